This is an optimization exercise on Yosys and OpenROAD, whose aim is small area, a short achievable clock period and few clock cycles per item, not a production implementation.
Where RTL was checked, it was by simulation tests only, not by an equivalence proof against the original.
The runs stand in the order in which they began. Some may have run side by side, so a run need not build on the results above it, and the first need not be the original design.
Some runs may be left out. An edit can pass the tests and still lose a function that they never use.
The RTL of run 2 was laid out without a check of its function.
Power figures rest on the tool's default switching activity, not on a simulated workload.

**flow/constraint.sdc**
```tcl
create_clock -name core_clock -period 7.5 [get_ports {clock}]
set_input_delay 1.5000 -clock core_clock [delete_from_list [all_inputs] [get_ports {clock}]]
set_output_delay 1.5000 -clock core_clock [all_outputs]
set_load 0.01 [all_outputs]
```
**flow/config.mk**
```make
export PLATFORM = sky130hd
export DESIGN_NAME = newton_square_root
export DESIGN_NICKNAME = newton_square_root
export VERILOG_FILES = /design/flow/design.v
export SDC_FILE = /design/flow/constraint.sdc
export NUM_CORES = 4
export LEC_CHECK = 0
export CAP_MARGIN = 20
export CORE_MARGIN = 2
export CORE_UTILIZATION = 40
export SLEW_MARGIN = 20
```
**flow/design.v**
```verilog
`timescale 1ns / 1ps
`default_nettype none
package nsr_pkg;
   localparam int TOL_WIDTH   = 16;
   localparam int CAP_WIDTH   = 7;
   localparam int CSR_WIDTH   = 16;
   localparam int INDEX_WIDTH = 1;
   typedef logic [INDEX_WIDTH-1:0] csr_index_type;
   localparam csr_index_type CSR_TOLERANCE     = 1'b0;
   localparam csr_index_type CSR_ITERATION_CAP = 1'b1;
   localparam logic [TOL_WIDTH-1:0] TOLERANCE_RESET     = 16'd7;
   localparam logic [CAP_WIDTH-1:0] ITERATION_CAP_RESET = 7'd32;
   typedef enum logic [2:0] {
      ST_IDLE,
      ST_DIVIDE,
      ST_UPDATE,
      ST_CHECK,
      ST_FINISH
   } nsr_state_type;
endpackage
`default_nettype wire
`timescale 1ns / 1ps
`default_nettype none
module nsr_divider #(
   parameter int VALUE_WIDTH   = 32,
   parameter int FRACTION_BITS = 16
) (
   input  wire logic                   clock,
   input  wire logic                   reset,
   input  wire logic                   start,
   input  wire logic [VALUE_WIDTH-1:0] numerator,
   input  wire logic [VALUE_WIDTH-1:0] denominator,
   output logic                        done,
   output logic [VALUE_WIDTH-1:0]      quotient
);
   localparam int STEPS       = VALUE_WIDTH + FRACTION_BITS;
   localparam int COUNT_WIDTH = $clog2(STEPS + 1);
   logic [VALUE_WIDTH:0]       rem_ff, rem_in;
   logic [VALUE_WIDTH-1:0]     quot_ff, quot_in;
   logic [VALUE_WIDTH-1:0]     num_ff, num_in;
   logic [VALUE_WIDTH-1:0]     den_ff, den_in;
   logic                       over_ff, over_in;
   logic [COUNT_WIDTH-1:0]     count_ff, count_in;
   logic                       busy_ff, busy_in;
   logic                       done_ff, done_in;
   logic [VALUE_WIDTH:0]       rem_shift;
   logic                       fits;
   assign rem_shift = {rem_ff[VALUE_WIDTH-1:0], num_ff[VALUE_WIDTH-1]};
   assign fits      = rem_shift >= {1'b0, den_ff};
   always_comb begin
      rem_in   = rem_ff;
      quot_in  = quot_ff;
      num_in   = num_ff;
      den_in   = den_ff;
      over_in  = over_ff;
      count_in = count_ff;
      busy_in  = busy_ff;
      done_in  = 1'b0;
      if (start) begin
         rem_in   = '0;
         quot_in  = '0;
         num_in   = numerator;
         den_in   = denominator;
         over_in  = 1'b0;
         count_in = COUNT_WIDTH'(STEPS);
         busy_in  = 1'b1;
      end else if (busy_ff) begin
         rem_in   = fits ? rem_shift - {1'b0, den_ff} : rem_shift;
         quot_in  = {quot_ff[VALUE_WIDTH-2:0], fits};
         over_in  = over_ff | quot_ff[VALUE_WIDTH-1];
         num_in   = {num_ff[VALUE_WIDTH-2:0], 1'b0};
         count_in = count_ff - 1'b1;
         if (count_ff == COUNT_WIDTH'(1)) begin
            busy_in = 1'b0;
            done_in = 1'b1;
         end
      end
   end
   always_ff @(posedge clock) begin
      rem_ff   <= rem_in;
      quot_ff  <= quot_in;
      num_ff   <= num_in;
      den_ff   <= den_in;
      over_ff  <= over_in;
      count_ff <= count_in;
      if (reset) begin
         busy_ff <= 1'b0;
         done_ff <= 1'b0;
      end else begin
         busy_ff <= busy_in;
         done_ff <= done_in;
      end
   end
   assign done     = done_ff;
   assign quotient = over_ff ? '1 : quot_ff;
endmodule
`default_nettype wire
`timescale 1ns / 1ps
`default_nettype none
module newton_square_root #(
   parameter int FRACTION_BITS = 16,
   parameter int VALUE_WIDTH   = 32
) (
   input  wire logic                          clock,
   input  wire logic                          reset,
   input  wire logic                          csr_write_enable,
   input  wire nsr_pkg::csr_index_type        csr_index,
   input  wire logic [nsr_pkg::CSR_WIDTH-1:0] csr_write_data,
   input  wire logic                          req_valid,
   output logic                               req_stall,
   input  wire logic [VALUE_WIDTH-1:0]        req_radicand,
   output logic                               rsp_valid,
   input  wire logic                          rsp_stall,
   output logic [VALUE_WIDTH-1:0]             rsp_root,
   output logic [nsr_pkg::CAP_WIDTH-1:0]      rsp_rounds_used,
   output logic                               rsp_cap_reached
);
   localparam logic [VALUE_WIDTH-1:0] ONE_FIXED = VALUE_WIDTH'(1) << FRACTION_BITS;
   nsr_pkg::nsr_state_type              state_ff, state_in;
   logic [nsr_pkg::TOL_WIDTH-1:0]       tolerance_ff, tolerance_in;
   logic [nsr_pkg::CAP_WIDTH-1:0]       cap_ff, cap_in;
   logic [VALUE_WIDTH-1:0]              rad_ff, rad_in;
   logic [VALUE_WIDTH-1:0]              guess_ff, guess_in;
   logic [VALUE_WIDTH-1:0]              quot_hold_ff, quot_hold_in;
   logic [nsr_pkg::CAP_WIDTH-1:0]       rounds_ff, rounds_in;
   logic                                err_over_ff, err_over_in;
   logic                                rsp_valid_ff, rsp_valid_in;
   logic [VALUE_WIDTH-1:0]              rsp_root_ff, rsp_root_in;
   logic [nsr_pkg::CAP_WIDTH-1:0]       rsp_rounds_ff, rsp_rounds_in;
   logic                                rsp_cap_ff, rsp_cap_in;
   logic                                out_free;
   logic                                div_start;
   logic [VALUE_WIDTH-1:0]              div_num;
   logic [VALUE_WIDTH-1:0]              div_den;
   logic                                div_done;
   logic [VALUE_WIDTH-1:0]              div_quot;
   logic [VALUE_WIDTH:0]                sum;
   logic [VALUE_WIDTH-1:0]              err;
   logic [nsr_pkg::CAP_WIDTH-1:0]       cap_eff;
   nsr_divider #(
      .VALUE_WIDTH   (VALUE_WIDTH),
      .FRACTION_BITS (FRACTION_BITS)
   ) u_divider (
      .clock       (clock),
      .reset       (reset),
      .start       (div_start),
      .numerator   (div_num),
      .denominator (div_den),
      .done        (div_done),
      .quotient    (div_quot)
   );
   assign out_free   = !rsp_valid_ff || !rsp_stall;
   assign sum        = {1'b0, div_quot} + {1'b0, guess_ff};
   assign err        = (guess_ff >= quot_hold_ff) ? guess_ff - quot_hold_ff
                                                  : quot_hold_ff - guess_ff;
   assign cap_eff    = (cap_ff == '0) ? nsr_pkg::CAP_WIDTH'(1) : cap_ff;
   always_comb begin
      tolerance_in = tolerance_ff;
      cap_in       = cap_ff;
      if (csr_write_enable) begin
         unique case (csr_index)
            nsr_pkg::CSR_TOLERANCE:     tolerance_in = csr_write_data;
            nsr_pkg::CSR_ITERATION_CAP: cap_in = csr_write_data[nsr_pkg::CAP_WIDTH-1:0];
            default: ;
         endcase
      end
   end
   always_comb begin
      state_in      = state_ff;
      rad_in        = rad_ff;
      guess_in      = guess_ff;
      quot_hold_in  = quot_hold_ff;
      rounds_in     = rounds_ff;
      err_over_in   = err_over_ff;
      rsp_valid_in  = rsp_valid_ff && rsp_stall;
      rsp_root_in   = rsp_root_ff;
      rsp_rounds_in = rsp_rounds_ff;
      rsp_cap_in    = rsp_cap_ff;
      req_stall     = 1'b1;
      div_start     = 1'b0;
      div_num       = rad_ff;
      div_den       = guess_ff;
      unique case (state_ff)
         nsr_pkg::ST_IDLE: begin
            req_stall = 1'b0;
            div_num   = req_radicand;
            div_den   = ONE_FIXED;
            if (req_valid) begin
               div_start = 1'b1;
               rad_in    = req_radicand;
               guess_in  = ONE_FIXED;
               rounds_in = '0;
               state_in  = nsr_pkg::ST_DIVIDE;
            end
         end
         nsr_pkg::ST_DIVIDE: begin
            if (div_done) begin
               state_in = nsr_pkg::ST_UPDATE;
            end
         end
         nsr_pkg::ST_UPDATE: begin
            guess_in     = sum[VALUE_WIDTH:1];
            quot_hold_in = div_quot;
            rounds_in    = rounds_ff + 1'b1;
            state_in     = nsr_pkg::ST_CHECK;
         end
         nsr_pkg::ST_CHECK: begin
            err_over_in = err > VALUE_WIDTH'(tolerance_ff);
            if (err_over_in && rounds_ff < cap_eff) begin
               div_start = 1'b1;
               state_in  = nsr_pkg::ST_DIVIDE;
            end else begin
               state_in = nsr_pkg::ST_FINISH;
            end
         end
         nsr_pkg::ST_FINISH: begin
            if (out_free) begin
               rsp_valid_in  = 1'b1;
               rsp_root_in   = guess_ff;
               rsp_rounds_in = rounds_ff;
               rsp_cap_in    = err_over_ff;
               state_in      = nsr_pkg::ST_IDLE;
            end
         end
         default: state_in = nsr_pkg::ST_IDLE;
      endcase
   end
   always_ff @(posedge clock) begin
      rad_ff        <= rad_in;
      guess_ff      <= guess_in;
      quot_hold_ff  <= quot_hold_in;
      rounds_ff     <= rounds_in;
      err_over_ff   <= err_over_in;
      rsp_root_ff   <= rsp_root_in;
      rsp_rounds_ff <= rsp_rounds_in;
      rsp_cap_ff    <= rsp_cap_in;
      if (reset) begin
         state_ff     <= nsr_pkg::ST_IDLE;
         tolerance_ff <= nsr_pkg::TOLERANCE_RESET;
         cap_ff       <= nsr_pkg::ITERATION_CAP_RESET;
         rsp_valid_ff <= 1'b0;
      end else begin
         state_ff     <= state_in;
         tolerance_ff <= tolerance_in;
         cap_ff       <= cap_in;
         rsp_valid_ff <= rsp_valid_in;
      end
   end
   assign rsp_valid       = rsp_valid_ff;
   assign rsp_root        = rsp_root_ff;
   assign rsp_rounds_used = rsp_rounds_ff;
   assign rsp_cap_reached = rsp_cap_ff;
endmodule
`default_nettype wire
```
**flow/run.sh**
```bash
#!/bin/bash
# synth_recipe.tcl (not shown) runs the flow's synth.tcl, then flattens the netlist and writes it again
# the make line also repeats each setting of config.mk as NAME=value (left out here)
make -C /OpenROAD-flow-scripts/flow DESIGN_CONFIG=/design/flow/config.mk WORK_HOME=/design/flow/orfs CLKGATE_MAP_FILE= SYNTH_SCRIPT=/design/flow/synth_recipe.tcl finish
```
==> impl_metrics.json, run 1 <==
{
  "status": "no timing/DRC/antenna violations",
  "synth_edf_count": 208,
  "p_leak_nw": 9.02,
  "yosysSeqAreaShare": 0.434,
  "cts_made_buffers": 37,
  "cts.sinks": 308,
  "synth-async-reset-ratio": 0,
  "cts.path.max_buffers": 3,
  "grt_use_total": 0.192,
  "die_height_um": 222,
  "syn_avg_cell_area_sq_um": 9.67,
  "layout-area-overhead-vs-synth_pct": 14.7,
  "finalCriticalPeriod_ns": 6.80,
  "htreeDepth": 2,
  "cts_hold_buffers": 0,
  "cts_root_buffer": "clkbuf_16",
  "wirelength_um": 47700,
  "num_vias": 14600,
  "drtIter0Drc": 1047,
  "arrival_ns": 7.09,
  "ys_warn_count": 2,
  "cp_num_buf_inv": 4,
  "die_width_um": 222,
  "setup_viol": 0,
  "post_drt_wl_per_cell_um": 17.9,
  "ys_types": 68,
  "first_pass_iters": 6,
  "worstPathMaxFanout": 30,
  "final_net_count": 2240,
  "required_ns": 7.79,
  "place.gp.congestion": 0.912,
  "max_freq_mhz": 147,
  "die_area_sq_um": 49300,
  "port_buffers": 95,
  "synth_area_sq_um": 19000,
  "viasPerCell": 5.46,
  "grt.overflow.total": 0,
  "regArea_sq_um": 8250,
  "final_util": 0.466,
  "slowest_stage": "or4_1",
  "end_kind": "flop",
  "syn-num-nets": 2174,
  "tns_ns": 0,
  "peakVddDrop_uv": 205,
  "fin_worst_skew_ns": 0.0303,
  "timing_hold_violations_final": 0,
  "hold_path_class": "reg2reg",
  "cts_tree": "built",
  "start_util": 0.406,
  "grt_first_pass_wirelength_um": 76600,
  "fin_crit_sh": 0.907,
  "antenna_found_initial": 0,
  "synth_ff_type": "edfxtp_1",
  "start_kind": "flop",
  "tightest_slew_ns": 1.12,
  "p_per_area_nw_per_um2": 216,
  "grt_pass1_vias": 14300,
  "slowest_delay_ns": 0.53,
  "post_cts_buffers": 0,
  "drive_gt1_frac": 0.0879,
  "path_clk_slew_ns": 0.06,
  "drv_slew": 0,
  "clock_latency_ns": 0.55,
  "crit_type": "reg2reg",
  "grt_max_degree": 76,
  "drcViolationCount": 0,
  "rsz0062_at_grt": "no",
  "relSlewSlack": 0.250,
  "postRouteAntennaNets": 0,
  "multi_input_area_sq_um": 9840,
  "diodes": 0,
  "pin_count": 96,
  "drv_cap": 0,
  "yosys_register_bits": 308,
  "rows": 79,
  "fillers": 4430,
  "core_area_sq_um": 46800,
  "netlist_instances": 1965,
  "crit_family": "compound AO/OA/AOI/OAI gates",
  "place_hpwl_um": 35500
}
state kept, by name, summed over array words and instances, names as in the netlist:
name and cells:
u_divider.quot_ff 32, guess_ff 32, rsp_root_ff 32, quot_hold_ff 32, rsp_rounds_ff 7, cap_ff 7, u_divider.over_ff 1, rsp_valid_ff 1
state_ff 3, rsp_cap_ff 1, u_divider.rem_ff 32, u_divider.busy_ff 1, rad_ff 32, u_divider.count_ff 6, u_divider.num_ff 32, tolerance_ff 16
u_divider.den_ff 32, err_over_ff 1, u_divider.done_ff 1, rounds_ff 7
metrics by stage:
| stage | power [mW] | setup slack [ns] | std cells | area [sq um] | hold WS, ns |
|---|---|---|---|---|---|
| final | 4.70 | 0.695 | 2666 | 21800 | 0.420 |
| after floorplan | 2.72 | 0.557 | 1965 | 19000 | 0.400 |
| after CTS | 4.75 | 0.362 | 2665 | 21800 | 0.420 |
| after global routing | 4.94 | 0.0776 | 2666 | 21800 | 0.437 |
| after detailed placement | 2.94 | 0.387 | 2598 | 20600 | 0.405 |
| after global placement | 2.93 | 0.609 | 2598 | 20600 | 0.406 |
path summary, 6_finish.rpt:
check | from | depth (start not counted) | endpoint | slack, ns
worst max-delay path | guess_ff[0] | 26 | u_divider.num_ff[25] | 0.70
worst min-delay path | err_over_ff | 0 | rsp_cap_ff | 0.42
worst max register to register | guess_ff[0] | 26 | u_divider.num_ff[25] | 0.70
worst min register to register | err_over_ff | 0 | rsp_cap_ff | 0.42
power breakdown:
part	internal [mW]	switching, mW
clock network	1.08	0.707
logic	0.401	0.514
registers	1.92	0.0771
total	3.40	1.30
kinds of logic after synthesis:
logic type | after synthesis | synth area share
xor gates and xnor gates | 92 | 0.0424
muxes | 90 | 0.0475
and+or+nand+nor | 573 | 0.137
adders and majority gates | 155 | 0.104
AOI/OAI and AO/OA | 504 | 0.185
DFF | 308 | 0.434
buffers and inverters | 243 | 0.0503
synthesized netlist by cell type (6+ instances only):
cell type	number	share of area
a211o_1	8	0.0037
a211oi_1	27	0.011
a211oi_2	17	0.011
a21boi_0	9	0.0036
a21o_1	67	0.026
a21oi_1	144	0.038
a31oi_1	14	0.0046
and2_1	9	0.0030
and3_1	7	0.0023
buf_2	23	0.0061
clkbuf_1	65	0.013
dfxtp_1	100	0.11
edfxtp_1	208	0.33
ha_1	151	0.099
inv_1	150	0.030
mux2i_1	89	0.047
nand2_1	185	0.037
nand2b_1	18	0.0059
nand3_1	30	0.0079
nand4_1	27	0.0089
nor2_1	198	0.039
nor2b_1	13	0.0043
nor3_1	24	0.0063
o211ai_1	13	0.0051
o21a_1	29	0.011
o21ai_0	69	0.018
o21bai_1	16	0.0063
o221a_2	28	0.017
o221ai_1	6	0.0028
o22ai_1	6	0.0020
o31a_1	6	0.0028
o31ai_1	8	0.0032
or2_2	42	0.014
xnor2_1	51	0.024
xor2_1	41	0.019
area by class of cell:
| cell class | count | share of cell area |
|---|---|---|
| Clock buffer | 52 | 0.0479 |
| Multi-Input combinational cell | 1414 | 0.452 |
| Clock inverter | 15 | 0.00741 |
| Tap cell | 607 | 0.0349 |
| Timing Repair Buffer | 120 | 0.0534 |
| Sequential cell | 308 | 0.379 |
| Inverter | 150 | 0.0258 |
cells in the final DEF (no fill, tap or decap), types with 7 or more instances in the layout:
cell / n
nor3_1: 22
a211oi_2: 17
clkdlybuf4s50_1: 95
a211o_1: 8
nand2_1: 183
and3_1: 7
nor2_1: 197
clkbuf_1: 10
o221a_2: 28
a31oi_1: 14
a21o_1: 67
a211oi_1: 27
edfxtp_1: 208
o21a_1: 29
a21oi_1: 142
nand2b_1: 18
clkbuf_16: 38
or2_2: 42
o21ai_0: 69
dfxtp_1: 99
ha_1: 151
o31ai_1: 8
o21bai_1: 16
buf_4: 23
o211ai_1: 13
xor2_1: 41
a21boi_0: 9
mux2i_1: 89
nand3_1: 30
and2_1: 9
nor2b_1: 13
nand4_1: 27
inv_1: 149
xnor2_1: 51
metal layers:
layer / track usage / vias to the layer above / wire length, um
met4: 0.0623 / 0 / 1250
met3: 0.0337 / 73 / 2380
met5: 0 / - / 0
li1: - / 7191 / -
met1: 0.259 / 6947 / 22200
met2: 0.313 / 339 / 21800
what timing repair did:
item                                    in CTS  in global routing
hold endpoints to repair                     0                  0
resized for setup                            0                  1
endpoints found under the setup margin       0                 61
Testbench counts, summed over its fixed seeds: cycles 267,813, roots 512.
==> run 2: changes to the inputs <==
==> flow/design.v (replaced) <==
`timescale 1ns / 1ps
`default_nettype none
package nsr_pkg;
   localparam int TOL_WIDTH   = 16;
   localparam int CAP_WIDTH   = 7;
   localparam int CSR_WIDTH   = 16;
   localparam int INDEX_WIDTH = 1;
   typedef logic [INDEX_WIDTH-1:0] csr_index_type;
   localparam csr_index_type CSR_TOLERANCE     = 1'b0;
   localparam csr_index_type CSR_ITERATION_CAP = 1'b1;
   localparam logic [TOL_WIDTH-1:0] TOLERANCE_RESET     = 16'd7;
   localparam logic [CAP_WIDTH-1:0] ITERATION_CAP_RESET = 7'd32;
endpackage
`default_nettype wire
`timescale 1ns / 1ps
`default_nettype none
module nsr_divider #(
   parameter int VALUE_WIDTH = 32,
   parameter int STEPS       = 2
) (
   input  wire logic [VALUE_WIDTH-1:0] rem_in,
   input  wire logic [STEPS-1:0]       num_bits,    
   input  wire logic [VALUE_WIDTH-1:0] divisor,
   output logic      [VALUE_WIDTH-1:0] rem_out,
   output logic      [STEPS-1:0]       quot_bits    
);
   logic [VALUE_WIDTH-1:0] rem [STEPS+1];
   logic [VALUE_WIDTH:0]   shifted [STEPS];
   logic [VALUE_WIDTH+1:0] diff [STEPS];
   always_comb begin
      rem[0] = rem_in;
      for (int i = 0; i < STEPS; i++) begin
         shifted[i] = {rem[i], num_bits[STEPS-1-i]};
         diff[i]    = {1'b0, shifted[i]} - {2'b00, divisor};
         quot_bits[STEPS-1-i] = !diff[i][VALUE_WIDTH+1];
         rem[i+1]   = diff[i][VALUE_WIDTH+1] ? shifted[i][VALUE_WIDTH-1:0]
                                             : diff[i][VALUE_WIDTH-1:0];
      end
      rem_out = rem[STEPS];
   end
endmodule
`default_nettype wire
`timescale 1ns / 1ps
`default_nettype none
module newton_square_root #(
   parameter int FRACTION_BITS = 16,
   parameter int VALUE_WIDTH   = 32,
   parameter int STEPS         = 2
) (
   input  wire logic                          clock,
   input  wire logic                          reset,
   input  wire logic                          csr_write_enable,
   input  wire nsr_pkg::csr_index_type        csr_index,
   input  wire logic [nsr_pkg::CSR_WIDTH-1:0] csr_write_data,
   input  wire logic                          req_valid,
   output logic                               req_stall,
   input  wire logic [VALUE_WIDTH-1:0]        req_radicand,
   output logic                               rsp_valid,
   input  wire logic                          rsp_stall,
   output logic [VALUE_WIDTH-1:0]             rsp_root,
   output logic [nsr_pkg::CAP_WIDTH-1:0]      rsp_rounds_used,
   output logic                               rsp_cap_reached
);
   localparam int CW = nsr_pkg::CAP_WIDTH;
   localparam int TW = nsr_pkg::TOL_WIDTH;
   localparam int FW = FRACTION_BITS;
   localparam int VW = VALUE_WIDTH;
   localparam int DIV_CYCLES = VW / STEPS;
   localparam int CNT_W = $clog2(DIV_CYCLES);
   localparam logic [VW-1:0] ONE_FIXED = VW'(1) << FW;
   typedef enum logic [1:0] {
      PH_IDLE = 2'd0,
      PH_DIV  = 2'd1,
      PH_UPD  = 2'd2,
      PH_DONE = 2'd3
   } phase_type;
   phase_type           phase_ff, phase_in;
   logic                pend_ff, pend_in;         
   logic [TW-1:0]       tolerance_ff, tolerance_in;
   logic [CW-1:0]       cap_ff, cap_in;
   logic [VW-1:0]       rad_ff, rad_in;
   logic [VW-1:0]       guess_ff, guess_in;
   logic [VW-1:0]       rem_ff, rem_in;
   logic [VW-1:0]       nq_ff, nq_in;             
   logic                ovf_ff, ovf_in;
   logic [CNT_W-1:0]    cnt_ff, cnt_in;
   logic [CW-1:0]       rounds_ff, rounds_in;
   logic                over_ff, over_in;
   logic [VW-1:0]       rem_step;
   logic [STEPS-1:0]    quot_bits;
   logic [VW-1:0]       quot;
   logic [VW:0]         sum;
   logic [VW:0]         diff;
   logic [VW-1:0]       mag;
   logic                err_over;
   logic [CW-1:0]       rounds_next;
   logic [CW-1:0]       cap_eff;
   logic                take_rsp;
   logic                accept;
   nsr_divider #(
      .VALUE_WIDTH (VW),
      .STEPS       (STEPS)
   ) u_divider (
      .rem_in    (rem_ff),
      .num_bits  (nq_ff[VW-1 -: STEPS]),
      .divisor   (guess_ff),
      .rem_out   (rem_step),
      .quot_bits (quot_bits)
   );
   assign quot     = ovf_ff ? '1 : nq_ff;
   assign sum      = {1'b0, quot} + {1'b0, guess_ff};
   assign diff     = {1'b0, guess_ff} - {1'b0, quot};
   assign mag      = diff[VW:1] ^ {VW{diff[VW]}};
   assign err_over = diff[VW] ? (mag >= VW'(tolerance_ff)) : (mag > VW'(tolerance_ff));
   assign rounds_next = rounds_ff + 1'b1;
   assign cap_eff  = (cap_ff == '0) ? CW'(1) : cap_ff;
   assign take_rsp  = (phase_ff == PH_DONE) && !rsp_stall;
   assign req_stall = !((phase_ff == PH_IDLE) || (phase_ff == PH_DONE && !pend_ff));
   assign accept    = req_valid && !req_stall;
   always_comb begin
      tolerance_in = tolerance_ff;
      cap_in       = cap_ff;
      if (csr_write_enable) begin
         if (csr_index == nsr_pkg::CSR_TOLERANCE) tolerance_in = csr_write_data;
         else                                     cap_in = csr_write_data[CW-1:0];
      end
   end
   always_comb begin
      phase_in  = phase_ff;
      pend_in   = pend_ff;
      rad_in    = rad_ff;
      guess_in  = guess_ff;
      rem_in    = rem_ff;
      nq_in     = nq_ff;
      ovf_in    = ovf_ff;
      cnt_in    = cnt_ff;
      rounds_in = rounds_ff;
      over_in   = over_ff;
      unique case (phase_ff)
         PH_IDLE: begin
            if (req_valid) begin
               rad_in    = req_radicand;
               nq_in     = req_radicand;
               ovf_in    = 1'b0;
               guess_in  = ONE_FIXED;
               rounds_in = '0;
               phase_in  = PH_UPD;
            end
         end
         PH_DIV: begin
            rem_in = rem_step;
            nq_in  = {nq_ff[VW-STEPS-1:0], quot_bits};
            cnt_in = cnt_ff + 1'b1;
            if (cnt_ff == CNT_W'(DIV_CYCLES - 1)) phase_in = PH_UPD;
         end
         PH_UPD: begin
            guess_in  = sum[VW:1];
            rounds_in = rounds_next;
            over_in   = err_over;
            rem_in    = VW'(rad_ff[VW-1:FW]);
            nq_in     = {rad_ff[FW-1:0], {(VW-FW){1'b0}}};
            cnt_in    = '0;
            ovf_in    = (sum[VW:FW+1] == '0) && (rad_ff[VW-1:FW] >= sum[FW:1]);
            if (err_over && rounds_next < cap_eff) phase_in = PH_DIV;
            else                                   phase_in = PH_DONE;
         end
         PH_DONE: begin
            if (!pend_ff && req_valid) begin
               rad_in  = req_radicand;
               nq_in   = req_radicand;
               pend_in = 1'b1;
            end
            if (!rsp_stall) begin
               if (pend_ff || req_valid) begin
                  ovf_in    = 1'b0;
                  guess_in  = ONE_FIXED;
                  rounds_in = '0;
                  phase_in  = PH_UPD;
               end else begin
                  phase_in  = PH_IDLE;
               end
               pend_in = 1'b0;
            end
         end
         default: phase_in = PH_IDLE;
      endcase
   end
   always_ff @(posedge clock) begin
      rad_ff    <= rad_in;
      guess_ff  <= guess_in;
      rem_ff    <= rem_in;
      nq_ff     <= nq_in;
      ovf_ff    <= ovf_in;
      cnt_ff    <= cnt_in;
      rounds_ff <= rounds_in;
      over_ff   <= over_in;
      if (reset) begin
         phase_ff     <= PH_IDLE;
         pend_ff      <= 1'b0;
         tolerance_ff <= nsr_pkg::TOLERANCE_RESET;
         cap_ff       <= nsr_pkg::ITERATION_CAP_RESET;
      end else begin
         phase_ff     <= phase_in;
         pend_ff      <= pend_in;
         tolerance_ff <= tolerance_in;
         cap_ff       <= cap_in;
      end
   end
   assign rsp_valid       = (phase_ff == PH_DONE);
   assign rsp_root        = guess_ff;
   assign rsp_rounds_used = rounds_ff;
   assign rsp_cap_reached = over_ff;
endmodule
`default_nettype wire
==> impl_metrics.json, run 2 <==
{
  "grt_max_degree": 72,
  "finalCriticalPeriod_ns": 7.01,
  "die_height_um": 199,
  "drive_gt1_frac": 0.0770,
  "fin_worst_skew_ns": 0.0141,
  "yosys_register_bits": 167,
  "relSlewSlack": 0.311,
  "crit_type": "reg2reg",
  "cts_resized": 0,
  "ys_types": 90,
  "hold_path_class": "reg2reg",
  "status": "no timing/DRC/antenna violations",
  "drtIter0Drc": 957,
  "slowest_delay_ns": 0.56,
  "syn-num-nets": 1975,
  "drcViolationCount": 0,
  "tightest_slew_ns": 1.03,
  "fin_crit_sh": 0.934,
  "cts.sinks": 167,
  "end_kind": "flop",
  "final_cell_mix": "ha_1, nor2_1, a21oi_1, inv_1, edfxtp_1",
  "mostFrequentLayoutCell": "ha_1",
  "synth.area.top_cells": "edfxtp_1, ha_1, xnor2_1, a21oi_1, nor2_1",
  "grt_pass1_vias": 12600,
  "port_buffers": 95,
  "timing.rr.end": "rem_ff[15]",
  "busiest_layer": "met2",
  "post_drt_wl_per_cell_um": 19.1,
  "layout-area-overhead-vs-synth_pct": 14.5,
  "drv_slew": 0,
  "place.gp.congestion": 0.949,
  "antenna_found_initial": 0,
  "pin_count": 96,
  "final_net_count": 2051,
  "wirelength_um": 44800,
  "hp-start": "tolerance_ff[15]",
  "required_ns": 7.74,
  "grt_first_pass_wirelength_um": 70000,
  "die_area_sq_um": 39500,
  "postRouteAntennaNets": 0,
  "synth_edf_count": 141,
  "diodes": 0,
  "slowest_stage": "or4_1",
  "netlist_instances": 1743,
  "clock_latency_ns": 0.46,
  "cts_hold_buffers": 0,
  "viasPerCell": 5.62,
  "arrival_ns": 7.24,
  "reg2reg_depth": 22,
  "synth_area_leader_cell": "edfxtp_1",
  "tns_ns": 0,
  "first_pass_iters": 7,
  "synth_common_cells": "ha_1, nor2_1, a21oi_1",
  "grt_use_total": 0.229,
  "start_util": 0.404,
  "post_cts_buffers": 0,
  "ff2ff_setup_slack_ns": 0.49,
  "grt.overflow.total": 0,
  "cp_num_buf_inv": 2,
  "crit_chain": "inv_1, ha_1, o21a_1, o31a_1, o31ai_1, buf_4, o211ai_1, a211oi_1, o311a_1, o21ai_4, mux2_2, ha_1, o21a_1, o31a_1, o311a_1, a41oi_1, or4_1, o211ai_1, nand4_1, a31oi_1, nor2b_2, o311ai_1",
  "ys_warn_count": 5,
  "timing_hold_violations_final": 0,
  "rows": 71,
  "drv_cap": 0,
  "cts_root_buffer": "clkbuf_16",
  "syn_avg_cell_area_sq_um": 8.70,
  "cts.path.max_buffers": 2,
  "crit_family": "compound AO/OA/AOI/OAI gates",
  "met1_usage": 0.329,
  "worstPathMaxFanout": 18,
  "met2_usage": 0.368,
  "min_to": "tolerance_ff[15]",
  "layout.cells.non_filler": 2343,
  "htreeDepth": 4,
  "rsz0062_at_grt": "no",
  "start_kind": "flop",
  "r2r_start": "guess_ff[2]",
  "path_clk_slew_ns": 0.07,
  "whs_path_depth": 2,
  "setup_viol": 0,
  "die_width_um": 199,
  "cts_made_buffers": 17,
  "grtUsageMet3": 0.0256,
  "yosysSeqAreaShare": 0.314,
  "synth.most_common_cell": "ha_1",
  "synth_top_cell_area_share": 0.279,
  "synth-async-reset-ratio": 0,
  "num_vias": 13200,
  "dp_cells": 2304,
  "synth_ff_type": "edfxtp_1",
  "cts_tree": "built",
  "synth_area_sq_um": 15200,
  "place_hpwl_um": 35100,
  "max_freq_mhz": 143,
  "core_area_sq_um": 37500
}
==> run 2: cell count changes in the layout (fill, tap and decap cells not counted), sizes merged, moves of 48 or more <==
cell	before	now
dfxtp	100	26
nand2	185	111
mux2i	89	19
edfxtp	208	141
xnor2	51	99
==> run 2: layer usage <==
metal  wire [um]  vias up
met5           0        -
met4         738        0
met3        2380       41
met2       20500      372
met1       21200     6316
li1            -     6428
==> run 2: final cells by class <==
type | instances | area (sq um)
Tap cell | 511 | 639
Sequential cell | 167 | 4750
Fill cell | 3687 | 20100
Multi-Input combinational cell | 1355 | 9600
Clock buffer | 20 | 447
Inverter | 154 | 578
Clock inverter | 12 | 136
Timing Repair Buffer | 124 | 1210
==> run 2: how the worst max path moves through the flow <==
stage,endpoint,depth (start not counted),slack [ns],startpoint
floorplan,rem_ff[11],26,1.51,guess_ff[1]
global placement,rem_ff[24],24,0.31,guess_ff[2]
detailed placement,rem_ff[27],24,0.21,guess_ff[1]
CTS,rem_ff[27],24,0.21,guess_ff[2]
global route,rem_ff[15],22,0.002,guess_ff[3]
finish,rem_ff[15],22,0.49,guess_ff[2]
==> run 2: through the flow <==
stage,hold slack (ns),util,setup WS (ns),area [sq um]
after floorplan,0.433,-,1.51,15200
after global placement,0.448,0.445,0.313,16700
after detailed placement,0.448,0.446,0.212,16700
after CTS,0.458,0.461,0.211,17300
after global routing,0.482,0.463,0.00188,17400
final,0.455,0.463,0.494,17400
==> run 2: worst register-to-register path, delay by kind of cell, from the launching register on <==
| kind | cells | cell delay [ns] |
|---|---|---|
| adders and majority gates | 2 | 0.73 |
| AOI/OAI and AO/OA | 14 | 3.91 |
| DFF | 1 | 0.42 |
| muxes | 1 | 0.41 |
| buffers and inverters | 2 | 0.25 |
| and+or+nand+nor | 3 | 1.08 |
==> run 2: cell families after synthesis <==
kind of cell | Yosys count | share of synthesized area
DFF | 167 | 0.314
adders and majority gates | 178 | 0.149
xor gates and xnor gates | 126 | 0.0738
muxes | 33 | 0.0230
buffers and inverters | 222 | 0.0575
AOI/OAI and AO/OA | 494 | 0.216
and+or+nand+nor | 523 | 0.167
Power of run 2 is left out: the tool's default activity adds up to more than one toggle a clock period on the data nets, which glitch-free logic cannot reach.
==> run 3: changes to the inputs <==
--- a/flow/design.v
+++ b/flow/design.v
@@ -65,8 +65,9 @@
    localparam int TW = nsr_pkg::TOL_WIDTH;
    localparam int FW = FRACTION_BITS;
    localparam int VW = VALUE_WIDTH;
-   localparam int DIV_CYCLES = VW / STEPS;
-   localparam int CNT_W = $clog2(DIV_CYCLES);
+   localparam int DIV_CYCLES = (25 + STEPS - 1) / STEPS;
+   localparam int DIV_BITS   = DIV_CYCLES * STEPS;
+   localparam int CNT_W      = (DIV_CYCLES > 1) ? $clog2(DIV_CYCLES) : 1;
    localparam logic [VW-1:0] ONE_FIXED = VW'(1) << FW;
    typedef enum logic [1:0] {
       PH_IDLE = 2'd0,
@@ -82,7 +83,7 @@
    logic [VW-1:0]       guess_ff, guess_in;
    logic [VW-1:0]       rem_ff, rem_in;
    logic [VW-1:0]       nq_ff, nq_in;             
-   logic                ovf_ff, ovf_in;
+   logic                ovf_ff, ovf_in;           
    logic [CNT_W-1:0]    cnt_ff, cnt_in;
    logic [CW-1:0]       rounds_ff, rounds_in;
    logic                over_ff, over_in;
@@ -95,14 +96,12 @@
    logic                err_over;
    logic [CW-1:0]       rounds_next;
    logic [CW-1:0]       cap_eff;
-   logic                take_rsp;
-   logic                accept;
    nsr_divider #(
       .VALUE_WIDTH (VW),
       .STEPS       (STEPS)
    ) u_divider (
       .rem_in    (rem_ff),
-      .num_bits  (nq_ff[VW-1 -: STEPS]),
+      .num_bits  (nq_ff[DIV_BITS-1 -: STEPS]),
       .divisor   (guess_ff),
       .rem_out   (rem_step),
       .quot_bits (quot_bits)
@@ -114,9 +113,7 @@
    assign err_over = diff[VW] ? (mag >= VW'(tolerance_ff)) : (mag > VW'(tolerance_ff));
    assign rounds_next = rounds_ff + 1'b1;
    assign cap_eff  = (cap_ff == '0) ? CW'(1) : cap_ff;
-   assign take_rsp  = (phase_ff == PH_DONE) && !rsp_stall;
    assign req_stall = !((phase_ff == PH_IDLE) || (phase_ff == PH_DONE && !pend_ff));
-   assign accept    = req_valid && !req_stall;
    always_comb begin
       tolerance_in = tolerance_ff;
       cap_in       = cap_ff;
@@ -150,6 +147,7 @@
          PH_DIV: begin
             rem_in = rem_step;
             nq_in  = {nq_ff[VW-STEPS-1:0], quot_bits};
+            ovf_in = (guess_ff == '0);
             cnt_in = cnt_ff + 1'b1;
             if (cnt_ff == CNT_W'(DIV_CYCLES - 1)) phase_in = PH_UPD;
          end
@@ -157,10 +155,9 @@
             guess_in  = sum[VW:1];
             rounds_in = rounds_next;
             over_in   = err_over;
-            rem_in    = VW'(rad_ff[VW-1:FW]);
-            nq_in     = {rad_ff[FW-1:0], {(VW-FW){1'b0}}};
+            rem_in    = VW'(rad_ff >> (DIV_BITS - FW));
+            nq_in     = VW'({rad_ff[DIV_BITS-FW-1:0], {FW{1'b0}}});
             cnt_in    = '0;
-            ovf_in    = (sum[VW:FW+1] == '0) && (rad_ff[VW-1:FW] >= sum[FW:1]);
             if (err_over && rounds_next < cap_eff) phase_in = PH_DIV;
             else                                   phase_in = PH_DONE;
          end
==> impl_metrics.json, run 3 <==
{
  "cts.sinks": 167,
  "die_height_um": 197,
  "r2r_start": "guess_ff[1]",
  "drcViolationCount": 0,
  "crit_type": "reg2reg",
  "num_vias": 13200,
  "synth_area_sq_um": 14800,
  "timing.rr.end": "rem_ff[30]",
  "cts_root_buffer": "clkbuf_16",
  "post_drt_wl_per_cell_um": 20.3,
  "min_to": "tolerance_ff[8]",
  "netlist_instances": 1745,
  "setup_viol": 0,
  "tns_ns": 0,
  "syn_avg_cell_area_sq_um": 8.50,
  "port_buffers": 95,
  "synth.area.top_cells": "edfxtp_1, ha_1, a21oi_1, xnor2_1, inv_1",
  "pin_count": 96,
  "max_freq_mhz": 144,
  "final_cell_mix": "a21oi_1, inv_1, ha_1, nor2_1, edfxtp_1",
  "htreeDepth": 4,
  "fin_worst_skew_ns": 0.0219,
  "finalCriticalPeriod_ns": 6.94,
  "synth.most_common_cell": "a21oi_1",
  "drtIter0Drc": 1168,
  "end_kind": "flop",
  "cts_tree": "built",
  "cts_made_buffers": 17,
  "grt_use_total": 0.241,
  "wirelength_um": 46400,
  "ys_warn_count": 5,
  "fin_crit_sh": 0.925,
  "drv_slew": 0,
  "synth_common_cells": "a21oi_1, inv_1, ha_1",
  "place_hpwl_um": 36100,
  "synth-async-reset-ratio": 0,
  "start_kind": "flop",
  "place.gp.congestion": 0.930,
  "die_width_um": 197,
  "syn-num-nets": 1960,
  "rows": 70,
  "grt_max_degree": 77,
  "cp-startpoint": "guess_ff[1]",
  "grt.overflow.total": 0,
  "postRouteAntennaNets": 0,
  "timing_hold_violations_final": 0,
  "synth_area_leader_cell": "edfxtp_1",
  "required_ns": 7.78,
  "whs_path_depth": 2,
  "grt_first_pass_wirelength_um": 72100,
  "path_clk_slew_ns": 0.08,
  "drv_cap": 0,
  "layout-area-overhead-vs-synth_pct": 14.1,
  "status": "no timing/DRC/antenna violations",
  "cts.path.max_buffers": 2,
  "first_pass_iters": 5,
  "hp-start": "tolerance_ff[8]",
  "antenna_found_initial": 5,
  "synth_top_cell_area_share": 0.286,
  "tightest_slew_ns": 1.01,
  "hold_path_class": "reg2reg",
  "ys_types": 82,
  "yosysSeqAreaShare": 0.321,
  "mostFrequentLayoutCell": "a21oi_1",
  "synth_edf_count": 141,
  "cts_hold_buffers": 0,
  "rsz0062_at_grt": "no",
  "clock_latency_ns": 0.46,
  "viasPerCell": 5.77,
  "ff2ff_setup_slack_ns": 0.56,
  "worstPathMaxFanout": 10,
  "final_net_count": 2025,
  "relSlewSlack": 0.328,
  "synth_ff_type": "edfxtp_1",
  "core_area_sq_um": 36500,
  "arrival_ns": 7.21,
  "start_util": 0.406,
  "fillers": 3540,
  "reg2reg_depth": 21,
  "diodes": 0,
  "yosys_register_bits": 167,
  "drive_gt1_frac": 0.0724,
  "grt_pass1_vias": 12800,
  "die_area_sq_um": 38600
}
## run 3: layout make-up
type / instances / area (sq um) / area share
Inverter: 159 / 597 / 0.0353
Sequential cell: 167 / 4750 / 0.281
Tap cell: 468 / 586 / 0.0346
Multi-Input combinational cell: 1347 / 9250 / 0.547
Clock inverter: 15 / 153 / 0.00902
Timing Repair Buffer: 118 / 1160 / 0.0683
Clock buffer: 17 / 425 / 0.0251
## run 3: cells by family after synthesis
logic type                 Yosys count  share of synthesized area
and+or+nand+nor                    541                      0.177
AOI/OAI and AO/OA                  499                      0.214
buffers and inverters              231                     0.0603
DFF                                167                      0.321
adders and majority gates          161                      0.138
xor gates and xnor gates           124                     0.0733
muxes                               22                     0.0164
## run 3: how the worst max path moves through the flow
stage	to	cells after the start
after CTS	rem_ff[2]	24
after detailed placement	rem_ff[2]	24
after global placement	rem_ff[2]	24
after floorplan	rem_ff[30]	23
final	rem_ff[30]	21
after global routing	rem_ff[30]	21
## run 3: repair_timing
action,4_1_cts,5_1_grt
setup buffers,0,0
endpoints found under the setup margin,0,1
gates resized for setup,0,1
## run 3: critical path: stages (launching register included)
cell	delay (ns)
edfxtp_1	0.59
inv_1	0.26
ha_1	0.33
nor2b_1	0.17
o31a_1	0.20
o2111ai_1	0.17
a31o_2	0.31
a21o_1	0.24
o2111a_1	0.35
nor2_4	0.32
mux2_2	0.40
ha_1	0.33
a21o_1	0.20
a221oi_1	0.51
nand3_1	0.15
a221o_1	0.40
a221o_1	0.40
a311o_1	0.44
a211oi_1	0.41
o21ai_0	0.18
xnor2_1	0.15
a211oi_1	0.22
## run 3: per-layer routing
metal  track usage  wire length [um]
met5             0                10
met4        0.0783              1200
met3        0.0414              3160
met2         0.385             20800
met1         0.331             21200
## run 3: per-stage QoR
step	setup slack [ns]	utilization	hold WS (ns)	std cells	area [sq um]
floorplan	1.40	-	0.433	1745	14800
global placement	0.627	0.446	0.447	2258	16300
detailed placement	0.572	0.446	0.449	2258	16300
CTS	0.507	0.462	0.460	2290	16900
global route	0.108	0.463	0.481	2291	16900
finish	0.564	0.463	0.457	2291	16900
Testbench counts for the RTL of run 3, summed over its fixed seeds: cycles 67,098, roots 512.
Power of run 3 is left out for the same reason.
==> run 4: changes to the inputs <==
--- a/flow/design.v
+++ b/flow/design.v
@@ -15,28 +15,41 @@
 `timescale 1ns / 1ps
 `default_nettype none
 module nsr_divider #(
-   parameter int VALUE_WIDTH = 32,
-   parameter int STEPS       = 2
+   parameter int VALUE_WIDTH = 32
 ) (
    input  wire logic [VALUE_WIDTH-1:0] rem_in,
-   input  wire logic [STEPS-1:0]       num_bits,    
+   input  wire logic [1:0]             num_bits,    
    input  wire logic [VALUE_WIDTH-1:0] divisor,
+   input  wire logic [VALUE_WIDTH+1:0] divisor3,    
+   input  wire logic                   use_triple,
    output logic      [VALUE_WIDTH-1:0] rem_out,
-   output logic      [STEPS-1:0]       quot_bits    
+   output logic      [1:0]             quot_bits    
 );
-   logic [VALUE_WIDTH-1:0] rem [STEPS+1];
-   logic [VALUE_WIDTH:0]   shifted [STEPS];
-   logic [VALUE_WIDTH+1:0] diff [STEPS];
-   always_comb begin
-      rem[0] = rem_in;
-      for (int i = 0; i < STEPS; i++) begin
-         shifted[i] = {rem[i], num_bits[STEPS-1-i]};
-         diff[i]    = {1'b0, shifted[i]} - {2'b00, divisor};
-         quot_bits[STEPS-1-i] = !diff[i][VALUE_WIDTH+1];
-         rem[i+1]   = diff[i][VALUE_WIDTH+1] ? shifted[i][VALUE_WIDTH-1:0]
-                                             : diff[i][VALUE_WIDTH-1:0];
-      end
-      rem_out = rem[STEPS];
+   localparam int VW = VALUE_WIDTH;
+   logic [VW+1:0] x;
+   logic [VW+2:0] d1, d2, d3;
+   logic          ge1, ge2, ge3;
+   always_comb begin
+      x   = {rem_in, num_bits};
+      d1  = {1'b0, x} - {3'b000, divisor};
+      d2  = {1'b0, x} - {2'b00, divisor, 1'b0};
+      d3  = {1'b0, x} - {1'b0, divisor3};
+      ge1 = !d1[VW+2];
+      ge2 = !d2[VW+2];
+      ge3 = !d3[VW+2] && use_triple;
+      if (ge3) begin
+         quot_bits = 2'd3;
+         rem_out   = d3[VW-1:0];
+      end else if (ge2) begin
+         quot_bits = 2'd2;
+         rem_out   = d2[VW-1:0];
+      end else if (ge1) begin
+         quot_bits = 2'd1;
+         rem_out   = d1[VW-1:0];
+      end else begin
+         quot_bits = 2'd0;
+         rem_out   = x[VW-1:0];
+      end
    end
 endmodule
 `default_nettype wire
@@ -45,7 +58,7 @@
 module newton_square_root #(
    parameter int FRACTION_BITS = 16,
    parameter int VALUE_WIDTH   = 32,
-   parameter int STEPS         = 2
+   parameter int SKIP          = 8
 ) (
    input  wire logic                          clock,
    input  wire logic                          reset,
@@ -65,9 +78,9 @@
    localparam int TW = nsr_pkg::TOL_WIDTH;
    localparam int FW = FRACTION_BITS;
    localparam int VW = VALUE_WIDTH;
-   localparam int DIV_CYCLES = (25 + STEPS - 1) / STEPS;
-   localparam int DIV_BITS   = DIV_CYCLES * STEPS;
-   localparam int CNT_W      = (DIV_CYCLES > 1) ? $clog2(DIV_CYCLES) : 1;
+   localparam int STEPS = 2;
+   localparam int DIV_BITS   = ((25 + STEPS - 1) / STEPS) * STEPS;
+   localparam int POS_W      = $clog2(DIV_BITS + 1);
    localparam logic [VW-1:0] ONE_FIXED = VW'(1) << FW;
    typedef enum logic [1:0] {
       PH_IDLE = 2'd0,
@@ -81,36 +94,69 @@
    logic [CW-1:0]       cap_ff, cap_in;
    logic [VW-1:0]       rad_ff, rad_in;
    logic [VW-1:0]       guess_ff, guess_in;
+   logic [VW+1:0]       triple_ff;                
    logic [VW-1:0]       rem_ff, rem_in;
    logic [VW-1:0]       nq_ff, nq_in;             
    logic                ovf_ff, ovf_in;           
-   logic [CNT_W-1:0]    cnt_ff, cnt_in;
+   logic [POS_W-1:0]    pos_ff, pos_in;           
    logic [CW-1:0]       rounds_ff, rounds_in;
    logic                over_ff, over_in;
    logic [VW-1:0]       rem_step;
    logic [STEPS-1:0]    quot_bits;
+   logic                skip;
    logic [VW-1:0]       quot;
    logic [VW:0]         sum;
-   logic [VW:0]         diff;
-   logic [VW-1:0]       mag;
    logic                err_over;
    logic [CW-1:0]       rounds_next;
    logic [CW-1:0]       cap_eff;
    nsr_divider #(
-      .VALUE_WIDTH (VW),
-      .STEPS       (STEPS)
+      .VALUE_WIDTH (VW)
    ) u_divider (
-      .rem_in    (rem_ff),
-      .num_bits  (nq_ff[DIV_BITS-1 -: STEPS]),
-      .divisor   (guess_ff),
-      .rem_out   (rem_step),
-      .quot_bits (quot_bits)
+      .rem_in     (rem_ff),
+      .num_bits   (nq_ff[DIV_BITS-1 -: STEPS]),
+      .divisor    (guess_ff),
+      .divisor3   (triple_ff),
+      .use_triple (pos_ff != '0),
+      .rem_out    (rem_step),
+      .quot_bits  (quot_bits)
    );
-   assign quot     = ovf_ff ? '1 : nq_ff;
+   generate
+      if (SKIP > STEPS) begin : g_skip
+         logic [VW-1:0] above;
+         logic [VW-1:0] hit;
+         always_comb begin
+            for (int i = 0; i < VW; i++) begin
+               above[i] = (i == VW - 1) ? 1'b1 : !(|(guess_ff >> (i + 1)));
+            end
+            for (int i = 0; i < VW; i++) begin
+               hit[i] = rem_ff[i] && ((i + SKIP >= VW) ? 1'b1 : above[(i + SKIP) % VW]);
+            end
+            skip = !(|hit) && !above[SKIP-1] && (pos_ff <= POS_W'(DIV_BITS - SKIP));
+         end
+      end else begin : g_noskip
+         assign skip = 1'b0;
+      end
+   endgenerate
+   assign quot     = nq_ff;
    assign sum      = {1'b0, quot} + {1'b0, guess_ff};
-   assign diff     = {1'b0, guess_ff} - {1'b0, quot};
-   assign mag      = diff[VW:1] ^ {VW{diff[VW]}};
-   assign err_over = diff[VW] ? (mag >= VW'(tolerance_ff)) : (mag > VW'(tolerance_ff));
+   always_comb begin
+      logic [VW+1:0] a_x, a_y, a_z, b_x, b_y, b_z;
+      logic [VW+1:0] a_s, a_c, b_s, b_c;
+      logic [VW+1:0] a_sum, b_sum;
+      a_x = {2'b00, guess_ff};
+      a_y = ~{2'b00, quot};
+      a_z = {~{{(VW+1-TW){1'b0}}, tolerance_ff}, 1'b0};
+      b_x = {2'b00, quot};
+      b_y = ~{2'b00, guess_ff};
+      b_z = {~{{(VW+1-TW){1'b0}}, tolerance_ff}, 1'b1};
+      a_s = a_x ^ a_y ^ a_z;
+      a_c = (a_x & a_y) | (a_x & a_z) | (a_y & a_z);
+      b_s = b_x ^ b_y ^ b_z;
+      b_c = (b_x & b_y) | (b_x & b_z) | (b_y & b_z);
+      a_sum = a_s + {a_c[VW:0], 1'b1};
+      b_sum = b_s + {b_c[VW:0], 1'b1};
+      err_over = !a_sum[VW+1] || !b_sum[VW+1];
+   end
    assign rounds_next = rounds_ff + 1'b1;
    assign cap_eff  = (cap_ff == '0) ? CW'(1) : cap_ff;
    assign req_stall = !((phase_ff == PH_IDLE) || (phase_ff == PH_DONE && !pend_ff));
@@ -127,29 +173,33 @@
       pend_in   = pend_ff;
       rad_in    = rad_ff;
       guess_in  = guess_ff;
-      rem_in    = rem_ff;
       nq_in     = nq_ff;
       ovf_in    = ovf_ff;
-      cnt_in    = cnt_ff;
       rounds_in = rounds_ff;
       over_in   = over_ff;
+      if (skip) begin
+         rem_in = VW'({rem_ff, nq_ff[DIV_BITS-1 -: (SKIP > 0 ? SKIP : 1)]});
+         pos_in = pos_ff + POS_W'(SKIP);
+      end else begin
+         rem_in = rem_step;
+         pos_in = pos_ff + POS_W'(STEPS);
+      end
       unique case (phase_ff)
          PH_IDLE: begin
             if (req_valid) begin
                rad_in    = req_radicand;
                nq_in     = req_radicand;
+               guess_in  = ONE_FIXED;
                ovf_in    = 1'b0;
-               guess_in  = ONE_FIXED;
                rounds_in = '0;
                phase_in  = PH_UPD;
             end
          end
          PH_DIV: begin
-            rem_in = rem_step;
-            nq_in  = {nq_ff[VW-STEPS-1:0], quot_bits};
-            ovf_in = (guess_ff == '0);
-            cnt_in = cnt_ff + 1'b1;
-            if (cnt_ff == CNT_W'(DIV_CYCLES - 1)) phase_in = PH_UPD;
+            if (ovf_ff)    nq_in = '1;
+            else if (skip) nq_in = nq_ff << SKIP;
+            else           nq_in = {nq_ff[VW-STEPS-1:0], quot_bits};
+            if (pos_in == POS_W'(DIV_BITS)) phase_in = PH_UPD;
          end
          PH_UPD: begin
             guess_in  = sum[VW:1];
@@ -157,7 +207,8 @@
             over_in   = err_over;
             rem_in    = VW'(rad_ff >> (DIV_BITS - FW));
             nq_in     = VW'({rad_ff[DIV_BITS-FW-1:0], {FW{1'b0}}});
-            cnt_in    = '0;
+            pos_in    = '0;
+            ovf_in    = (quot == '0) && (guess_ff[VW-1:1] == '0);
             if (err_over && rounds_next < cap_eff) phase_in = PH_DIV;
             else                                   phase_in = PH_DONE;
          end
@@ -169,8 +220,8 @@
             end
             if (!rsp_stall) begin
                if (pend_ff || req_valid) begin
+                  guess_in  = ONE_FIXED;
                   ovf_in    = 1'b0;
-                  guess_in  = ONE_FIXED;
                   rounds_in = '0;
                   phase_in  = PH_UPD;
                end else begin
@@ -185,10 +236,11 @@
    always_ff @(posedge clock) begin
       rad_ff    <= rad_in;
       guess_ff  <= guess_in;
+      triple_ff <= {2'b00, guess_ff} + {1'b0, guess_ff, 1'b0};
       rem_ff    <= rem_in;
       nq_ff     <= nq_in;
       ovf_ff    <= ovf_in;
-      cnt_ff    <= cnt_in;
+      pos_ff    <= pos_in;
       rounds_ff <= rounds_in;
       over_ff   <= over_in;
       if (reset) begin
--- a/flow/config.mk
+++ b/flow/config.mk
@@ -8,4 +8,5 @@
 export CAP_MARGIN = 20
 export CORE_MARGIN = 2
 export CORE_UTILIZATION = 40
+export SETUP_SLACK_MARGIN = 4.0
 export SLEW_MARGIN = 20
==> impl_metrics.json, run 4 <==
{
  "cts.sinks": 201,
  "fillers": 4876,
  "setup_slack_ns": 4.05,
  "die_width_um": 231,
  "viasPerCell": 5.90,
  "die_height_um": 231,
  "drv_slew": 0,
  "place.gp.congestion": 1.02,
  "core_area_sq_um": 51100,
  "fin_crit_sh": 0.460,
  "start_kind": "flop",
  "crit_type": "reg2reg",
  "dp_cells": 3143,
  "cts_hold_buffers": 0,
  "arrival_ns": 3.89,
  "relSlewSlack": 0.275,
  "hold_path_class": "reg2reg",
  "tns_ns": 0,
  "synth_area_leader_cell": "ha_1",
  "grt_use_total": 0.279,
  "clock_latency_ns": 0.57,
  "layout.cells.non_filler": 3329,
  "regArea_sq_um": 5080,
  "start_util": 0.403,
  "drv_cap": 0,
  "grt_first_pass_wirelength_um": 114000,
  "cts_tree": "built",
  "grt_pass1_vias": 19200,
  "layout-area-overhead-vs-synth_pct": 21.4,
  "synth_top_cell_area_share": 0.194,
  "final_net_count": 3040,
  "largest_register_ff_count": 34,
  "yosysSeqAreaShare": 0.247,
  "diodes": 0,
  "rsz0062_at_grt": "yes",
  "ys_warn_count": 2,
  "netlist_instances": 2430,
  "place_ws_ns": 3.20,
  "r2r_start": "guess_ff[15]",
  "ff2ff_setup_slack_ns": 4.05,
  "crit_chain": "clkinvlp_4, buf_4, ha_1, nand3_1, a211oi_2, o21ai_2, o211ai_1, buf_4, a31oi_2, o31a_1, mux2i_1, a21oi_1, nor2_1, a221o_1",
  "worstPathMaxFanout": 7,
  "synth.most_common_cell": "ha_1",
  "synth.area.top_cells": "ha_1, edfxtp_1, dfxtp_1, a21oi_1, inv_1",
  "cts_root_buffer": "clkbuf_16",
  "setup_viol": 0,
  "timing.rr.end": "rem_ff[29]",
  "tightest_slew_ns": 1.08,
  "yosys_register_bits": 201,
  "rows": 83,
  "cts.path.max_buffers": 3,
  "wirelength_um": 77100,
  "num_vias": 19700,
  "htreeDepth": 1,
  "reg2reg_depth": 14,
  "mostFrequentLayoutCell": "ha_1",
  "synth-async-reset-ratio": 0,
  "fin_worst_skew_ns": 0.0147,
  "cts_made_buffers": 25,
  "slowest_stage": "edfxtp_1",
  "postRouteAntennaNets": 0,
  "syn_avg_cell_area_sq_um": 8.47,
  "place_hpwl_um": 57600,
  "synth_area_sq_um": 20600,
  "finalCriticalPeriod_ns": 3.45,
  "cp-endpoint": "rem_ff[29]",
  "first_pass_iters": 5,
  "slowest_delay_ns": 0.47,
  "timing_hold_violations_final": 0,
  "post_drt_wl_per_cell_um": 23.2,
  "cpMostUsedCell": "buf_4",
  "max_freq_mhz": 290,
  "syn-num-nets": 2840,
  "multi_input_area_sq_um": 15100,
  "grt.overflow.total": 0,
  "pin_count": 96,
  "synth_common_cells": "ha_1, inv_1, a21oi_1",
  "synth_edf_count": 105,
  "cp-startpoint": "guess_ff[15]",
  "top_register": "triple_ff",
  "drive_gt1_frac": 0.142,
  "synth_ff_type": "edfxtp_1",
  "drcViolationCount": 0,
  "port_buffers": 95,
  "die_area_sq_um": 53300,
  "end_kind": "flop",
  "drtIter0Drc": 1750,
  "path_clk_slew_ns": 0.06,
  "final_cell_mix": "ha_1, inv_1, a21oi_1, nor2_1, nand2_1",
  "status": "no timing/DRC/antenna violations",
  "antenna_found_initial": 0,
  "grt_max_degree": 60,
  "ys_types": 104,
  "required_ns": 7.95
}
run 4: cell count changes after synthesis, sizes merged, moves of 33 or more:
cell / previous run / this run
dfxtp: 26 / 96
inv: 159 / 246
o21ai: 89 / 156
edfxtp: 141 / 105
fa: 4 / 37
ha: 157 / 319
nor2: 149 / 194
run 4: cells by family after synthesis:
family / Yosys count / synth area share
and+or+nand+nor: 661 / 0.159
buffers and inverters: 321 / 0.0618
muxes: 20 / 0.0103
xor gates and xnor gates: 127 / 0.0540
AOI/OAI and AO/OA: 744 / 0.239
adders and majority gates: 356 / 0.230
DFF: 201 / 0.247
run 4: critical path, delay by kind of cell, from the launching register on:
kind | cells | cell delay [ns]
buffers and inverters | 3 | 0.48
adders and majority gates | 1 | 0.41
and+or+nand+nor | 2 | 0.28
DFF | 1 | 0.47
AOI/OAI and AO/OA | 7 | 1.53
muxes | 1 | 0.14
run 4: through the flow:
| stage | instance area, sq um | hold WS, ns | util |
|---|---|---|---|
| after detailed placement | 22200 | 0.451 | 0.434 |
| final | 25000 | 0.454 | 0.489 |
| after floorplan | 20600 | 0.421 | - |
| after global routing | 25000 | 0.468 | 0.489 |
| after global placement | 22200 | 0.446 | 0.434 |
| after CTS | 24100 | 0.459 | 0.471 |
run 4: worst min path at each step:
stage	from	endpoint	slack, ns	cells after the start
3_5_place_dp	tolerance_ff[10]	tolerance_ff[10]	0.45	2
3_3_place_gp	tolerance_ff[6]	tolerance_ff[6]	0.45	2
4_1_cts	tolerance_ff[10]	tolerance_ff[10]	0.46	2
2_1_floorplan	rad_ff[22]	rem_ff[12]	0.42	2
5_1_grt	tolerance_ff[10]	tolerance_ff[10]	0.47	2
6_report	tolerance_ff[10]	tolerance_ff[10]	0.45	2
run 4: layout make-up:
cell class	count	area share
Sequential cell	201	0.203
Clock buffer	36	0.0296
Inverter	246	0.0395
Tap cell	680	0.0341
Clock inverter	10	0.00296
Multi-Input combinational cell	1911	0.604
Timing Repair Buffer	245	0.0868
run 4: metal layers:
| metal | wire length (um) | global-route usage | vias up |
|---|---|---|---|
| met3 | 5970 | 0.0331 | 192 |
| met5 | 0 | 0 | - |
| met2 | 34900 | 0.464 | 885 |
| met1 | 32300 | 0.365 | 9469 |
| met4 | 3880 | 0.118 | 0 |
| li1 | - | - | 9109 |
run 4: repair_timing:
| item | CTS | global route |
|---|---|---|
| setup endpoints to repair | 122 | 58 |
| cloned | 4 | 0 |
| gates resized for setup | 95 | 109 |
| hold endpoints to repair | 0 | 0 |
| setup buffers | 82 | 54 |
| pin swaps | 26 | 47 |
Testbench counts for the RTL of run 4, summed over its fixed seeds: cycles 61,143, roots 512.
Power of run 4 is left out for the same reason.
==> run 5: changes to the inputs <==
--- a/flow/design.v
+++ b/flow/design.v
@@ -58,7 +58,8 @@
 module newton_square_root #(
    parameter int FRACTION_BITS = 16,
    parameter int VALUE_WIDTH   = 32,
-   parameter int SKIP          = 8
+   parameter int SKIP          = 8,
+   parameter int SKIP_SMALL    = 4
 ) (
    input  wire logic                          clock,
    input  wire logic                          reset,
@@ -103,7 +104,6 @@
    logic                over_ff, over_in;
    logic [VW-1:0]       rem_step;
    logic [STEPS-1:0]    quot_bits;
-   logic                skip;
    logic [VW-1:0]       quot;
    logic [VW:0]         sum;
    logic                err_over;
@@ -120,23 +120,26 @@
       .rem_out    (rem_step),
       .quot_bits  (quot_bits)
    );
-   generate
-      if (SKIP > STEPS) begin : g_skip
-         logic [VW-1:0] above;
-         logic [VW-1:0] hit;
-         always_comb begin
-            for (int i = 0; i < VW; i++) begin
-               above[i] = (i == VW - 1) ? 1'b1 : !(|(guess_ff >> (i + 1)));
-            end
-            for (int i = 0; i < VW; i++) begin
-               hit[i] = rem_ff[i] && ((i + SKIP >= VW) ? 1'b1 : above[(i + SKIP) % VW]);
-            end
-            skip = !(|hit) && !above[SKIP-1] && (pos_ff <= POS_W'(DIV_BITS - SKIP));
-         end
-      end else begin : g_noskip
-         assign skip = 1'b0;
-      end
-   endgenerate
+   logic [VW-1:0] above;
+   logic          skip_big, skip_small;
+   function automatic logic zeros_ahead(input logic [VW-1:0] rem,
+                                        input logic [VW-1:0] abv, input int j);
+      logic hit;
+      hit = 1'b0;
+      for (int i = 0; i < VW; i++) begin
+         hit = hit | (rem[i] && ((i + j >= VW) ? 1'b1 : abv[(i + j) % VW]));
+      end
+      zeros_ahead = !hit && !abv[j-1];
+   endfunction
+   always_comb begin
+      for (int i = 0; i < VW; i++) begin
+         above[i] = (i == VW - 1) ? 1'b1 : !(|(guess_ff >> (i + 1)));
+      end
+      skip_big   = zeros_ahead(rem_ff, above, SKIP) &&
+                   (pos_ff <= POS_W'(DIV_BITS - SKIP));
+      skip_small = zeros_ahead(rem_ff, above, SKIP_SMALL) &&
+                   (pos_ff <= POS_W'(DIV_BITS - SKIP_SMALL));
+   end
    assign quot     = nq_ff;
    assign sum      = {1'b0, quot} + {1'b0, guess_ff};
    always_comb begin
@@ -177,9 +180,12 @@
       ovf_in    = ovf_ff;
       rounds_in = rounds_ff;
       over_in   = over_ff;
-      if (skip) begin
-         rem_in = VW'({rem_ff, nq_ff[DIV_BITS-1 -: (SKIP > 0 ? SKIP : 1)]});
+      if (skip_big) begin
+         rem_in = VW'({rem_ff, nq_ff[DIV_BITS-1 -: SKIP]});
          pos_in = pos_ff + POS_W'(SKIP);
+      end else if (skip_small) begin
+         rem_in = VW'({rem_ff, nq_ff[DIV_BITS-1 -: SKIP_SMALL]});
+         pos_in = pos_ff + POS_W'(SKIP_SMALL);
       end else begin
          rem_in = rem_step;
          pos_in = pos_ff + POS_W'(STEPS);
@@ -197,7 +203,8 @@
          end
          PH_DIV: begin
             if (ovf_ff)    nq_in = '1;
-            else if (skip) nq_in = nq_ff << SKIP;
+            else if (skip_big)   nq_in = nq_ff << SKIP;
+            else if (skip_small) nq_in = nq_ff << SKIP_SMALL;
             else           nq_in = {nq_ff[VW-STEPS-1:0], quot_bits};
             if (pos_in == POS_W'(DIV_BITS)) phase_in = PH_UPD;
          end
--- a/flow/config.mk
+++ b/flow/config.mk
@@ -5,6 +5,7 @@
 export SDC_FILE = /design/flow/constraint.sdc
 export NUM_CORES = 4
 export LEC_CHECK = 0
+export ABC_AREA = 1
 export CAP_MARGIN = 20
 export CORE_MARGIN = 2
 export CORE_UTILIZATION = 40
==> impl_metrics.json, run 5 <==
{
  "arrival_ns": 3.93,
  "hold_path_class": "reg2reg",
  "post_drt_wl_per_cell_um": 25.1,
  "top_register": "triple_ff",
  "drv_cap": 0,
  "r2r_start": "rem_ff[16]",
  "required_ns": 7.97,
  "synth_top_cell_area_share": 0.187,
  "crit_type": "reg2reg",
  "cts.path.max_buffers": 3,
  "core_area_sq_um": 53600,
  "ys_types": 65,
  "mostFrequentLayoutCell": "nand2_1",
  "fin_crit_sh": 0.461,
  "path_clk_slew_ns": 0.06,
  "first_pass_iters": 9,
  "ff2ff_setup_slack_ns": 4.05,
  "relSlewSlack": 0.277,
  "grt.overflow.total": 0,
  "hp-start": "cap_ff[1]",
  "layout.cells.non_filler": 3872,
  "whs_ns": 0.481,
  "drcViolationCount": 0,
  "postRouteAntennaNets": 0,
  "port_buffers": 95,
  "cts_tree": "built",
  "htreeDepth": 1,
  "synth_ff_type": "edfxtp_1",
  "cts_made_buffers": 27,
  "synth.most_common_cell": "nand2_1",
  "pin_count": 96,
  "max_freq_mhz": 289,
  "synth_area_sq_um": 21600,
  "die_width_um": 236,
  "num_vias": 22500,
  "place_hpwl_um": 75500,
  "yosys_register_bits": 201,
  "rows": 85,
  "grt_first_pass_wirelength_um": 140000,
  "fin_worst_skew_ns": 0.0213,
  "timing_hold_violations_final": 0,
  "drive_gt1_frac": 0.110,
  "netlist_instances": 2955,
  "largest_register_ff_count": 34,
  "place_ws_ns": 3.11,
  "end_kind": "flop",
  "min_to": "cap_ff[1]",
  "place.gp.congestion": 0.987,
  "finalCriticalPeriod_ns": 3.45,
  "synth_common_cells": "nand2_1, inv_1, ha_1",
  "worstPathMaxFanout": 8,
  "timing.rr.end": "rem_ff[27]",
  "antenna_found_initial": 0,
  "final_cell_mix": "nand2_1, inv_1, ha_1, a21oi_1, nor2_1",
  "diodes": 0,
  "reg2reg_depth": 12,
  "layout-area-overhead-vs-synth_pct": 19.1,
  "fillers": 5428,
  "synth_edf_count": 105,
  "ys_warn_count": 2,
  "setup_slack_ns": 4.05,
  "syn-num-nets": 3368,
  "die_area_sq_um": 55800,
  "drtIter0Drc": 2261,
  "wirelength_um": 97300,
  "tightest_slew_ns": 1.08,
  "rsz0062_at_grt": "yes",
  "viasPerCell": 5.82,
  "setup_viol": 0,
  "tns_ns": 0,
  "drv_slew": 0,
  "start_util": 0.403,
  "synth-async-reset-ratio": 0,
  "whs_path_depth": 2,
  "grt_pass1_vias": 21800,
  "cts.sinks": 201,
  "yosysSeqAreaShare": 0.235,
  "syn_avg_cell_area_sq_um": 7.30,
  "synth.area.top_cells": "ha_1, edfxtp_1, dfxtp_1, nand2_1, a21oi_1",
  "final_net_count": 3568,
  "cts_root_buffer": "clkbuf_16",
  "clock_latency_ns": 0.60,
  "synth_area_leader_cell": "ha_1",
  "dp_cells": 3700,
  "grt_max_degree": 42,
  "grt_use_total": 0.334,
  "start_kind": "flop",
  "status": "no timing/DRC/antenna violations",
  "die_height_um": 236
}
## run 5: cell count changes in the layout (fill, tap and decap cells not counted), moves of 29 or more
cell / delta
a21o_1: -58
a21oi_1: +102
inv_1: +140
nand2_1: +347
nand2b_1: -39
nand3_1: +108
nand4_1: +31
nor2_1: +81
nor2b_1: -29
o21ai_0: +40
xnor2_1: -40
## run 5: per-stage QoR
step            util  instance area (sq um)
3_3_place_gp   0.434                  23300
6_report       0.480                  25700
5_1_grt        0.480                  25700
3_5_place_dp   0.434                  23300
4_1_cts        0.466                  25000
2_1_floorplan      -                  21600
## run 5: worst max-delay path, cell delays in order (launching register included)
cell      delay (ns)
dfxtp_1         0.69
ha_1            0.41
a21oi_2         0.30
o21ai_1         0.27
a21oi_1         0.35
nand3_1         0.42
nand2_1         0.21
a21oi_1         0.08
nand3b_1        0.18
o211ai_1        0.17
nand3_1         0.13
nand2_1         0.08
a21oi_1         0.06
## run 5: cells by family after synthesis
kind of cell,Yosys count,share of synthesized area
flip-flops,201,0.235
AO/OA/AOI/OAI,729,0.194
AND/OR/NAND/NOR,1097,0.223
XOR/XNOR,107,0.0434
adder cells (fa/ha/maj),359,0.221
buffers and inverters,462,0.0838
## run 5: cell type report
cell class,count,area [sq um],area share
Multi-Input combinational cell,2294,15000,0.585
Sequential cell,201,5090,0.198
Timing Repair Buffer,227,2090,0.0811
Inverter,402,1620,0.0631
Tap cell,696,871,0.0339
Clock buffer,29,683,0.0266
Clock inverter,21,304,0.0118
Timing Repair inverter,2,15.0,0.000584
## run 5: routing by layer
metal,share of wire,track usage,vias to the layer above
li1,-,-,10500
met2,0.46,0.551,1028
met4,0.043,0.121,0
met5,0,0,-
met3,0.079,0.0453,204
met1,0.42,0.446,10800
## run 5: how the worst max path moves through the flow
| stage | from | end | slack, ns | cells after the start |
|---|---|---|---|---|
| global route | guess_ff[9] | rem_ff[30] | 3.95 | 17 |
| global placement | guess_ff[31] | nq_ff[30] | 3.07 | 17 |
| detailed placement | guess_ff[31] | nq_ff[30] | 3.11 | 17 |
| floorplan | req_valid | nq_ff[0] | 4.07 | 4 |
| finish | rem_ff[16] | rem_ff[27] | 4.05 | 12 |
| CTS | nq_ff[25] | rem_ff[29] | 3.97 | 17 |
## run 5: what timing repair did
item	in CTS	in global routing
resized for setup	72	83
hold buffers	0	0
gates cloned	4	3
pin swaps	5	11
endpoints found under the hold margin	0	0
endpoints found under the setup margin	88	81
setup buffers	60	54
Testbench counts for the RTL of run 5, summed over its fixed seeds: cycles 57,823, roots 512.
Power of run 5 is left out for the same reason.
==> run 6: changes to the inputs <==
--- a/flow/config.mk
+++ b/flow/config.mk
@@ -9,5 +9,6 @@
 export CAP_MARGIN = 20
 export CORE_MARGIN = 2
 export CORE_UTILIZATION = 40
+export PLACE_DENSITY = 0.75
 export SETUP_SLACK_MARGIN = 4.0
 export SLEW_MARGIN = 20
==> impl_metrics.json, run 6 <==
{
  "rsz0062_at_grt": "yes",
  "die_height_um": 236,
  "crit_type": "reg2reg",
  "drcViolationCount": 0,
  "start_util": 0.403,
  "cts_made_buffers": 24,
  "num_vias": 22600,
  "finalCriticalPeriod_ns": 3.48,
  "synth.area.top_cells": "ha_1, edfxtp_1, dfxtp_1, nand2_1, a21oi_1",
  "synth-async-reset-ratio": 0,
  "mostFrequentLayoutCell": "nand2_1",
  "place_hpwl_um": 64900,
  "ys_warn_count": 2,
  "port_buffers": 95,
  "grt_first_pass_wirelength_um": 122000,
  "yosys_register_bits": 201,
  "cts.path.max_buffers": 3,
  "synth.most_common_cell": "nand2_1",
  "postRouteAntennaNets": 0,
  "core_area_sq_um": 53600,
  "synth_common_cells": "nand2_1, inv_1, ha_1",
  "die_area_sq_um": 55800,
  "grt_use_total": 0.281,
  "tightest_slew_ns": 1.10,
  "clock_latency_ns": 0.56,
  "antenna_found_initial": 0,
  "synth_fa_ha_area_frac": 0.221,
  "whs_path_depth": 2,
  "end_kind": "flop",
  "pin_count": 96,
  "synth_compound_area_frac": 0.194,
  "synth_top_cell_area_share": 0.187,
  "place.gp.congestion": 1.05,
  "final_net_count": 3537,
  "wirelength_um": 83600,
  "top_register": "triple_ff",
  "fin_worst_skew_ns": 0.0232,
  "yosysSeqAreaShare": 0.235,
  "timing_hold_violations_final": 0,
  "synth_edf_count": 105,
  "synth_ff_type": "edfxtp_1",
  "yosys.area_share.simple": 0.223,
  "hold_path_class": "reg2reg",
  "path_clk_slew_ns": 0.07,
  "required_ns": 7.96,
  "post_drt_wl_per_cell_um": 21.8,
  "drv_cap": 0,
  "first_pass_iters": 7,
  "drv_slew": 0,
  "viasPerCell": 5.88,
  "drive_gt1_frac": 0.0920,
  "final_cell_mix": "nand2_1, inv_1, a21oi_1, ha_1, nor2_1",
  "whs_ns": 0.487,
  "grt_max_degree": 41,
  "syn-num-nets": 3368,
  "layout.cells.non_filler": 3838,
  "reg2reg_depth": 15,
  "status": "no timing/DRC/antenna violations",
  "setup_viol": 0,
  "netlist_instances": 2955,
  "dp_cells": 3697,
  "synth_area_sq_um": 21600,
  "htreeDepth": 1,
  "syn_avg_cell_area_sq_um": 7.30,
  "max_freq_mhz": 287,
  "drtIter0Drc": 2462,
  "fin_crit_sh": 0.464,
  "cts_root_buffer": "clkbuf_16",
  "synth_area_leader_cell": "ha_1",
  "grt_pass1_vias": 20800,
  "layout-area-overhead-vs-synth_pct": 16.9,
  "die_width_um": 236,
  "grt.overflow.total": 0,
  "diodes": 0,
  "ys_types": 65,
  "largest_register_ff_count": 34,
  "synth.mux.area_fraction": 0,
  "relSlewSlack": 0.269,
  "synth_comb_area_leader": "simple AND/OR/NAND/NOR gates",
  "start_kind": "flop",
  "synth-xor-area-share": 0.0434,
  "tns_ns": 0,
  "cts.sinks": 201,
  "arrival_ns": 3.94,
  "cts_tree": "built",
  "rows": 85,
  "worstPathMaxFanout": 6
}
[run 6: layer usage]
metal / track usage / vias to the layer above / routed length (um)
li1: - / 10400 / -
met3: 0.0500 / 294 / 8850
met1: 0.360 / 10400 / 32300
met4: 0.127 / 0 / 4720
met5: 0 / - / 0
met2: 0.461 / 1446 / 37700
[run 6: logic make-up after synthesis]
| logic type | after synthesis |
|---|---|
| flops | 201 |
| xor+xnor | 107 |
| buf+inv | 462 |
| fa+ha+maj | 359 |
| simple gates | 1097 |
| compound gates | 729 |
[run 6: final timing paths]
path / from / endpoint / slack, ns
setup / recovery: guess_ff[10] / rem_ff[31] / 4.02
hold / removal: cap_ff[2] / cap_ff[2] / 0.49
setup reg to reg: guess_ff[10] / rem_ff[31] / 4.02
hold reg to reg: cap_ff[2] / cap_ff[2] / 0.49
[run 6: through the flow]
stage	instance area [sq um]	setup WS [ns]	utilization
2_1_floorplan	21600	4.07	-
3_3_place_gp	23200	3.33	0.433
3_5_place_dp	23200	3.35	0.433
4_1_cts	24300	3.90	0.454
5_1_grt	25200	3.82	0.471
6_report	25200	4.02	0.471
[run 6: worst max-delay path: stages, from the launching register on]
cell,delay [ns]
edfxtp_1,0.52
clkinvlp_4,0.38
ha_2,0.49
nand2_1,0.13
nor4_2,0.37
a21oi_1,0.24
o21bai_2,0.30
nand3_1,0.16
nand3_1,0.12
nand2_1,0.06
nor2_1,0.18
o21ai_0,0.13
a21oi_1,0.13
nand2_1,0.07
nand2_1,0.05
inv_1,0.03
[run 6: timing repair]
item                                    4_1_cts  5_1_grt
gates resized for setup                      38       82
endpoints found under the setup margin       87      104
setup buffers                                14       78
hold buffers                                  0        0
cloned                                        2        3
pin swaps                                     3       17
hold endpoints to repair                      0        0
[run 6: cell type report]
| class | count | area [sq um] |
|---|---|---|
| Clock buffer | 30 | 686 |
| Timing Repair inverter | 1 | 7.51 |
| Sequential cell | 201 | 5080 |
| Timing Repair Buffer | 200 | 1820 |
| Multi-Input combinational cell | 2294 | 15000 |
| Inverter | 402 | 1580 |
| Clock inverter | 14 | 175 |
| Tap cell | 696 | 871 |
| Fill cell | 5279 | 28400 |
Power of run 6 is left out for the same reason.
==> run 7: changes to the inputs <==
--- a/flow/config.mk
+++ b/flow/config.mk
@@ -8,7 +8,6 @@
 export ABC_AREA = 1
 export CAP_MARGIN = 20
 export CORE_MARGIN = 2
-export CORE_UTILIZATION = 40
-export PLACE_DENSITY = 0.75
+export CORE_UTILIZATION = 50
 export SETUP_SLACK_MARGIN = 4.0
 export SLEW_MARGIN = 20
==> impl_metrics.json, run 7 <==
{
  "synth.area.top_cells": "ha_1, edfxtp_1, dfxtp_1, nand2_1, a21oi_1",
  "wirelength_um": 91300,
  "cts_root_buffer": "clkbuf_16",
  "cp-startpoint": "guess_ff[1]",
  "reg2reg_depth": 15,
  "grt_pass1_vias": 22100,
  "netlist_instances": 2955,
  "crit_chain": "clkinvlp_4, buf_4, ha_1, nand3_1, nand2_1, a21oi_1, o21ai_1, a21oi_1, o21ai_1, a21oi_1, o21ai_1, nand2_1, nand2_1, a21oi_1, xnor2_1",
  "max_freq_mhz": 291,
  "synth_common_cells": "nand2_1, inv_1, ha_1",
  "postRouteAntennaNets": 0,
  "relSlewSlack": 0.240,
  "synth-async-reset-ratio": 0,
  "slowest_delay_ns": 0.42,
  "clock_latency_ns": 0.58,
  "start_util": 0.503,
  "synth.most_common_cell": "nand2_1",
  "die_width_um": 212,
  "yosys_register_bits": 201,
  "slowest_stage": "edfxtp_1",
  "ys_types": 65,
  "largest_register_ff_count": 34,
  "fillers": 3983,
  "start_kind": "flop",
  "viasPerCell": 6.18,
  "path_clk_slew_ns": 0.07,
  "grt_use_total": 0.396,
  "final_cell_mix": "nand2_1, inv_1, ha_1, a21oi_1, nor2_1",
  "cts.path.max_buffers": 3,
  "crit_type": "reg2reg",
  "synth_area_sq_um": 21600,
  "r2r_start": "guess_ff[1]",
  "grt.overflow.total": 0,
  "ys_warn_count": 2,
  "grt_first_pass_wirelength_um": 133000,
  "routed.top_layer": "met5",
  "syn-num-nets": 3368,
  "setup_viol": 0,
  "tns_ns": 0,
  "rsz0062_at_grt": "yes",
  "crit_cells": 15,
  "cts_hold_buffers": 0,
  "post_drt_wl_per_cell_um": 24.6,
  "finalCriticalPeriod_ns": 3.43,
  "crit_family": "compound AO/OA/AOI/OAI gates",
  "wl_met2_um": 41400,
  "mostFrequentLayoutCell": "nand2_1",
  "drv_cap": 0,
  "timing.rr.end": "triple_ff[26]",
  "arrival_ns": 3.94,
  "cp_num_buf_inv": 2,
  "end_kind": "flop",
  "drtIter0Drc": 2999,
  "synth_top_cell_area_share": 0.187,
  "required_ns": 8.01,
  "tightest_slew_ns": 1.14,
  "first_pass_iters": 9,
  "worstPathMaxFanout": 5,
  "synth_area_leader_cell": "ha_1",
  "ff2ff_setup_slack_ns": 4.07,
  "hold_path_class": "reg2reg",
  "htreeDepth": 1,
  "synth_ff_type": "edfxtp_1",
  "rows": 76,
  "cpMostUsedCell": "a21oi_1",
  "diodes": 0,
  "cts_tree": "built",
  "die_height_um": 212,
  "yosysSeqAreaShare": 0.235,
  "drt-met1-wl_um": 35100,
  "timing_hold_violations_final": 0,
  "synth_edf_count": 105,
  "grt_max_degree": 41,
  "status": "no timing/DRC/antenna violations",
  "cp-endpoint": "triple_ff[26]",
  "top_register": "triple_ff",
  "place_ws_ns": 3.22,
  "syn_avg_cell_area_sq_um": 7.30,
  "routed-wl-met3_um": 9670,
  "core_area_sq_um": 42900,
  "pin_count": 96,
  "cts.sinks": 201,
  "place.gp.congestion": 1.02,
  "port_buffers": 95,
  "antenna_found_initial": 1,
  "layout-area-overhead-vs-synth_pct": 16.0,
  "num_vias": 23000,
  "drcViolationCount": 0,
  "cts_made_buffers": 24,
  "fin_crit_sh": 0.458,
  "setup_slack_ns": 4.07,
  "drive_gt1_frac": 0.0949,
  "die_area_sq_um": 44800,
  "drv_slew": 0,
  "place_hpwl_um": 71000,
  "fin_worst_skew_ns": 0.0242,
  "final_net_count": 3524
}
-- run 7: changes by cell type in the layout (fill, tap and decap cells not counted), sizes merged --
cell,previous run,this run
bufbuf,0,1
clkinvlp,17,23
inv,391,386
buf,103,90
clkbuf,32,31
nand3,165,166
bufinv,3,1
-- run 7: worst min path at each step --
stage            endpoint  startpoint  cells past startpoint  slack, ns
5_1_grt         rem_ff[4]  rad_ff[14]                      2       0.52
6_report        cap_ff[2]   cap_ff[2]                      2       0.49
3_3_place_gp    rem_ff[1]  rad_ff[11]                      2       0.46
3_5_place_dp    rem_ff[1]  rad_ff[11]                      2       0.47
2_1_floorplan  rem_ff[16]  rad_ff[26]                      2       0.42
4_1_cts         cap_ff[2]   cap_ff[2]                      2       0.49
-- run 7: final cells by class --
type                    instances  area (sq um)  area share
repair buffers                186          1730      0.0690
multi-input cells            2295         15000       0.601
well taps                     585           732      0.0292
flip-flops and latches        201          5090       0.203
clock inverters                13           125     0.00500
clock buffers                  31           698      0.0279
repair inverters                1          7.51    0.000300
inverters                     402          1610      0.0644
-- run 7: logic make-up after synthesis --
family          Yosys count  synth area share
xor+xnor                107            0.0434
fa+ha+maj               359             0.221
compound gates          729             0.194
simple gates           1097             0.223
buf+inv                 462            0.0838
flops                   201             0.235
-- run 7: timing repair --
item,4_1_cts,5_1_grt
pin swaps,3,8
setup buffers,45,33
gates cloned,3,2
endpoints found under the setup margin,85,69
resized for setup,78,68
-- run 7: worst register-to-register path, stage by stage (launching register included) --
cell and delay [ns]:
edfxtp_1 0.42, clkinvlp_4 0.20, buf_4 0.19, ha_1 0.28, nand3_1 0.09, nand2_1 0.08
a21oi_1 0.39, o21ai_1 0.19, a21oi_1 0.41, o21ai_1 0.18, a21oi_1 0.25, o21ai_1 0.13
nand2_1 0.07, nand2_1 0.09, a21oi_1 0.24, xnor2_1 0.15
-- run 7: layer usage --
layer / vias up / track usage
li1: 10400 / -
met1: 10800 / 0.501
met2: 1418 / 0.645
met3: 328 / 0.0786
met4: 2 / 0.197
met5: - / 0
-- run 7: stage by stage --
step | util | std cells | hold slack, ns | area [sq um]
6_report | 0.584 | 3714 | 0.485 | 25000
3_5_place_dp | 0.539 | 3587 | 0.474 | 23100
4_1_cts | 0.573 | 3679 | 0.486 | 24600
5_1_grt | 0.584 | 3714 | 0.524 | 25000
3_3_place_gp | 0.539 | 3587 | 0.460 | 23100
2_1_floorplan | - | 2955 | 0.419 | 21600
Power of run 7 is left out for the same reason.

## afterwards: timing with drivers on the ports
How much do the figures lean on ideal ports? The routed layouts below were timed once more, with nothing changed but the port constraints. Step 1 assumes that a clkbuf_16 drives the clock port and a buf_2 every other input. Step 2 also shifts input and output timing later by t, the mid clock arrival at the registers, as if the neighbouring blocks saw the same clock. Three values: no drivers, after step 1, after step 2; two values: the first two.
| run | shift t [ns] | setup WS [ns] | clock arrival spread, ns | worst data-port slew with drivers (ns) |
|---|---|---|---|---|
| run 1 | 0.592 | 0.695 / 0.695 / 0.695 | 0.030 / 0.030 | 0.04 |
| run 2 | 0.501 | 0.494 / 0.494 / 0.494 | 0.014 / 0.014 | 0.04 |
| run 3 | 0.498 | 0.564 / 0.564 / 0.564 | 0.022 / 0.022 | 0.05 |
| run 4 | 0.619 | 4.053 / 4.053 / 3.649 | 0.015 / 0.015 | 0.04 |
| run 5 | 0.657 | 4.046 / 3.999 / 3.849 | 0.023 / 0.022 | 0.04 |
| run 6 | 0.603 | 4.017 / 4.017 / 4.011 | 0.023 / 0.024 | 0.05 |
| run 7 | 0.627 | 4.068 / 4.059 / 3.518 | 0.024 / 0.024 | 0.06 |
After both steps every run listed still meets setup and hold. For run 7, which loses most, drivers alone change the setup slack by -0.009 ns; drivers and shift together by -0.550 ns.
